This design comes from an exercise in tuning for small area, a short achievable clock period and few clock cycles per item on the open sky130 flow, not from production work.
At most, simulation tests tie the RTL to the original design; equivalence was not proved.
The runs stand in the order in which they began. Some may have run side by side, so a run need not build on the results above it, and the first need not be the original design.
Not every run is shown, and edits may drop behaviour that the tests do not exercise.
Only the layout flow was run in run 3; the RTL was not checked for function there.
Power is estimated from default activity; no workload was simulated.

==> flow/design.v <==
module exe_stage #(
    parameter int addrWidth = 15
) (
    input  logic                 clk,
    input  logic                 rst,
    input  logic                 flush,
    input  logic [addrWidth-1:0] pc,
    input  logic [31:0]          inst,
    input  logic [31:0]          imm,
    input  logic [31:0]          rs1_rdata,
    input  logic [31:0]          rs2_rdata,
    input  logic                 BP_taken,
    output logic [31:0]          exe_result,
    output logic                 result_valid,
    output logic                 stall_req,
    output logic                 redirect,
    output logic [addrWidth-1:0] redirect_pc
);
    localparam logic [6:0] OPC_OP     = 7'b0110011;
    localparam logic [6:0] OPC_OPIMM  = 7'b0010011;
    localparam logic [6:0] OPC_LUI    = 7'b0110111;
    localparam logic [6:0] OPC_AUIPC  = 7'b0010111;
    localparam logic [6:0] OPC_JAL    = 7'b1101111;
    localparam logic [6:0] OPC_JALR   = 7'b1100111;
    localparam logic [6:0] OPC_BRANCH = 7'b1100011;
    localparam logic [6:0] OPC_LOAD   = 7'b0000011;
    localparam logic [6:0] OPC_STORE  = 7'b0100011;
    typedef enum logic [1:0] {IDLE, BUSY, DONE} div_state_t;
    div_state_t state_reg, state_next;
    logic [6:0] opcode;
    logic [2:0] funct3;
    logic [6:0] funct7;
    assign opcode = inst[6:0];
    assign funct3 = inst[14:12];
    assign funct7 = inst[31:25];
    logic is_op, is_jal, is_jalr, is_branch, valid, is_mul, is_div;
    assign is_op     = (opcode == OPC_OP);
    assign is_jal    = (opcode == OPC_JAL);
    assign is_jalr   = (opcode == OPC_JALR);
    assign is_branch = (opcode == OPC_BRANCH);
    assign valid = (inst != 32'd0) &&
                   (is_op || opcode == OPC_OPIMM || opcode == OPC_LUI || opcode == OPC_AUIPC ||
                    is_jal || is_jalr || is_branch || opcode == OPC_LOAD || opcode == OPC_STORE);
    assign is_mul = is_op && (funct7 == 7'b0000001) && !funct3[2];
    assign is_div = is_op && (funct7 == 7'b0000001) && funct3[2];
    logic [31:0] op_b, alu_result;
    logic [4:0]  shamt;
    logic        alt;
    assign op_b  = is_op ? rs2_rdata : imm;
    assign shamt = op_b[4:0];
    assign alt   = inst[30] && (is_op || funct3 == 3'b101);
    always_comb begin
        alu_result = 32'd0;
        case (funct3)
            3'b000: alu_result = alt ? rs1_rdata - op_b : rs1_rdata + op_b;
            3'b001: alu_result = rs1_rdata << shamt;
            3'b010: alu_result = {31'd0, $signed(rs1_rdata) < $signed(op_b)};
            3'b011: alu_result = {31'd0, rs1_rdata < op_b};
            3'b100: alu_result = rs1_rdata ^ op_b;
            3'b101: alu_result = alt ? 32'($signed(rs1_rdata) >>> shamt) : rs1_rdata >> shamt;
            3'b110: alu_result = rs1_rdata | op_b;
            default: alu_result = rs1_rdata & op_b;
        endcase
    end
    logic               a_sgn, b_sgn;
    logic signed [65:0] mul_full;
    logic [31:0]        mul_result;
    assign a_sgn      = (funct3 != 3'b011);
    assign b_sgn      = !funct3[1];
    assign mul_full   = $signed({a_sgn & rs1_rdata[31], rs1_rdata}) *
                        $signed({b_sgn & rs2_rdata[31], rs2_rdata});
    assign mul_result = (funct3 == 3'b000) ? mul_full[31:0] : mul_full[63:32];
    logic                 cmp_taken, actual_taken;
    logic [31:0]          jalr_sum;
    logic [addrWidth-1:0] pc_plus4, target;
    always_comb begin
        cmp_taken = 1'b0;
        case (funct3)
            3'b000: cmp_taken = (rs1_rdata == rs2_rdata);
            3'b001: cmp_taken = (rs1_rdata != rs2_rdata);
            3'b100: cmp_taken = ($signed(rs1_rdata) < $signed(rs2_rdata));
            3'b101: cmp_taken = ($signed(rs1_rdata) >= $signed(rs2_rdata));
            3'b110: cmp_taken = (rs1_rdata < rs2_rdata);
            3'b111: cmp_taken = (rs1_rdata >= rs2_rdata);
            default: cmp_taken = 1'b0;
        endcase
    end
    assign actual_taken = is_jal || is_jalr || (is_branch && cmp_taken);
    assign jalr_sum     = rs1_rdata + imm;
    assign pc_plus4     = pc + addrWidth'(4);
    assign target       = is_jalr ? {jalr_sum[addrWidth-1:1], 1'b0} : pc + imm[addrWidth-1:0];
    logic [31:0] pc32, main_result;
    assign pc32 = {{(32 - addrWidth){1'b0}}, pc};
    always_comb begin
        main_result = 32'd0;
        case (opcode)
            OPC_OP:              main_result = is_mul ? mul_result : alu_result;
            OPC_OPIMM:           main_result = alu_result;
            OPC_LUI:             main_result = imm;
            OPC_AUIPC:           main_result = pc32 + imm;
            OPC_JAL, OPC_JALR:   main_result = {{(32 - addrWidth){1'b0}}, pc_plus4};
            OPC_LOAD, OPC_STORE: main_result = rs1_rdata + imm;
            default:             main_result = 32'd0;
        endcase
    end
    logic [4:0]  count_reg;
    logic [31:0] quot_reg, rem_reg, divisor_reg;
    logic        neg_q_reg, neg_r_reg;
    logic        div_signed, div_by_zero, div_ovf, div_start;
    logic [31:0] dividend_abs, divisor_abs, step_rem, step_quot;
    logic [32:0] step_shift, step_diff;
    logic        step_ge;
    assign div_signed   = !funct3[0];
    assign div_by_zero  = (rs2_rdata == 32'd0);
    assign div_ovf      = div_signed && rs1_rdata == 32'h8000_0000 && rs2_rdata == 32'hFFFF_FFFF;
    assign div_start    = valid && is_div && !flush && state_reg == IDLE;
    assign dividend_abs = (div_signed && rs1_rdata[31]) ? 32'd0 - rs1_rdata : rs1_rdata;
    assign divisor_abs  = (div_signed && rs2_rdata[31]) ? 32'd0 - rs2_rdata : rs2_rdata;
    assign step_shift   = {rem_reg, quot_reg[31]};
    assign step_diff    = step_shift - {1'b0, divisor_reg};
    assign step_ge      = !step_diff[32];
    assign step_rem     = step_ge ? step_diff[31:0] : step_shift[31:0];
    assign step_quot    = {quot_reg[30:0], step_ge};
    always_comb begin
        state_next = state_reg;
        if (flush) begin
            state_next = IDLE;
        end else begin
            case (state_reg)
                IDLE:    if (valid && is_div) state_next = (div_by_zero || div_ovf) ? DONE : BUSY;
                BUSY:    if (count_reg == 5'd31) state_next = DONE;
                DONE:    state_next = IDLE;
                default: state_next = IDLE;
            endcase
        end
    end
    always_ff @(posedge clk or posedge rst) begin
        if (rst) state_reg <= IDLE;
        else     state_reg <= state_next;
    end
    always_ff @(posedge clk or posedge rst) begin
        if (rst) begin
            count_reg   <= 5'd0;
            quot_reg    <= 32'd0;
            rem_reg     <= 32'd0;
            divisor_reg <= 32'd0;
            neg_q_reg   <= 1'b0;
            neg_r_reg   <= 1'b0;
        end else if (div_start) begin
            if (div_by_zero) begin
                quot_reg <= 32'hFFFF_FFFF;
                rem_reg  <= rs1_rdata;
            end else if (div_ovf) begin
                quot_reg <= 32'h8000_0000;
                rem_reg  <= 32'd0;
            end else begin
                quot_reg    <= dividend_abs;
                rem_reg     <= 32'd0;
                divisor_reg <= divisor_abs;
                neg_q_reg   <= div_signed && (rs1_rdata[31] ^ rs2_rdata[31]);
                neg_r_reg   <= div_signed && rs1_rdata[31];
                count_reg   <= 5'd0;
            end
        end else if (state_reg == BUSY && !flush) begin
            count_reg <= count_reg + 5'd1;
            if (count_reg == 5'd31) begin
                quot_reg <= neg_q_reg ? 32'd0 - step_quot : step_quot;
                rem_reg  <= neg_r_reg ? 32'd0 - step_rem : step_rem;
            end else begin
                quot_reg <= step_quot;
                rem_reg  <= step_rem;
            end
        end
    end
    always_comb begin
        exe_result   = 32'd0;
        result_valid = 1'b0;
        stall_req    = 1'b0;
        redirect     = 1'b0;
        redirect_pc  = valid ? (actual_taken ? target : pc_plus4) : '0;
        if (valid && !flush) begin
            if (is_div) begin
                if (state_reg == DONE) begin
                    result_valid = 1'b1;
                    exe_result   = funct3[1] ? rem_reg : quot_reg;
                end else begin
                    stall_req = 1'b1;
                end
            end else begin
                result_valid = 1'b1;
                exe_result   = main_result;
                redirect     = (actual_taken != BP_taken) || is_jalr;
            end
        end
    end
    logic unused_bits;
    assign unused_bits = ^{inst[24:15], inst[11:7], mul_full[65:64],
                           jalr_sum[31:addrWidth], jalr_sum[0]};
endmodule
==> flow/run.sh <==
#!/bin/bash
# synth_recipe.tcl (not shown) runs the flow's synth.tcl, then flattens the netlist and writes it again
# the make line also repeats each setting of config.mk as NAME=value (left out here)
make -C /OpenROAD-flow-scripts/flow DESIGN_CONFIG=/design/flow/config.mk WORK_HOME=/design/flow/orfs CLKGATE_MAP_FILE= SYNTH_SCRIPT=/design/flow/synth_recipe.tcl finish
==> flow/config.mk <==
export PLATFORM = sky130hd
export DESIGN_NAME = exe_stage
export DESIGN_NICKNAME = exe_stage
export VERILOG_FILES = /design/flow/design.v
export SDC_FILE = /design/flow/constraint.sdc
export NUM_CORES = 4
export LEC_CHECK = 0
export CAP_MARGIN = 20
export CORE_MARGIN = 2
export CORE_UTILIZATION = 40
export SETUP_SLACK_MARGIN = 0.6
export SLEW_MARGIN = 20
==> flow/constraint.sdc <==
create_clock -name core_clock -period 15.0 [get_ports {clk}]
set_input_delay 3.0000 -clock core_clock [delete_from_list [all_inputs] [get_ports {clk}]]
set_output_delay 3.0000 -clock core_clock [all_outputs]
set_load 0.01 [all_outputs]
==> results.toml, run 1 <==
[place]
dp_hpwl_um = 251000
place_congestion = 1.04
port_buffers = 181
dp.cells = 10200

[cells_and_area]
ff_latch_area_sq_um = 2630
multi_input_area_sq_um = 53500
final_nets = 9897
fill_cells = 15400
syn2layout_area_growth_pct = 15.4
drive_gt1_share_pct = 12.2
utilization_pct = 46.4
stdcell_count = 10200

[floorplan]
die_height_um = 397
start_util_pct = 40.2
io-pin-count = 197
dieArea_sq_um = 158000
rows = 144
die_x_um = 397
coreArea_sq_um = 154000

[worst_setup_path]
r2r_end = "rem_reg[30]$_DFFE_PP0P_"
timing.rr.start = "quot_reg[31]$_DFFE_PP0P_"
crit_family = "adder cells"
cp-start-kind = "primary input"
crit_buf_inv = 10
critical_path_depth = 31
max_stage_delay_ns = 0.64
r2r_slack_ns = 7.89
cp_max_fo = 18
endpoint_kind = "primary output"
crit_start = "rs2_rdata[15]"
cp.required_ns = 12.00
path_class = "in2out"
cpMostUsedCell = "fa_1"
ff2ff_path_depth = 25
cp-endpoint = "exe_result[26]"
slowest_stage = "fa_1"
critPathArrivalTime_ns = 11.31

[synth]
async_flop_share_pct = 100
synth_top_cell_by_area = "fa_1"
synth_xor_area_share_pct = 4.36
synth_cells = 7818
synthAdderAreaFrac_pct = 45.9
synth.top_cell.area_share_pct = 36.6
synth_cell_types = 95
synth_flop_cell = "dfrtp_1"
synth_edf_count = 0
synth_comb_area_leader = "adder cells"
synth_compound_area_share_pct = 15.8
seq_area_frac_synth_pct = 4.25
synth_fp_nets = 9558
ys_warn_count = 1
syn_area_sq_um = 61800
synth.mux.area_fraction_pct = 2.52
avgSynthCellArea_sq_um = 7.91
ys_ff_latch = 105
synthSimpleGateAreaFrac_pct = 16.1
netlist_top_cells_area = "fa_1 37%, ha_1 9.4%, inv_1 7.8%"

[global_routing]
grt_max_degree = 66
grt-ovfl-total = 0
grt_pass1_wl_um = 437000
antenna_found_initial = 24
first_global_vias = 60500
grtUsageTotal_pct = 38.4

[clocking]
cts_tree = "built"
cts_hold_buf = 0
numClockSinks = 105
cts_root_buf = "clkbuf_16"
htree_levels = 3
clock_path_buffers = 2
clk_pin_slew_ns = 0.09
cts_buffers = 9
clk_latency_ns = 0.39

[routing]
dr.pass1.iters = 7
drc_errors = 0
drt_iter0_markers = 6266
ant_nets = 0
wl_per_cell_um = 30.1
num_vias = 60400
vias_per_cell = 5.90
routed_wl_um = 308000

[sta]
drv_slew = 0
clock.fmax_ghz = 0.0699
hold_slack_ns = 0.488
hold_viol_final = 0
period_minus_slack_ns = 14.31
tightest_slew_ns = 1.31
skew_ns = 0.0162
fin_setup_tns_ns = 0
rsz0062_at_grt = "yes"
setup_viol = 0
max_slew_margin_pct = 12.0
post-route-period-util_pct = 95.4

[worst_hold_path]
min_path_type = "reg2reg"

[job]
cap_violations = 0

[outcome]
status = "complete, no violations"
==> worst min-delay path: stages, from the launching register on <==
cell and delay [ns]:
dfrtp_1 0.35, nand2_1 0.05, o21ai_0 0.06
==> per-stage QoR <==
step	area, sq um	worst slack, ns
after CTS	70500	0.566
final	71400	0.689
after global placement	69500	-0.651
after detailed placement	69500	-0.621
after floorplan	61800	0.650
after global routing	71400	0.446
==> placed cells by master, fill, tap and decap left out, drive strengths merged, types with 18 or more instances in the layout <==
cell / count
nand2b: 41
o211ai: 53
nand2: 1064
or3: 25
a21oi: 455
ha: 463
nor4: 36
a31oi: 59
clkdlybuf4s50: 100
a21o: 107
nand3: 82
and3: 38
o31ai: 40
o21a: 46
o22ai: 22
mux2i: 108
xor2: 97
o21bai: 33
and2: 35
o221ai: 23
a22oi: 23
nor3: 126
nor2b: 34
a211oi: 72
mux2: 22
nor2: 751
o21ai: 381
nand4: 53
clkbuf: 22
xnor2: 211
diode: 18
a221oi: 40
fa: 1130
dfrtp: 105
buf: 674
inv: 1290
==> cell usage after synthesis (all sizes together), types with 25 or more instances <==
master  instances
xnor2         211
mux2i         108
or3            25
nand2        1064
nor4           36
inv          1294
a21oi         455
a221oi         40
o21bai         33
a211oi         72
buf           126
o211ai         53
xor2           97
clkbuf        363
nand4          53
o21a           46
and2           35
fa           1130
nand2b         41
a21o          107
nand3          82
nor3          126
dfrtp         105
nor2b          34
ha            463
a31oi          59
and3           38
o31ai          40
nor2          751
o21ai         381
==> timing repair <==
action | CTS | global route
gates cloned | 1 | 4
resized for setup | 182 | 203
pin swaps | 64 | 105
setup endpoints to repair | 32 | 31
setup buffers | 10 | 21
endpoints found under the hold margin | 0 | 0
==> logic make-up (layout without fill, tap and decap cells) <==
group	after synthesis	count (layout)
flip-flops	105	105
other	0	18
XOR/XNOR	308	308
AND/OR/NAND/NOR	2335	2335
adder cells (fa/ha/maj)	1593	1593
buffers and inverters	1799	2143
multiplexers	140	140
AO/OA/AOI/OAI	1538	1538
==> metal layers <==
metal	vias to the layer above	track usage, %	routed length (um)
li1	25800	-	-
met1	30700	51.4	125000
met2	3181	59.8	135000
met3	705	5.29	25400
met4	6	21.7	21900
met5	-	0	41
==> area by class of cell <==
type / count / area share [%]
multi-input combinational: 5914 / 75.0
timing repair buffer: 817 / 10.3
inverter: 1310 / 6.95
sequential: 105 / 3.68
tap: 2044 / 3.58
clock buffer: 9 / 0.316
clock inverter: 7 / 0.110
antenna: 18 / 0.0631
==> worst min path at each step <==
stage	slack, ns	end	depth (start not counted)	start
3_5_place_dp	0.47	divisor_reg[5]$_DFFE_PP0P_	2	divisor_reg[5]$_DFFE_PP0P_
2_1_floorplan	0.45	divisor_reg[31]$_DFFE_PP0P_	2	divisor_reg[31]$_DFFE_PP0P_
6_report	0.49	divisor_reg[5]$_DFFE_PP0P_	2	divisor_reg[5]$_DFFE_PP0P_
5_1_grt	0.51	divisor_reg[9]$_DFFE_PP0P_	2	divisor_reg[9]$_DFFE_PP0P_
4_1_cts	0.49	divisor_reg[31]$_DFFE_PP0P_	2	divisor_reg[31]$_DFFE_PP0P_
3_3_place_gp	0.46	divisor_reg[7]$_DFFE_PP0P_	2	divisor_reg[7]$_DFFE_PP0P_
Testbench counts, summed over its fixed seeds: cycles 53,808, insts 24,000.
Power of run 1 is left out: the tool's default activity adds up to more than one toggle a clock period on the data nets, which glitch-free logic cannot reach.
==> run 2, diff against run 1 <==
==> flow/design.v (replaced) <==
module exe_stage #(
    parameter int addrWidth = 15
) (
    input  logic                 clk,
    input  logic                 rst,
    input  logic                 flush,
    input  logic [addrWidth-1:0] pc,
    input  logic [31:0]          inst,
    input  logic [31:0]          imm,
    input  logic [31:0]          rs1_rdata,
    input  logic [31:0]          rs2_rdata,
    input  logic                 BP_taken,
    output logic [31:0]          exe_result,
    output logic                 result_valid,
    output logic                 stall_req,
    output logic                 redirect,
    output logic [addrWidth-1:0] redirect_pc
);
    localparam logic [6:0] OPC_OP     = 7'b0110011;
    localparam logic [6:0] OPC_OPIMM  = 7'b0010011;
    localparam logic [6:0] OPC_LUI    = 7'b0110111;
    localparam logic [6:0] OPC_AUIPC  = 7'b0010111;
    localparam logic [6:0] OPC_JAL    = 7'b1101111;
    localparam logic [6:0] OPC_JALR   = 7'b1100111;
    localparam logic [6:0] OPC_BRANCH = 7'b1100011;
    localparam logic [6:0] OPC_LOAD   = 7'b0000011;
    localparam logic [6:0] OPC_STORE  = 7'b0100011;
    logic [6:0] opcode;
    logic [2:0] funct3;
    assign opcode = inst[6:0];
    assign funct3 = inst[14:12];
    logic is_op, is_opimm, is_lui, is_auipc, is_jal, is_jalr, is_branch, is_mem;
    logic valid, is_m, is_mul, is_div;
    assign is_op     = (opcode == OPC_OP);
    assign is_opimm  = (opcode == OPC_OPIMM);
    assign is_lui    = (opcode == OPC_LUI);
    assign is_auipc  = (opcode == OPC_AUIPC);
    assign is_jal    = (opcode == OPC_JAL);
    assign is_jalr   = (opcode == OPC_JALR);
    assign is_branch = (opcode == OPC_BRANCH);
    assign is_mem    = (opcode == OPC_LOAD) || (opcode == OPC_STORE);
    assign valid = is_op || is_opimm || is_lui || is_auipc || is_jal || is_jalr ||
                   is_branch || is_mem;
    assign is_m   = is_op && (inst[31:25] == 7'b0000001);
    assign is_mul = is_m && !funct3[2];
    assign is_div = is_m && funct3[2];
    logic        use_rs2, alt, do_sub, cmp_uns;
    logic [31:0] op_b;
    assign use_rs2 = is_op || is_branch;
    assign op_b    = use_rs2 ? rs2_rdata : imm;
    assign alt     = inst[30] && (is_op || funct3 == 3'b101);
    assign do_sub  = is_branch || ((is_op || is_opimm) &&
                     ((funct3 == 3'b010) || (funct3 == 3'b011) || (is_op && funct3 == 3'b000 && inst[30])));
    assign cmp_uns = is_branch ? funct3[1] : funct3[0];
    logic [32:0] sum33;
    assign sum33 = {!cmp_uns & rs1_rdata[31], rs1_rdata} +
                   ({!cmp_uns & op_b[31], op_b} ^ {33{do_sub}}) + {32'd0, do_sub};
    logic lt;
    assign lt = sum33[32];
    logic [31:0] xor_r;
    assign xor_r = rs1_rdata ^ op_b;
    logic [4:0]  shamt;
    logic        sh_left;
    logic [31:0] sh_in, sh_out, sh_res;
    logic [32:0] sh_full;
    assign shamt   = op_b[4:0];
    assign sh_left = !funct3[2];
    always_comb begin
        for (int i = 0; i < 32; i++) sh_in[i] = sh_left ? rs1_rdata[31-i] : rs1_rdata[i];
    end
    assign sh_full = $signed({alt & rs1_rdata[31], sh_in}) >>> shamt;
    assign sh_out  = sh_full[31:0];
    always_comb begin
        for (int i = 0; i < 32; i++) sh_res[i] = sh_left ? sh_out[31-i] : sh_out[i];
    end
    logic [31:0] alu_result;
    always_comb begin
        case (funct3)
            3'b000:  alu_result = sum33[31:0];
            3'b001:  alu_result = sh_res;
            3'b010:  alu_result = {31'd0, lt};
            3'b011:  alu_result = {31'd0, lt};
            3'b100:  alu_result = xor_r;
            3'b101:  alu_result = sh_res;
            3'b110:  alu_result = rs1_rdata | op_b;
            default: alu_result = rs1_rdata & op_b;
        endcase
    end
    logic                 eq, cmp_taken, actual_taken;
    logic [addrWidth-1:0] pc_plus4, pc_imm, target;
    logic                 pc_imm_c;
    assign eq = (xor_r == 32'd0);
    always_comb begin
        case (funct3)
            3'b000:  cmp_taken = eq;
            3'b001:  cmp_taken = !eq;
            3'b100:  cmp_taken = lt;
            3'b101:  cmp_taken = !lt;
            3'b110:  cmp_taken = lt;
            3'b111:  cmp_taken = !lt;
            default: cmp_taken = 1'b0;
        endcase
    end
    assign actual_taken   = is_jal || is_jalr || (is_branch && cmp_taken);
    assign pc_plus4       = pc + addrWidth'(4);
    assign {pc_imm_c, pc_imm} = {1'b0, pc} + {1'b0, imm[addrWidth-1:0]};
    assign target         = is_jalr ? {sum33[addrWidth-1:1], 1'b0} : pc_imm;
    logic [31:0] auipc_r;
    assign auipc_r = {imm[31:addrWidth] + {{(31 - addrWidth){1'b0}}, pc_imm_c}, pc_imm};
    typedef enum logic [1:0] {S_IDLE, S_ITER, S_OUT} md_state_t;
    md_state_t state;
    logic [63:0] acc;         
    logic [32:0] dvs;         
    logic [3:0]  cnt;
    logic        a_sgn, b_sgn;
    logic [32:0] ma;
    logic [36:0] bx;          
    assign a_sgn = (funct3[1:0] != 2'b11);
    assign b_sgn = !funct3[1];
    assign ma    = {a_sgn & rs1_rdata[31], rs1_rdata};
    assign bx    = {{4{b_sgn & rs2_rdata[31]}}, rs2_rdata, 1'b0};
    logic [8:0] pair_nz;
    logic [3:0] mul_start;
    always_comb begin
        for (int m = 0; m < 9; m++)
            pair_nz[m] = !((bx[4*m +: 5] == 5'b00000) || (bx[4*m +: 5] == 5'b11111));
        mul_start = 4'd0;
        for (int m = 1; m < 9; m++)
            if (pair_nz[m]) mul_start = 4'(m);
    end
    logic [4:0] pbits;
    always_comb begin
        pbits = 5'd0;
        for (int m = 0; m < 9; m++)
            if (cnt == 4'(m)) pbits = bx[4*m +: 5];
    end
    function automatic logic [35:0] booth_mag(input logic [32:0] a, input logic [2:0] b);
        logic one, two;
        one = b[1] ^ b[0];
        two = (b[2] & !b[1] & !b[0]) | (!b[2] & b[1] & b[0]);
        booth_mag = one ? {{3{a[32]}}, a} : two ? {{2{a[32]}}, a, 1'b0} : 36'd0;
    endfunction
    logic        neg0, neg1;
    logic [35:0] m0, m1;
    logic [63:0] mul_next;
    assign neg0 = pbits[2] & !(pbits[1] & pbits[0]);
    assign neg1 = pbits[4] & !(pbits[3] & pbits[2]);
    assign m0   = booth_mag(ma, pbits[2:0]) ^ {36{neg0}};
    assign m1   = booth_mag(ma, pbits[4:2]) ^ {36{neg1}};
    assign mul_next = {acc[59:0], 4'd0} + {{28{m0[35]}}, m0} + {{26{m1[35]}}, m1, 2'd0} +
                      {61'd0, neg1, 1'b0, neg0};
    logic        div_sgn, sA, sB, b_zero;
    logic [31:0] a_abs, b_abs;
    logic [5:0]  lzA, lzB;
    logic [5:0]  dlz;
    assign div_sgn = !funct3[0];
    assign sA      = div_sgn & rs1_rdata[31];
    assign sB      = div_sgn & rs2_rdata[31];
    assign a_abs   = sA ? 32'd0 - rs1_rdata : rs1_rdata;
    assign b_abs   = sB ? 32'd0 - rs2_rdata : rs2_rdata;
    assign b_zero  = (rs2_rdata == 32'd0);
    function automatic logic [5:0] clz32(input logic [31:0] v);
        clz32 = 6'd32;
        for (int i = 0; i < 32; i++)
            if (v[i]) clz32 = 6'(31 - i);
    endfunction
    assign lzA = clz32(a_abs);
    assign lzB = clz32(b_abs);
    assign dlz = lzB - lzA;    
    logic        div_q0;      
    logic [4:0]  e_sh;
    logic [32:0] dvs_init;
    assign div_q0   = lzA > lzB;
    assign e_sh     = dlz[4:0] | 5'd1;
    assign dvs_init = {1'b0, b_abs} << e_sh;
    logic [31:0] rem_r, quo_r;
    assign rem_r = acc[63:32];
    assign quo_r = acc[31:0];
    logic [33:0] d1, d2;
    logic        ge1, ge2;
    logic [31:0] r1, r2;
    assign d1  = {2'b0, rem_r} - {1'b0, dvs};
    assign ge1 = !d1[33];
    assign r1  = ge1 ? d1[31:0] : rem_r;
    assign d2  = {2'b0, r1} - {2'b0, dvs[32:1]};
    assign ge2 = !d2[33];
    assign r2  = ge2 ? d2[31:0] : r1;
    logic        negR, negQ, neg_o;
    logic [31:0] md_sel, md_result;
    assign negQ  = sA ^ sB;
    assign negR  = sA;
    assign neg_o = funct3[1] ? negR : negQ;
    assign md_sel = is_div ? (funct3[1] ? rem_r : quo_r)
                           : ((funct3[1:0] == 2'b00) ? acc[31:0] : acc[63:32]);
    assign md_result = (is_div && neg_o) ? 32'd0 - md_sel : md_sel;
    logic md_go, md_now;
    assign md_go  = valid && is_m && !flush;
    assign md_now = is_div && b_zero;
    always_ff @(posedge clk or posedge rst) begin
        if (rst) begin
            state <= S_IDLE;
        end else if (flush) begin
            state <= S_IDLE;
        end else begin
            case (state)
                S_IDLE:  if (md_go && !md_now)
                             state <= (is_div ? div_q0 : 1'b0) ? S_OUT : S_ITER;
                S_ITER:  if (cnt == 4'd0) state <= S_OUT;
                default: state <= S_IDLE;
            endcase
        end
    end
    always_ff @(posedge clk) begin
        if (state == S_IDLE) begin
            if (is_div) begin
                acc <= {a_abs, 32'd0};
                dvs <= dvs_init;
                cnt <= dlz[4:1];
            end else begin
                acc <= 64'd0;
                cnt <= mul_start;
            end
        end else if (state == S_ITER) begin
            cnt <= cnt - 4'd1;
            if (is_div) begin
                acc <= {r2, quo_r[29:0], ge1, ge2};
                dvs <= {2'b0, dvs[32:2]};
            end else begin
                acc <= mul_next;
            end
        end
    end
    logic [31:0] main_result;
    always_comb begin
        case (opcode)
            OPC_OP:              main_result = alu_result;
            OPC_OPIMM:           main_result = alu_result;
            OPC_LUI:             main_result = imm;
            OPC_AUIPC:           main_result = auipc_r;
            OPC_JAL, OPC_JALR:   main_result = {{(32 - addrWidth){1'b0}}, pc_plus4};
            OPC_LOAD, OPC_STORE: main_result = sum33[31:0];
            default:             main_result = 32'd0;
        endcase
    end
    always_comb begin
        exe_result   = main_result;
        result_valid = 1'b0;
        stall_req    = 1'b0;
        redirect     = 1'b0;
        redirect_pc  = actual_taken ? target : pc_plus4;
        if (valid && !flush) begin
            if (is_m) begin
                if (md_now) begin
                    result_valid = 1'b1;
                    exe_result   = funct3[1] ? rs1_rdata : 32'hFFFF_FFFF;
                    redirect     = is_mul && BP_taken;
                end else if (state == S_OUT) begin
                    result_valid = 1'b1;
                    exe_result   = md_result;
                    redirect     = is_mul && BP_taken;
                end else begin
                    stall_req = 1'b1;
                end
            end else begin
                result_valid = 1'b1;
                redirect     = (actual_taken != BP_taken) || is_jalr;
            end
        end
    end
endmodule
==> results.toml, run 2 <==
[floorplan]
rows = 102
dieArea_sq_um = 79800
die_x_um = 282
io-pin-count = 197
start_util_pct = 40.2
coreArea_sq_um = 77100
die_height_um = 282

[synth]
synthAdderAreaFrac_pct = 14.7
synth_compound_area_share_pct = 29.6
synth.most_common_cell = "nand2_1"
synthSimpleGateAreaFrac_pct = 19.3
synth.mux.area_fraction_pct = 7.80
synth_cells = 4381
synth_top_cell_by_area = "ha_1"
synth.top_cell.area_share_pct = 10.5
synth_common_cells = "440 x nand2_1, 416 x a21oi_1, 364 x inv_1, 352 x nor2_1, 331 x o21ai_0"
async_flop_share_pct = 1.94
synth_cell_types = 98
syn_area_sq_um = 31000
ys_warn_count = 1
synth_fp_nets = 4853
synth_comb_area_leader = "compound AO/OA/AOI/OAI gates"
seq_area_frac_synth_pct = 9.94
synth_xor_area_share_pct = 10.6
ys_ff_latch = 103
avgSynthCellArea_sq_um = 7.08
netlist_top_cells_area = "ha_1 11%, edfxtp_1 9.8%, xnor2_1 6.9%"
synth_flop_cell = "edfxtp_1"
synth_edf_count = 101

[routing]
drc_errors = 0
ant_nets = 0
vias_per_cell = 6.40
dr.pass1.iters = 6
num_vias = 34700
drt_iter0_markers = 4550
wl_per_cell_um = 27.2
routed_wl_um = 148000

[worst_setup_path]
endpoint_kind = "primary output"
path_class = "in2out"
cp.required_ns = 12.00
critPathArrivalTime_ns = 10.13
timing.rr.start = "cnt[1]$_DFFE_PN_"
crit_start = "inst[4]"
ff2ff_path_depth = 27
r2r_end = "acc[63]$_DFFE_PN_"
cp_max_fo = 22
cp-start-kind = "primary input"
r2r_slack_ns = 6.12
cp-endpoint = "exe_result[28]"

[job]
cap_violations = 0

[sta]
hold_slack_ns = 0.629
setup_viol = 0
period_minus_slack_ns = 13.13
max_slew_margin_pct = 30.6
skew_ns = 0.0192
post-route-period-util_pct = 87.5
clock.fmax_ghz = 0.0762
hold_viol_final = 0
tightest_slew_ns = 1.03
drv_slew = 0
fin_setup_tns_ns = 0
rsz0062_at_grt = "no"

[global_routing]
grtUsageTotal_pct = 36.3
grt_pass1_wl_um = 215000
grt-ovfl-total = 0
grt_max_degree = 69
antenna_found_initial = 4
first_global_vias = 32700

[power]
ir_drop_mv = 0.0691
powerDensity_nw_per_um2 = 91.2
leakage_nw = 14.7

[place]
dp_hpwl_um = 117000
place_area_sq_um = 33900
port_buffers = 181
dp.cells = 5407
place_congestion = 1.10

[worst_hold_path]
min_path_type = "reg2reg"

[cells_and_area]
utilization_pct = 44.4
fin_area_sq_um = 34200
mostFrequentLayoutCell = "nand2_1"
final_cell_mix = "439 x nand2_1, 414 x a21oi_1, 363 x inv_1, 348 x nor2_1, 331 x o21ai_0"
syn2layout_area_growth_pct = 10.2
final_nets = 4850
largest_register_ffs = 64
stdcell_count = 5424
fill_cells = 8141
drive_gt1_share_pct = 5.50
regMostFlops = "acc"

[clocking]
clk_pin_slew_ns = 0.09
cts_hold_buf = 0
cts_root_buf = "clkbuf_16"
numClockSinks = 103
clk_latency_ns = 0.42
htree_levels = 3
cts_buffers = 9
clock_path_buffers = 2
cts.repair.resized = 0
post_cts_buffers = 0
cts_tree = "built"

[outcome]
status = "complete, no violations"
[run 2: power by group]
part | internal [mW] | switching [mW]
Combinational | 0.916 | 1.61
Clock | 0.118 | 0.150
Sequential | 0.326 | 0.00179
[run 2: per-layer routing]
layer / GRT usage [%] / vias to the layer above / share of wire, %
met5: 0 / - / 0.016
met4: 19.0 / 4 / 6.3
met3: 10.1 / 453 / 11
met2: 57.0 / 1952 / 43
met1: 45.3 / 16500 / 39
li1: - / 15800 / -
[run 2: critical path, cell delays in order]
cell and delay, ns:
clkdlybuf4s50_1 0.77, xor2_1 0.29, nand3_2 0.55, buf_4 0.46
mux2i_4 0.30, mux2_2 0.41, fa_1 0.41, a21o_1 0.19
a21oi_1 0.20, nand2b_1 0.15, a21oi_1 0.10, a41oi_1 0.71
o21ai_0 0.35, o211ai_1 0.45, o31ai_1 0.16, xnor2_1 0.19
nor2_1 0.12, a211oi_1 0.07, o22ai_1 0.58, clkdlybuf4s50_1 0.66
[run 2: layout make-up]
| type | instances | area, sq um | area share, % |
|---|---|---|---|
| diodes | 1 | 2.50 | 0.00732 |
| clock buffers | 9 | 225 | 0.659 |
| clock inverters | 7 | 76.3 | 0.223 |
| inverters | 369 | 1390 | 4.05 |
| multi-input cells | 3627 | 25700 | 75.1 |
| flip-flops and latches | 103 | 3080 | 9.02 |
| well taps | 1040 | 1300 | 3.81 |
| repair buffers | 268 | 2450 | 7.17 |
[run 2: per-stage QoR]
stage / worst slack, ns / total power, mW
3_5_place_dp: 2.14 / 2.80
2_1_floorplan: 4.20 / 2.09
6_report: 1.87 / 3.12
4_1_cts: 2.12 / 3.07
5_1_grt: 1.60 / 3.37
3_3_place_gp: 2.18 / 2.79
[run 2: worst min-delay path by stage]
stage,start,endpoint,slack [ns],depth (start not counted)
2_1_floorplan,state[1]$_DFFE_PP0P_,state[1]$_DFFE_PP0P_,0.49,1
3_3_place_gp,dvs[26]$_DFFE_PP_,dvs[24]$_DFFE_PP_,0.59,2
3_5_place_dp,dvs[26]$_DFFE_PP_,dvs[24]$_DFFE_PP_,0.61,2
4_1_cts,dvs[26]$_DFFE_PP_,dvs[24]$_DFFE_PP_,0.63,2
5_1_grt,dvs[28]$_DFFE_PP_,dvs[26]$_DFFE_PP_,0.65,2
6_report,dvs[26]$_DFFE_PP_,dvs[24]$_DFFE_PP_,0.63,2
[run 2: cell families after synthesis]
group	Yosys count
XOR/XNOR	373
adder cells (fa/ha/maj)	325
AND/OR/NAND/NOR	1288
AO/OA/AOI/OAI	1443
buffers and inverters	651
multiplexers	198
flip-flops	103
Testbench counts for the RTL of run 2, summed over its fixed seeds: cycles 36,027, insts 24,000.
==> run 3, diff against run 2 <==
--- a/flow/design.v
+++ b/flow/design.v
@@ -55,4 +55,7 @@
     logic [32:0] sum33;
-    assign sum33 = {!cmp_uns & rs1_rdata[31], rs1_rdata} +
-                   ({!cmp_uns & op_b[31], op_b} ^ {33{do_sub}}) + {32'd0, do_sub};
+    logic        sum33_co;
+    exe_add #(33) u_alu_add (
+        .a({!cmp_uns & rs1_rdata[31], rs1_rdata}),
+        .b({!cmp_uns & op_b[31], op_b} ^ {33{do_sub}}),
+        .ci(do_sub), .s(sum33), .co(sum33_co));
     logic lt;
@@ -61,2 +64,7 @@
     assign xor_r = rs1_rdata ^ op_b;
+    logic [31:0] b_abs;
+    logic [4:0]  dlz;
+    logic [31:0] dvs;         
+    logic [3:0]  cnt;
+    logic        st_idle, st_align, st_iter, st_out;
     logic [4:0]  shamt;
@@ -65,6 +73,8 @@
     logic [32:0] sh_full;
-    assign shamt   = op_b[4:0];
-    assign sh_left = !funct3[2];
+    logic [31:0] sh_src;
+    assign shamt   = st_align ? {cnt, 1'b0} : op_b[4:0];
+    assign sh_left = !funct3[2] || st_align;
+    assign sh_src  = st_align ? dvs : rs1_rdata;
     always_comb begin
-        for (int i = 0; i < 32; i++) sh_in[i] = sh_left ? rs1_rdata[31-i] : rs1_rdata[i];
+        for (int i = 0; i < 32; i++) sh_in[i] = sh_left ? sh_src[31-i] : sh_src[i];
     end
@@ -109,7 +119,9 @@
     assign auipc_r = {imm[31:addrWidth] + {{(31 - addrWidth){1'b0}}, pc_imm_c}, pc_imm};
-    typedef enum logic [1:0] {S_IDLE, S_ITER, S_OUT} md_state_t;
+    typedef enum logic [1:0] {S_IDLE, S_ALIGN, S_ITER, S_OUT} md_state_t;
     md_state_t state;
     logic [63:0] acc;         
-    logic [32:0] dvs;         
-    logic [3:0]  cnt;
+    assign st_idle  = (state == S_IDLE);
+    assign st_align = (state == S_ALIGN);
+    assign st_iter = (state == S_ITER);
+    assign st_out  = (state == S_OUT);
     logic        a_sgn, b_sgn;
@@ -121,4 +133,5 @@
     assign bx    = {{4{b_sgn & rs2_rdata[31]}}, rs2_rdata, 1'b0};
-    logic [8:0] pair_nz;
+    logic [8:0] pair_nz, pair_top;
     logic [3:0] mul_start;
+    logic [4:0] pbits_first, pbits_cnt, pbits;
     always_comb begin
@@ -126,31 +139,51 @@
             pair_nz[m] = !((bx[4*m +: 5] == 5'b00000) || (bx[4*m +: 5] == 5'b11111));
-        mul_start = 4'd0;
-        for (int m = 1; m < 9; m++)
-            if (pair_nz[m]) mul_start = 4'(m);
-    end
-    logic [4:0] pbits;
-    always_comb begin
-        pbits = 5'd0;
-        for (int m = 0; m < 9; m++)
-            if (cnt == 4'(m)) pbits = bx[4*m +: 5];
+        pair_top[8] = pair_nz[8];
+        for (int m = 7; m >= 0; m--)
+            pair_top[m] = pair_nz[m] && !(|(pair_nz >> (m + 1)));
+        mul_start   = 4'd0;
+        pbits_first = 5'd0;
+        pbits_cnt   = 5'd0;
+        for (int m = 0; m < 9; m++) begin
+            if (pair_top[m]) mul_start = 4'(m);
+            pbits_first = pbits_first | ({5{pair_top[m]}} & bx[4*m +: 5]);
+            if (cnt == 4'(m)) pbits_cnt = bx[4*m +: 5];
+        end
     end
-    function automatic logic [35:0] booth_mag(input logic [32:0] a, input logic [2:0] b);
-        logic one, two;
+    assign pbits = st_iter ? pbits_cnt : pbits_first;
+    function automatic logic [37:0] booth_pp(input logic [32:0] a, input logic [2:0] b);
+        logic one, two, neg;
+        logic [37:0] mag;
         one = b[1] ^ b[0];
         two = (b[2] & !b[1] & !b[0]) | (!b[2] & b[1] & b[0]);
-        booth_mag = one ? {{3{a[32]}}, a} : two ? {{2{a[32]}}, a, 1'b0} : 36'd0;
+        neg = b[2] & !(b[1] & b[0]);
+        mag = one ? {{5{a[32]}}, a} : two ? {{4{a[32]}}, a, 1'b0} : 38'd0;
+        booth_pp = mag ^ {38{neg}};
     endfunction
     logic        neg0, neg1;
-    logic [35:0] m0, m1;
+    logic [63:0] acc_m;
+    logic [37:0] x1, x2, x3, cs_s, cs_c;
+    logic [39:0] tsum;
+    logic [2:0]  delta;
+    logic [25:0] hi_next;
     logic [63:0] mul_next;
-    assign neg0 = pbits[2] & !(pbits[1] & pbits[0]);
-    assign neg1 = pbits[4] & !(pbits[3] & pbits[2]);
-    assign m0   = booth_mag(ma, pbits[2:0]) ^ {36{neg0}};
-    assign m1   = booth_mag(ma, pbits[4:2]) ^ {36{neg1}};
-    assign mul_next = {acc[59:0], 4'd0} + {{28{m0[35]}}, m0} + {{26{m1[35]}}, m1, 2'd0} +
-                      {61'd0, neg1, 1'b0, neg0};
+    assign acc_m = st_iter ? acc : 64'd0;
+    assign neg0  = pbits[2] & !(pbits[1] & pbits[0]);
+    assign neg1  = pbits[4] & !(pbits[3] & pbits[2]);
+    assign x1    = {acc_m[33:0], 1'b0, neg1, 1'b0, neg0};
+    assign x2    = booth_pp(ma, pbits[2:0]);
+    logic [37:0] pp1;
+    assign pp1   = booth_pp(ma, pbits[4:2]);
+    assign x3    = {pp1[35:0], 2'b00};
+    assign cs_s  = x1 ^ x2 ^ x3;
+    assign cs_c  = (x1 & x2) | (x1 & x3) | (x2 & x3);
+    logic        hi_co;
+    exe_add #(39) u_mul_add (.a({1'b0, cs_s}), .b({cs_c, 1'b0}), .ci(1'b0),
+                             .s(tsum[38:0]), .co(tsum[39]));
+    assign delta = {1'b0, tsum[39:38]} - {2'b00, x2[37]} - {2'b00, x3[37]};
+    exe_add #(26) u_hi_add (.a(acc_m[59:34]), .b({{23{delta[2]}}, delta}), .ci(1'b0),
+                            .s(hi_next), .co(hi_co));
+    assign mul_next = {st_iter ? hi_next : {{23{delta[2]}}, delta}, tsum[37:0]};
     logic        div_sgn, sA, sB, b_zero;
-    logic [31:0] a_abs, b_abs;
+    logic [31:0] a_abs;
     logic [5:0]  lzA, lzB;
-    logic [5:0]  dlz;
     assign div_sgn = !funct3[0];
@@ -158,4 +191,5 @@
     assign sB      = div_sgn & rs2_rdata[31];
-    assign a_abs   = sA ? 32'd0 - rs1_rdata : rs1_rdata;
-    assign b_abs   = sB ? 32'd0 - rs2_rdata : rs2_rdata;
+    logic a_co, b_co;
+    exe_add #(32) u_absa (.a(rs1_rdata ^ {32{sA}}), .b(32'd0), .ci(sA), .s(a_abs), .co(a_co));
+    exe_add #(32) u_absb (.a(rs2_rdata ^ {32{sB}}), .b(32'd0), .ci(sB), .s(b_abs), .co(b_co));
     assign b_zero  = (rs2_rdata == 32'd0);
@@ -168,10 +202,4 @@
     assign lzB = clz32(b_abs);
-    assign dlz = lzB - lzA;    
-    logic        div_q0;      
-    logic [4:0]  e_sh;
-    logic [32:0] dvs_init;
-    assign div_q0   = lzA > lzB;
-    assign e_sh     = dlz[4:0] | 5'd1;
-    assign dvs_init = {1'b0, b_abs} << e_sh;
-    logic [31:0] rem_r, quo_r;
+    assign dlz = (lzA > lzB) ? 5'd0 : 5'(lzB - lzA);
+    logic [31:0] rem_r, quo_r, q_next;
     assign rem_r = acc[63:32];
@@ -181,10 +209,12 @@
     logic [31:0] r1, r2;
-    assign d1  = {2'b0, rem_r} - {1'b0, dvs};
-    assign ge1 = !d1[33];
+    logic d1_co, d2_co;
+    exe_add #(34) u_d1 (.a({2'b0, rem_r}), .b(~{1'b0, dvs, 1'b0}), .ci(1'b1), .s(d1), .co(d1_co));
+    assign ge1 = !d1[33] && !st_out;
     assign r1  = ge1 ? d1[31:0] : rem_r;
-    assign d2  = {2'b0, r1} - {2'b0, dvs[32:1]};
+    exe_add #(34) u_d2 (.a({2'b0, r1}), .b(~{2'b0, dvs}), .ci(1'b1), .s(d2), .co(d2_co));
     assign ge2 = !d2[33];
     assign r2  = ge2 ? d2[31:0] : r1;
+    assign q_next = {quo_r[29:0], ge1, ge2};
     logic        negR, negQ, neg_o;
-    logic [31:0] md_sel, md_result;
+    logic [31:0] md_result;
     assign negQ  = sA ^ sB;
@@ -192,7 +222,6 @@
     assign neg_o = funct3[1] ? negR : negQ;
-    assign md_sel = is_div ? (funct3[1] ? rem_r : quo_r)
-                           : ((funct3[1:0] == 2'b00) ? acc[31:0] : acc[63:32]);
-    assign md_result = (is_div && neg_o) ? 32'd0 - md_sel : md_sel;
+    assign md_result = is_div ? (neg_o ? d2[31:0] : dvs)
+                              : ((funct3[1:0] == 2'b00) ? acc[31:0] : acc[63:32]);
     logic md_go, md_now;
-    assign md_go  = valid && is_m && !flush;
+    assign md_go  = is_m && !flush;
     assign md_now = is_div && b_zero;
@@ -206,3 +235,4 @@
                 S_IDLE:  if (md_go && !md_now)
-                             state <= (is_div ? div_q0 : 1'b0) ? S_OUT : S_ITER;
+                             state <= is_div ? S_ALIGN : (mul_start == 4'd0) ? S_OUT : S_ITER;
+                S_ALIGN: state <= S_ITER;
                 S_ITER:  if (cnt == 4'd0) state <= S_OUT;
@@ -213,19 +243,20 @@
     always_ff @(posedge clk) begin
-        if (state == S_IDLE) begin
-            if (is_div) begin
-                acc <= {a_abs, 32'd0};
-                dvs <= dvs_init;
-                cnt <= dlz[4:1];
-            end else begin
-                acc <= 64'd0;
-                cnt <= mul_start;
-            end
-        end else if (state == S_ITER) begin
+        if (st_iter) begin
             cnt <= cnt - 4'd1;
             if (is_div) begin
-                acc <= {r2, quo_r[29:0], ge1, ge2};
-                dvs <= {2'b0, dvs[32:2]};
+                if (cnt == 4'd0) begin
+                    acc <= {32'd0, q_next};
+                    dvs <= funct3[1] ? r2 : q_next;
+                end else begin
+                    acc <= {r2, q_next};
+                    dvs <= {2'b0, dvs[31:2]};
+                end
             end else begin
                 acc <= mul_next;
+                dvs <= sh_res;
             end
+        end else begin
+            cnt <= is_div ? dlz[4:1] : mul_start - 4'd1;
+            acc <= is_div ? {a_abs, 32'd0} : mul_next;
+            dvs <= st_align ? sh_res : b_abs;
         end
@@ -270 +301,34 @@
 endmodule
+module exe_add #(
+    parameter int W = 32
+) (
+    input  logic [W-1:0] a,
+    input  logic [W-1:0] b,
+    input  logic         ci,
+    output logic [W-1:0] s,
+    output logic         co
+);
+    logic [W-1:0] g, p, c;
+    always_comb begin
+        logic [W-1:0] gg, pp;
+        g  = a & b;
+        p  = a ^ b;
+        gg = g;
+        pp = p;
+        gg[0] = g[0] | (p[0] & ci);
+        for (int d = 1; d < W; d = d * 2)
+            for (int i = 2 * d - 1; i < W; i += 2 * d) begin
+                gg[i] = gg[i] | (pp[i] & gg[i-d]);
+                pp[i] = pp[i] & pp[i-d];
+            end
+        for (int d = 64; d >= 1; d = d / 2)
+            for (int i = 3 * d - 1; i < W; i += 2 * d) begin
+                gg[i] = gg[i] | (pp[i] & gg[i-d]);
+                pp[i] = pp[i] & pp[i-d];
+            end
+        c[0] = ci;
+        for (int i = 1; i < W; i++) c[i] = gg[i-1];
+        co = gg[W-1];
+    end
+    assign s = p ^ c;
+endmodule
--- a/flow/config.mk
+++ b/flow/config.mk
@@ -10,3 +10,3 @@
 export CORE_UTILIZATION = 40
-export SETUP_SLACK_MARGIN = 0.6
+export SETUP_SLACK_MARGIN = 4
 export SLEW_MARGIN = 20
==> results.toml, run 3 <==
[outcome]
status = "complete, no violations"

[cells_and_area]
final_nets = 4733
syn2layout_area_growth_pct = 19.4
final_cell_mix = "434 x nand2_1, 334 x a21oi_1, 305 x nor2_1, 271 x inv_1, 271 x ha_1"
mostFrequentLayoutCell = "nand2_1"
largest_register_ffs = 64
regMostFlops = "acc"
fill_cells = 7254
drive_gt1_share_pct = 14.7
utilization_pct = 48.1

[sta]
setup_viol = 0
hold_slack_ns = 0.594
clock.fmax_ghz = 0.0801
drv_slew = 0
rsz0062_at_grt = "yes"
hold_viol_final = 0
max_slew_margin_pct = 17.0
skew_ns = 0.0304
fin_setup_tns_ns = 0
tightest_slew_ns = 1.23
post-route-period-util_pct = 83.3
period_minus_slack_ns = 12.49

[worst_hold_path]
min_from = "dvs[25]$_DFF_P_"
min_to = "dvs[23]$_DFF_P_"
min_path_type = "reg2reg"
holdPathStages = 2

[worst_setup_path]
timing.rr.start = "cnt[0]$_DFF_P_"
critPathArrivalTime_ns = 12.79
cp.required_ns = 15.30
r2r_end = "acc[61]$_DFF_P_"
endpoint_kind = "flip-flop"
r2r_slack_ns = 4.40
ff2ff_path_depth = 56
cp-start-kind = "primary input"
cp_max_fo = 8
max_stage_delay_ns = 0.52
slowest_stage = "fa_1"
path_class = "in2reg"

[routing]
vias_per_cell = 6.54
drc_errors = 0
num_vias = 33700
dr.pass1.iters = 8
routed_wl_um = 149000
drt_iter0_markers = 5040
ant_nets = 0
wl_per_cell_um = 28.9

[global_routing]
grtUsageTotal_pct = 38.6
first_global_vias = 30400
grt_max_degree = 71
grt_pass1_wl_um = 212000
antenna_found_initial = 8
grt-ovfl-total = 0

[place]
dp_hpwl_um = 114000
port_buffers = 181
place_congestion = 1.09

[synth]
synth_edf_count = 0
synth_flop_cell = "dfxtp_1"
netlist_top_cells_area = "ha_1 13%, fa_1 7.1%, dfxtp_1 7.0%"
ys_warn_count = 6
async_flop_share_pct = 1.96
synth_cell_types = 99
synth.top_cell.area_share_pct = 12.7
syn_area_sq_um = 28800
synth_common_cells = "438 x nand2_1, 374 x a21oi_1, 321 x nor2_1, 291 x ha_1, 278 x inv_1"
synth_cells = 4074
synth_fp_nets = 4614
avgSynthCellArea_sq_um = 7.06
seq_area_frac_synth_pct = 7.14
synth.most_common_cell = "nand2_1"
ys_ff_latch = 102
synth_top_cell_by_area = "ha_1"

[floorplan]
dieArea_sq_um = 74000
die_height_um = 272
io-pin-count = 197
die_x_um = 272
rows = 98
start_util_pct = 40.3
coreArea_sq_um = 71400

[clocking]
clock_path_buffers = 2
cts_root_buf = "clkbuf_16"
clk_pin_slew_ns = 0.08
cts_buffers = 9
cts_hold_buf = 0
htree_levels = 3
numClockSinks = 102
clk_latency_ns = 0.43
cts_tree = "built"

[job]
cap_violations = 0
==> run 3: final cells by class <==
cell class / count / area, sq um / area share, %
Multi-Input combinational cell: 3405 / 26100 / 76.2
Inverter: 284 / 1070 / 3.12
Clock inverter: 6 / 75.1 / 0.219
Tap cell: 950 / 1190 / 3.46
Timing Repair Buffer: 391 / 3540 / 10.3
Clock buffer: 10 / 229 / 0.667
Sequential cell: 102 / 2060 / 6.01
Antenna cell: 6 / 15.0 / 0.0437
==> run 3: worst max-delay path by stage <==
stage / end / slack, ns / from / depth (start not counted)
after global placement: acc[63]$_DFF_P_ / 0.99 / rs2_rdata[15] / 48
after floorplan: acc[61]$_DFF_P_ / 3.21 / rs2_rdata[11] / 48
after detailed placement: acc[63]$_DFF_P_ / 1.0 / rs2_rdata[15] / 48
final: acc[61]$_DFF_P_ / 2.51 / rs2_rdata[23] / 53
after CTS: acc[61]$_DFF_P_ / 2.65 / rs2_rdata[31] / 52
after global routing: acc[63]$_DFF_P_ / 2.08 / rs2_rdata[23] / 54
==> run 3: repair_timing <==
item / 4_1_cts / 5_1_grt
pin swaps: 94 / 85
cloned: 4 / 1
resized for setup: 344 / 187
endpoints found under the setup margin: 71 / 72
setup buffers: 89 / 35
==> run 3: critical path: cells and delay by family <==
family          cells  cell delay (ns)
simple gates        7             1.06
compound gates     30             4.99
fa+ha+maj           8             2.34
xor+xnor            1             0.18
buf+inv             6             0.86
mux                 1             0.34
==> run 3: stage by stage <==
stage                     cell area, sq um  setup WS [ns]  instances
after CTS                            33500           2.65       5112
after detailed placement             31600          0.998       5003
after global routing                 34300           2.08       5148
after global placement               31600          0.985       5003
final                                34300           2.51       5154
after floorplan                      29000           3.21       4074
==> run 3: cell families (layout without fill, tap and decap cells) <==
family	Yosys count	after routing	share of synthesized area [%]
other	0	6	0
muxes	234	234	8.47
xor gates and xnor gates	330	330	10.1
and+or+nand+nor	1176	1178	18.8
DFF	102	102	7.14
AOI/OAI and AO/OA	1269	1270	28.2
adders and majority gates	393	393	19.8
buffers and inverters	570	691	7.57
==> run 3: per-layer routing <==
layer  share of wire (%)  wire length (um)  vias to the layer above  GRT usage (%)
li1                    -                 -                    14800              -
met1                  38             57100                    15800           50.7
met2                  40             59400                     2511           55.1
met3                  13             19900                      557           10.7
met4                 8.4             12400                        2           25.3
met5              0.0074                11                        -              0
Power of run 3 is not shown: the default activity estimate is doubtful for this run.
==> run 4, diff against run 3 <==
--- a/flow/design.v
+++ b/flow/design.v
@@ -66,3 +66,3 @@
     logic [4:0]  dlz;
-    logic [31:0] dvs;         
+    logic [32:0] dvs;         
     logic [3:0]  cnt;
@@ -76,3 +76,3 @@
     assign sh_left = !funct3[2] || st_align;
-    assign sh_src  = st_align ? dvs : rs1_rdata;
+    assign sh_src  = st_align ? dvs[32:1] : rs1_rdata;
     always_comb begin
@@ -121,7 +121,9 @@
     md_state_t state;
-    logic [63:0] acc;         
+    logic [63:0] acc;
+    logic [2:0]  p;
+    logic        md_div;      
     assign st_idle  = (state == S_IDLE);
     assign st_align = (state == S_ALIGN);
-    assign st_iter = (state == S_ITER);
-    assign st_out  = (state == S_OUT);
+    assign st_iter  = (state == S_ITER);
+    assign st_out   = (state == S_OUT);
     logic        a_sgn, b_sgn;
@@ -151,3 +153,5 @@
     end
-    assign pbits = st_iter ? pbits_cnt : pbits_first;
+    logic div_it;             
+    assign div_it = st_iter && md_div;
+    assign pbits  = div_it ? 5'd0 : st_iter ? pbits_cnt : pbits_first;
     function automatic logic [37:0] booth_pp(input logic [32:0] a, input logic [2:0] b);
@@ -161,16 +165,22 @@
     endfunction
+    logic [34:0] a2, b2, s2;
+    logic        co2;
+    assign a2 = {1'b0, acc[63:30]};
+    assign b2 = md_div ? ~{dvs, 2'b00} : {{24{p[2]}}, p, 8'd0};
+    exe_add #(35) u_add2 (.a(a2), .b(b2), .ci(md_div), .s(s2), .co(co2));
+    logic        ge1, ge2;
+    logic [31:0] r1, r2, q_next;
+    assign ge1 = co2;
+    assign r1  = ge1 ? s2[33:2] : acc[63:32];
     logic        neg0, neg1;
-    logic [63:0] acc_m;
-    logic [37:0] x1, x2, x3, cs_s, cs_c;
+    logic [37:0] lm, x1, x2, x3, cs_s, cs_c, pp0, pp1;
     logic [39:0] tsum;
     logic [2:0]  delta;
-    logic [25:0] hi_next;
-    logic [63:0] mul_next;
-    assign acc_m = st_iter ? acc : 64'd0;
+    assign lm    = st_iter ? acc[37:0] : 38'd0;
     assign neg0  = pbits[2] & !(pbits[1] & pbits[0]);
     assign neg1  = pbits[4] & !(pbits[3] & pbits[2]);
-    assign x1    = {acc_m[33:0], 1'b0, neg1, 1'b0, neg0};
-    assign x2    = booth_pp(ma, pbits[2:0]);
-    logic [37:0] pp1;
+    assign pp0   = booth_pp(ma, pbits[2:0]);
     assign pp1   = booth_pp(ma, pbits[4:2]);
+    assign x1    = div_it ? {2'b0, r1, 4'd0} : {lm[33:0], 1'b0, neg1, 1'b0, neg0};
+    assign x2    = div_it ? ~{2'b0, dvs[32:1], 4'd0} : pp0;
     assign x3    = {pp1[35:0], 2'b00};
@@ -178,9 +188,8 @@
     assign cs_c  = (x1 & x2) | (x1 & x3) | (x2 & x3);
-    logic        hi_co;
-    exe_add #(39) u_mul_add (.a({1'b0, cs_s}), .b({cs_c, 1'b0}), .ci(1'b0),
-                             .s(tsum[38:0]), .co(tsum[39]));
+    exe_add #(39) u_add1 (.a({1'b0, cs_s}), .b({cs_c, 1'b0}), .ci(div_it),
+                          .s(tsum[38:0]), .co(tsum[39]));
     assign delta = {1'b0, tsum[39:38]} - {2'b00, x2[37]} - {2'b00, x3[37]};
-    exe_add #(26) u_hi_add (.a(acc_m[59:34]), .b({{23{delta[2]}}, delta}), .ci(1'b0),
-                            .s(hi_next), .co(hi_co));
-    assign mul_next = {st_iter ? hi_next : {{23{delta[2]}}, delta}, tsum[37:0]};
+    assign ge2    = tsum[38];
+    assign r2     = ge2 ? tsum[35:4] : r1;
+    assign q_next = {acc[29:0], ge1, ge2};
     logic        div_sgn, sA, sB, b_zero;
@@ -203,16 +212,13 @@
     assign dlz = (lzA > lzB) ? 5'd0 : 5'(lzB - lzA);
-    logic [31:0] rem_r, quo_r, q_next;
-    assign rem_r = acc[63:32];
-    assign quo_r = acc[31:0];
-    logic [33:0] d1, d2;
-    logic        ge1, ge2;
-    logic [31:0] r1, r2;
-    logic d1_co, d2_co;
-    exe_add #(34) u_d1 (.a({2'b0, rem_r}), .b(~{1'b0, dvs, 1'b0}), .ci(1'b1), .s(d1), .co(d1_co));
-    assign ge1 = !d1[33] && !st_out;
-    assign r1  = ge1 ? d1[31:0] : rem_r;
-    exe_add #(34) u_d2 (.a({2'b0, r1}), .b(~{2'b0, dvs}), .ci(1'b1), .s(d2), .co(d2_co));
-    assign ge2 = !d2[33];
-    assign r2  = ge2 ? d2[31:0] : r1;
-    assign q_next = {quo_r[29:0], ge1, ge2};
+    logic [31:0] a_oc, b_oc, a_smear;
+    logic        q0_lt, q0_lt2, q0_fast;
+    assign a_oc = rs1_rdata ^ {32{sA}};
+    assign b_oc = rs2_rdata ^ {32{sB}};
+    always_comb begin
+        a_smear[31] = a_oc[31];
+        for (int i = 30; i >= 0; i--) a_smear[i] = a_smear[i+1] | a_oc[i];
+    end
+    assign q0_lt   = |(b_oc & ~a_smear);
+    assign q0_lt2  = |(b_oc & ~{a_smear[30:0], 1'b1});
+    assign q0_fast = (q0_lt && !(sA && !sB)) || q0_lt2;
     logic        negR, negQ, neg_o;
@@ -222,7 +228,7 @@
     assign neg_o = funct3[1] ? negR : negQ;
-    assign md_result = is_div ? (neg_o ? d2[31:0] : dvs)
-                              : ((funct3[1:0] == 2'b00) ? acc[31:0] : acc[63:32]);
+    assign md_result = md_div ? (neg_o ? s2[34:3] : dvs[32:1])
+                              : ((funct3[1:0] == 2'b00) ? acc[31:0] : {s2[33:8], acc[37:32]});
     logic md_go, md_now;
     assign md_go  = is_m && !flush;
-    assign md_now = is_div && b_zero;
+    assign md_now = is_div && (b_zero || q0_fast);
     always_ff @(posedge clk or posedge rst) begin
@@ -243,15 +249,17 @@
     always_ff @(posedge clk) begin
+        md_div <= is_div;
+        p      <= delta;
         if (st_iter) begin
             cnt <= cnt - 4'd1;
-            if (is_div) begin
+            if (md_div) begin
                 if (cnt == 4'd0) begin
                     acc <= {32'd0, q_next};
-                    dvs <= funct3[1] ? r2 : q_next;
+                    dvs <= {funct3[1] ? r2 : q_next, 1'b0};
                 end else begin
                     acc <= {r2, q_next};
-                    dvs <= {2'b0, dvs[31:2]};
+                    dvs <= {2'b0, dvs[32:2]};
                 end
             end else begin
-                acc <= mul_next;
-                dvs <= sh_res;
+                acc <= {s2[29:8], acc[37:34], tsum[37:0]};
+                dvs <= {sh_res, 1'b0};
             end
@@ -259,4 +267,4 @@
             cnt <= is_div ? dlz[4:1] : mul_start - 4'd1;
-            acc <= is_div ? {a_abs, 32'd0} : mul_next;
-            dvs <= st_align ? sh_res : b_abs;
+            acc <= is_div ? {a_abs, 32'd0} : {26'd0, tsum[37:0]};
+            dvs <= {st_align ? sh_res : b_abs, 1'b0};
         end
@@ -285,3 +293,3 @@
                     result_valid = 1'b1;
-                    exe_result   = funct3[1] ? rs1_rdata : 32'hFFFF_FFFF;
+                    exe_result   = funct3[1] ? rs1_rdata : {32{b_zero}};
                     redirect     = is_mul && BP_taken;
--- a/flow/config.mk
+++ b/flow/config.mk
@@ -10,3 +10,3 @@
 export CORE_UTILIZATION = 40
-export SETUP_SLACK_MARGIN = 4
+export SETUP_SLACK_MARGIN = 0.6
 export SLEW_MARGIN = 20
==> results.toml, run 4 <==
[outcome]
status = "complete, no violations"

[floorplan]
die_height_um = 273
rows = 98
io-pin-count = 197
coreArea_sq_um = 71600
start_util_pct = 40.5
dieArea_sq_um = 74700
die_x_um = 273

[cells_and_area]
mostFrequentLayoutCell = "nand2_1"
regMostFlops = "acc"
drive_gt1_share_pct = 7.05
largest_register_ffs = 64
syn2layout_area_growth_pct = 11.1
final_cell_mix = "484 x nand2_1, 367 x a21oi_1, 362 x nor2_1, 263 x o21ai_0, 239 x ha_1"
stdcell_count = 5154
final_nets = 4671

[power]
swShare_pct = 55.9
power_frac_seq_pct = 18.2
leakage_nw = 13.5
ir_drop_mv = 0.0619
p_comb_share_pct = 71.0
powerDensity_nw_per_um2 = 80.3
power.switching_mw = 1.45
power.share.clock_pct = 10.7
total_power_mw = 2.59
p_int_mw = 1.14

[worst_setup_path]
endpoint_kind = "primary output"
ff2ff_path_depth = 46
path_class = "in2out"
cp.required_ns = 12.00
cp-start-kind = "primary input"
cp_max_fo = 23
critPathArrivalTime_ns = 10.80

[synth]
synth_top_cell_by_area = "ha_1"
synth_cells = 4189
async_flop_share_pct = 1.87
synth_flop_cell = "dfxtp_1"
avgSynthCellArea_sq_um = 6.93
ys_warn_count = 5
synth.most_common_cell = "nand2_1"
seq_area_frac_synth_pct = 7.41
synth_cell_types = 98
synth_common_cells = "486 x nand2_1, 368 x a21oi_1, 365 x nor2_1, 263 x o21ai_0, 246 x clkbuf_1"
ys_ff_latch = 107
synth.top_cell.area_share_pct = 10.5
synth_fp_nets = 4667
syn_area_sq_um = 29000
synth_edf_count = 0
netlist_top_cells_area = "ha_1 11%, mux2i_1 7.5%, dfxtp_1 7.2%"

[place]
dp_hpwl_um = 130000
place_ws_ns = 1.43
place_congestion = 1.10
port_buffers = 181
dp.cells = 5132

[sta]
rsz0062_at_grt = "no"
clock.fmax_ghz = 0.0724
tightest_slew_ns = 1.29
post-route-period-util_pct = 92.0
hold_viol_final = 0
max_slew_margin_pct = 13.9
hold_slack_ns = 0.489
drv_slew = 0
fin_setup_tns_ns = 0
setup_viol = 0
period_minus_slack_ns = 13.80
setup_slack_ns = 1.20
skew_ns = 0.0298

[clocking]
cts_root_buf = "clkbuf_16"
clk_latency_ns = 0.43
post_cts_buffers = 0
numClockSinks = 107
clock_path_buffers = 2
clk_pin_slew_ns = 0.10
cts_buffers = 9
cts.repair.resized = 0
htree_levels = 3
cts_tree = "built"
cts_hold_buf = 0

[routing]
vias_per_cell = 6.75
wl_per_cell_um = 33.0
routed_wl_um = 170000
drt_iter0_markers = 5603
num_vias = 34800
drc_errors = 0
dr.pass1.iters = 7
ant_nets = 0

[worst_hold_path]
holdPathStages = 2
min_path_type = "reg2reg"

[global_routing]
grt-ovfl-total = 0
grt_pass1_wl_um = 240000
first_global_vias = 32300
antenna_found_initial = 14
grtUsageTotal_pct = 44.5
grt_max_degree = 116

[job]
cap_violations = 0
[run 4: cell count changes in the layout (fill, tap and decap cells not counted), sizes merged, moves of 44 or more]
| cell | previous run | this run |
|---|---|---|
| ha | 291 | 244 |
| nor2 | 321 | 365 |
| buf | 238 | 162 |
| xor2 | 123 | 61 |
| nand2 | 439 | 486 |
| inv | 286 | 218 |
| clkdlybuf4s50 | 104 | 177 |
[run 4: metrics by stage]
step	area (sq um)	utilization, %
after detailed placement	31900	44.6
after global routing	32200	45.0
after floorplan	29000	-
after global placement	31900	44.6
after CTS	32200	45.0
final	32200	45.0
[run 4: worst max-delay path, stage by stage]
cell and delay (ns):
clkdlybuf4s50_1 0.77, nor2b_1 0.33, nand3_1 0.12, buf_4 0.23, or3_1 0.42, and2_2 0.46
buf_4 0.34, xnor2_1 0.27, ha_1 0.29, and3_1 0.19, a221oi_2 0.26, o21ai_2 0.13
o211a_1 0.31, or4_4 0.47, a221o_1 0.47, o41ai_2 0.34, and4bb_1 0.34, mux2i_1 0.21
nor3_4 0.77, buf_4 0.26, mux2i_1 0.22, clkdlybuf4s50_1 0.57
[run 4: cell families (layout without fill, tap and decap cells)]
kind of cell | after synthesis | count (layout) | share of synthesized area, %
AO/OA/AOI/OAI | 1335 | 1335 | 29.8
XOR/XNOR | 272 | 272 | 8.21
adder cells (fa/ha/maj) | 331 | 331 | 16.5
buffers and inverters | 561 | 570 | 7.62
flip-flops | 107 | 107 | 7.41
multiplexers | 271 | 271 | 9.63
other | 0 | 6 | 0
AND/OR/NAND/NOR | 1312 | 1312 | 20.8
[run 4: layout make-up]
cell class                      instances  area [sq um]
Antenna cell                            6          15.0
Clock buffer                           10           229
Clock inverter                          6          55.1
Fill cell                            7634         39400
Inverter                              215           810
Multi-Input combinational cell       3521         24800
Sequential cell                       107          2160
Tap cell                              950          1190
Timing Repair Buffer                  339          3010
[run 4: path summary, 6_finish.rpt]
check                          startpoint                    to  slack (ns)
max                               inst[4]       redirect_pc[14]        1.20
min                        acc[4]$_DFF_P_        acc[6]$_DFF_P_        0.49
max reg2reg                md_div$_DFF_P_        dvs[7]$_DFF_P_        3.21
min reg2reg                acc[4]$_DFF_P_        acc[6]$_DFF_P_        0.49
max in group asynchronous             rst  state[1]$_DFFE_PP0P_       12.17
min in group asynchronous             rst  state[0]$_DFFE_PP0P_        2.71
[run 4: per-layer routing]
layer / GRT usage [%] / wire [um]
met1: 58.0 / 66900
met4: 29.5 / 13600
met2: 63.3 / 67900
met3: 12.7 / 21800
met5: 0 / 34
[run 4: power groups by stage]
| stage | clock network, mW | registers [mW] | logic, mW |
|---|---|---|---|
| 2_1_floorplan | 0 | 0.410 | 1.10 |
| 3_3_place_gp | 0 | 0.473 | 1.74 |
| 3_5_place_dp | 0 | 0.471 | 1.76 |
| 4_1_cts | 0.275 | 0.465 | 1.77 |
| 5_1_grt | 0.282 | 0.475 | 1.95 |
| 6_report | 0.277 | 0.472 | 1.84 |
Testbench counts for the RTL of run 4, summed over its fixed seeds: cycles 34,726, insts 24,000.
==> run 5, diff against run 4 <==
--- a/flow/design.v
+++ b/flow/design.v
@@ -48,8 +48,8 @@
     logic [31:0] op_b;
-    assign use_rs2 = is_op || is_branch;
+    assign use_rs2 = inst[5] && !inst[2] && (inst[4] || inst[6]);
     assign op_b    = use_rs2 ? rs2_rdata : imm;
-    assign alt     = inst[30] && (is_op || funct3 == 3'b101);
-    assign do_sub  = is_branch || ((is_op || is_opimm) &&
-                     ((funct3 == 3'b010) || (funct3 == 3'b011) || (is_op && funct3 == 3'b000 && inst[30])));
-    assign cmp_uns = is_branch ? funct3[1] : funct3[0];
+    assign alt     = inst[30];
+    assign do_sub  = inst[4] ? ((funct3[2:1] == 2'b01) || (inst[5] && funct3 == 3'b000 && inst[30]))
+                             : (inst[6] && !inst[2]);
+    assign cmp_uns = inst[4] ? funct3[0] : funct3[1];
     logic [32:0] sum33;
@@ -85,15 +85,2 @@
     end
-    logic [31:0] alu_result;
-    always_comb begin
-        case (funct3)
-            3'b000:  alu_result = sum33[31:0];
-            3'b001:  alu_result = sh_res;
-            3'b010:  alu_result = {31'd0, lt};
-            3'b011:  alu_result = {31'd0, lt};
-            3'b100:  alu_result = xor_r;
-            3'b101:  alu_result = sh_res;
-            3'b110:  alu_result = rs1_rdata | op_b;
-            default: alu_result = rs1_rdata & op_b;
-        endcase
-    end
     logic                 eq, cmp_taken, actual_taken;
@@ -271,16 +258,28 @@
     end
-    logic [31:0] main_result;
-    always_comb begin
-        case (opcode)
-            OPC_OP:              main_result = alu_result;
-            OPC_OPIMM:           main_result = alu_result;
-            OPC_LUI:             main_result = imm;
-            OPC_AUIPC:           main_result = auipc_r;
-            OPC_JAL, OPC_JALR:   main_result = {{(32 - addrWidth){1'b0}}, pc_plus4};
-            OPC_LOAD, OPC_STORE: main_result = sum33[31:0];
-            default:             main_result = 32'd0;
-        endcase
-    end
+    logic is_alu, sel_sum, sel_sll, sel_slt, sel_xor, sel_srl, sel_or, sel_and;
+    logic sel_pc4, sel_now, sel_md;
+    assign is_alu  = (is_op && !is_m) || is_opimm;
+    assign sel_sum = (is_alu && funct3 == 3'b000) || is_mem;
+    assign sel_sll = is_alu && funct3 == 3'b001;
+    assign sel_slt = is_alu && funct3[2:1] == 2'b01;
+    assign sel_xor = is_alu && funct3 == 3'b100;
+    assign sel_srl = is_alu && funct3 == 3'b101;
+    assign sel_or  = is_alu && funct3 == 3'b110;
+    assign sel_and = is_alu && funct3 == 3'b111;
+    assign sel_pc4 = is_jal || is_jalr;
+    assign sel_now = is_m && md_now;
+    assign sel_md  = is_m && st_out;
+    assign exe_result = ({32{sel_sum}} & sum33[31:0])
+                      | ({32{sel_sll}} & sh_res)
+                      | ({32{sel_slt}} & {31'd0, lt})
+                      | ({32{sel_xor}} & xor_r)
+                      | ({32{sel_srl}} & sh_res)
+                      | ({32{sel_or}}  & (rs1_rdata | op_b))
+                      | ({32{sel_and}} & (rs1_rdata & op_b))
+                      | ({32{is_lui}}  & imm)
+                      | ({32{is_auipc}} & auipc_r)
+                      | ({32{sel_pc4}} & {{(32 - addrWidth){1'b0}}, pc_plus4})
+                      | ({32{sel_now}} & (funct3[1] ? rs1_rdata : {32{b_zero}}))
+                      | ({32{sel_md}}  & md_result);
     always_comb begin
-        exe_result   = main_result;
         result_valid = 1'b0;
@@ -293,3 +292,2 @@
                     result_valid = 1'b1;
-                    exe_result   = funct3[1] ? rs1_rdata : {32{b_zero}};
                     redirect     = is_mul && BP_taken;
@@ -297,3 +295,2 @@
                     result_valid = 1'b1;
-                    exe_result   = md_result;
                     redirect     = is_mul && BP_taken;
==> results.toml, run 5 <==
[worst_setup_path]
cp_max_fo = 10
cp-start-kind = "primary input"
cp.required_ns = 12.00
path_class = "in2out"
endpoint_kind = "primary output"
critPathArrivalTime_ns = 10.28

[global_routing]
first_global_vias = 31300
grt_max_degree = 128
grt_pass1_wl_um = 228000
grt_util_met1_pct = 53.1
use_met3_pct = 12.1
top_usage_layer = "met2"
use_met2_pct = 62.2
grtUsageTotal_pct = 42.4
grt-ovfl-total = 0
antenna_found_initial = 4

[floorplan]
dieArea_sq_um = 73700
start_util_pct = 40.2
die_height_um = 272
io-pin-count = 197
rows = 98
coreArea_sq_um = 71100
die_x_um = 272

[cells_and_area]
largest_register_ffs = 64
drive_gt1_share_pct = 7.52
syn2layout_area_growth_pct = 10.9
final_cell_mix = "410 x nand2_1, 349 x nor2_1, 325 x a21oi_1, 241 x ha_1, 230 x mux2i_1"
final_nets = 4490
regMostFlops = "acc"
utilization_pct = 44.7
mostFrequentLayoutCell = "nand2_1"

[synth]
async_flop_share_pct = 1.87
synth_cell_types = 104
synth_edf_count = 0
avgSynthCellArea_sq_um = 7.15
synth_common_cells = "411 x nand2_1, 358 x nor2_1, 325 x a21oi_1, 244 x ha_1, 231 x mux2i_1"
synth.most_common_cell = "nand2_1"
syn_area_sq_um = 28600
synth_fp_nets = 4481
synth.top_cell.area_share_pct = 10.7
ys_ff_latch = 107
synth_flop_cell = "dfxtp_1"
synth_top_cell_by_area = "ha_1"
seq_area_frac_synth_pct = 7.52
netlist_top_cells_area = "ha_1 11%, mux2i_1 8.1%, dfxtp_1 7.3%"
synth_cells = 4003
ys_warn_count = 5

[sta]
hold_viol_final = 0
tightest_slew_ns = 1.33
max_slew_margin_pct = 10.5
drv_slew = 0
setup_slack_ns = 1.72
period_minus_slack_ns = 13.28
post-route-period-util_pct = 88.5
clock.fmax_ghz = 0.0753
fin_setup_tns_ns = 0
setup_viol = 0
rsz0062_at_grt = "no"
skew_ns = 0.0200

[clocking]
clock_path_buffers = 2
clk_pin_slew_ns = 0.09
post_cts_buffers = 0
cts_buffers = 9
cts_tree = "built"
clk_latency_ns = 0.42
cts_hold_buf = 0
numClockSinks = 107
cts_root_buf = "clkbuf_16"
htree_levels = 3
cts.repair.resized = 0

[place]
dp_hpwl_um = 127000
place_congestion = 1.06
place_ws_ns = 1.98
port_buffers = 181

[routing]
ant_nets = 0
num_vias = 33900
dr.pass1.iters = 9
drt_iter0_markers = 4819
vias_per_cell = 6.82
routed_wl_um = 162000
drc_errors = 0
wl_per_cell_um = 32.7

[outcome]
status = "complete, no violations"

[job]
cap_violations = 0

[worst_hold_path]
min_path_type = "reg2reg"
==> run 5: cell types whose count changed after synthesis, sizes merged, moves of 16 or more <==
cell	before	now
a21oi	368	325
a221oi	18	35
a22oi	46	11
and3	31	47
clkbuf	247	219
nand2	486	411
o21ai	296	226
o221ai	33	75
==> run 5: cells by family after synthesis <==
logic type	Yosys count	share of synthesized area (%)
DFF	107	7.52
muxes	302	11.2
buffers and inverters	546	7.57
AOI/OAI and AO/OA	1203	28.2
and+or+nand+nor	1232	20.2
adders and majority gates	331	16.7
xor gates and xnor gates	282	8.63
==> run 5: layout make-up <==
| cell class | count | area (sq um) |
|---|---|---|
| fillers | 7534 | 39400 |
| repair buffers | 317 | 2840 |
| clock inverters | 7 | 62.6 |
| clock buffers | 9 | 225 |
| diodes | 2 | 5.00 |
| inverters | 227 | 852 |
| well taps | 950 | 1190 |
| multi-input cells | 3350 | 24400 |
| flip-flops and latches | 107 | 2160 |
==> run 5: stage by stage <==
step | hold WS, ns | area [sq um] | cells
after floorplan | 0.447 | 28600 | 4003
after global placement | 0.486 | 31400 | 4950
after detailed placement | 0.492 | 31400 | 4950
after CTS | 0.501 | 31700 | 4966
after global routing | 0.528 | 31800 | 4967
final | 0.508 | 31800 | 4969
==> run 5: final timing paths <==
kind / slack (ns) / startpoint / depth (start not counted) / endpoint
worst min-delay path: 0.51 / acc[3]$_DFF_P_ / 2 / acc[5]$_DFF_P_
min in group asynchronous: 2.73 / rst / 2 / state[0]$_DFFE_PP0P_
worst max register to register: 3.22 / md_div$_DFF_P_ / 40 / dvs[22]$_DFF_P_
max in group asynchronous: 12.16 / rst / 2 / state[1]$_DFFE_PP0P_
worst max-delay path: 1.72 / rs2_rdata[2] / 19 / exe_result[30]
worst min register to register: 0.51 / acc[3]$_DFF_P_ / 2 / acc[5]$_DFF_P_
==> run 5: layer usage <==
metal / share of wire (%) / routed length, um / up-vias
met1: 37 / 60900 / 16100
met5: 0.017 / 27 / -
li1: - / - / 14600
met4: 8.8 / 14300 / 4
met3: 13 / 21400 / 596
met2: 41 / 65800 / 2501
==> run 5: worst max-delay path, cell delays in order <==
cell,delay [ns]
clkdlybuf4s50_1,0.82
inv_1,0.31
nor3_1,0.84
nor2_1,0.27
xnor2_1,0.22
ha_1,0.31
nand2b_1,0.07
a21oi_1,0.64
o211ai_1,0.31
nand4_1,0.31
nand4_1,0.28
nand2b_1,0.15
a21o_1,0.14
fa_1,0.45
a222oi_1,0.36
o211ai_1,0.15
a21oi_1,0.65
o211ai_1,0.38
clkdlybuf4s50_1,0.60
Testbench counts for the RTL of run 5, summed over its fixed seeds: cycles 34,726, insts 24,000.
Power of run 5 is not shown: the default activity estimate is doubtful for this run.
==> run 6, diff against run 5 <==
==> flow/flow/run.sh (new file) <==
#!/bin/bash
# The standard layout (standard.sh, unchanged synthesis and steps),
# with the port buffers made of sky130_fd_sc_hd__buf_2 cells instead of the
# default delay buffers. make's full output goes to flow_make.log here; each
# ORFS step keeps its own log under orfs/logs.
set -euo pipefail
bash standard.sh "BUFFER_PORTS_ARGS=-buffer_cell sky130_fd_sc_hd__buf_2" finish > flow_make.log 2>&1
==> flow/standard.sh (new file) <==
#!/bin/bash
# synth_recipe.tcl (not shown) runs the flow's synth.tcl, then flattens the netlist and writes it again
# the make line also repeats each setting of config.mk as NAME=value (left out here)
make -C /OpenROAD-flow-scripts/flow DESIGN_CONFIG=/design/flow/config.mk WORK_HOME=/design/flow/orfs CLKGATE_MAP_FILE= SYNTH_SCRIPT=/design/flow/synth_recipe.tcl "${@:-finish}"
--- a/flow/config.mk
+++ b/flow/config.mk
@@ -7,2 +7,3 @@
 export LEC_CHECK = 0
+export ABC_AREA = 1
 export CAP_MARGIN = 20
removed: flow/run.sh
==> results.toml, run 6 <==
[synth]
ys_ff_latch = 107
synth_top_cell_by_area = "nand2_1"
synth.most_common_cell = "nand2_1"
syn_area_sq_um = 26700
synth_edf_count = 0
synth_cell_types = 70
avgSynthCellArea_sq_um = 5.92
netlist_top_cells_area = "nand2_1 17%, ha_1 11%, o21ai_0 11%"
seq_area_frac_synth_pct = 8.07
ys_warn_count = 5
synth.top_cell.area_share_pct = 17.4
synth_fp_nets = 4979
async_flop_share_pct = 1.87
synth_cells = 4501
synth_common_cells = "1234 x nand2_1, 563 x o21ai_0, 518 x inv_1, 266 x nor2_1, 244 x ha_1"
synth_flop_cell = "dfxtp_1"

[floorplan]
start_util_pct = 40.5
dieArea_sq_um = 68700
die_height_um = 262
die_x_um = 262
rows = 94
io-pin-count = 197
coreArea_sq_um = 65900

[job]
cap_violations = 0

[clocking]
cts_root_buf = "clkbuf_16"
clock_path_buffers = 2
post_cts_buffers = 0
cts.repair.resized = 0
cts_buffers = 9
cts_tree = "built"
clk_latency_ns = 0.43
htree_levels = 3
clk_pin_slew_ns = 0.08
cts_hold_buf = 0
numClockSinks = 107

[sta]
setup_slack_ns = 2.44
fin_setup_tns_ns = 0
setup_viol = 0
tightest_slew_ns = 1.17
post-route-period-util_pct = 83.7
skew_ns = 0.0277
hold_viol_final = 0
period_minus_slack_ns = 12.56
hold_slack_ns = 0.479
clock.fmax_ghz = 0.0796
max_slew_margin_pct = 22.0
drv_slew = 0
rsz0062_at_grt = "no"

[routing]
num_vias = 33200
vias_per_cell = 6.16
ant_nets = 0
dr.pass1.iters = 7
wl_per_cell_um = 27.1
routed_wl_um = 146000
drc_errors = 0
drt_iter0_markers = 5277

[worst_setup_path]
endpoint_kind = "primary output"
critPathArrivalTime_ns = 9.56
crit_family = "compound AO/OA/AOI/OAI gates"
cp-start-kind = "primary input"
path_class = "in2out"
r2r_slack_ns = 3.88
crit_buf_inv = 8
max_stage_delay_ns = 0.51
slowest_stage = "buf_4"
cpMostUsedCell = "nor2_1"
cp_max_fo = 33
cp.required_ns = 12.00

[global_routing]
grt_util_met1_pct = 54.0
grt-ovfl-total = 0
grtUsageTotal_pct = 41.5
top_usage_layer = "met2"
grt_pass1_wl_um = 206000
antenna_found_initial = 7
grt_max_degree = 71
use_met3_pct = 12.5
first_global_vias = 29900
use_met2_pct = 58.3

[cells_and_area]
mostFrequentLayoutCell = "nand2_1"
regMostFlops = "acc"
syn2layout_area_growth_pct = 6.87
ff_latch_area_sq_um = 2160
drive_gt1_share_pct = 8.04
fill_cells = 7309
final_nets = 4986
final_cell_mix = "1230 x nand2_1, 562 x o21ai_0, 517 x inv_1, 258 x nor2_1, 240 x ha_1"
largest_register_ffs = 64
multi_input_area_sq_um = 21500

[place]
place_ws_ns = 2.46
dp_hpwl_um = 115000
place_congestion = 1.10
port_buffers = 181

[worst_hold_path]
min_path_type = "reg2reg"

[outcome]
status = "complete, no violations"
run 6: cell types whose count changed after synthesis, sizes merged, moves of 111 or more:
cell,delta
o21ai,+370
mux2i,-228
a21oi,-111
nand3,+180
inv,+313
nand2,+829
xnor2,-187
run 6: cell type report:
class	count	area share (%)
Antenna cell	6	0.0527
Clock buffer	9	0.790
Clock inverter	7	0.369
Inverter	539	7.11
Multi-Input combinational cell	3608	75.5
Sequential cell	107	7.56
Tap cell	864	3.79
Timing Repair Buffer	243	4.81
run 6: final timing paths:
| kind | startpoint | end | cells past startpoint |
|---|---|---|---|
| max in group asynchronous | rst | state[0]$_DFFE_PP0P_ | 2 |
| max | inst[12] | exe_result[31] | 36 |
| min | acc[1]$_DFF_P_ | acc[3]$_DFF_P_ | 2 |
| min in group asynchronous | rst | state[1]$_DFFE_PP0P_ | 2 |
| min reg2reg | acc[1]$_DFF_P_ | acc[3]$_DFF_P_ | 2 |
| max reg2reg | md_div$_DFF_P_ | dvs[19]$_DFF_P_ | 47 |
run 6: through the flow:
step	utilization, %	instances	cell area (sq um)
6_report	43.3	5383	28500
5_1_grt	43.2	5378	28500
4_1_cts	43.2	5377	28500
3_5_place_dp	42.7	5361	28200
3_3_place_gp	42.7	5361	28100
2_1_floorplan	-	4501	26700
run 6: kinds of logic after synthesis:
| group | share of synthesized area (%) |
|---|---|
| multiplexers | 0.188 |
| AO/OA/AOI/OAI | 26.5 |
| buffers and inverters | 11.6 |
| AND/OR/NAND/NOR | 29.4 |
| adder cells (fa/ha/maj) | 18.0 |
| flip-flops | 8.07 |
| XOR/XNOR | 6.30 |
run 6: layer usage:
metal / vias up / wire length, um
met5: - / 24
met4: 4 / 12100
li1: 15100 / -
met2: 2338 / 57300
met1: 15300 / 55700
met3: 430 / 20600
run 6: worst register-to-register path: cells and delay by family (launching register included):
kind,cells,cell delay [ns]
compound gates,17,4.65
simple gates,18,2.16
flops,1,0.64
buf+inv,7,1.77
fa+ha+maj,5,1.83
Power of run 6 is not shown: the default activity estimate is doubtful for this run.
==> run 7, diff against run 6 <==
--- a/flow/design.v
+++ b/flow/design.v
@@ -178,3 +178,3 @@
     assign delta = {1'b0, tsum[39:38]} - {2'b00, x2[37]} - {2'b00, x3[37]};
-    assign ge2    = tsum[38];
+    assign ge2    = (r1 >= dvs[32:1]);
     assign r2     = ge2 ? tsum[35:4] : r1;
@@ -228,3 +228,4 @@
                 S_IDLE:  if (md_go && !md_now)
-                             state <= is_div ? S_ALIGN : (mul_start == 4'd0) ? S_OUT : S_ITER;
+                             state <= is_div ? ((dlz[4:1] == 4'd0) ? S_ITER : S_ALIGN)
+                                             : (mul_start == 4'd0) ? S_OUT : S_ITER;
                 S_ALIGN: state <= S_ITER;
==> results.toml, run 7 <==
[worst_setup_path]
timing.rr.start = "md_div$_DFF_P_"
cp.required_ns = 12.00
cpMostUsedCell = "nor2_1"
ff2ff_path_depth = 52
crit_buf_inv = 6
critPathArrivalTime_ns = 9.58
r2r_slack_ns = 3.29
path_class = "in2out"
r2r_end = "dvs[28]$_DFF_P_"
cp_max_fo = 29
max_stage_delay_ns = 0.57
slowest_stage = "a2111oi_0"
crit_start = "inst[13]"
endpoint_kind = "primary output"
crit_family = "compound AO/OA/AOI/OAI gates"
cp-start-kind = "primary input"

[synth]
avgSynthCellArea_sq_um = 6.00
synth_flop_cell = "dfxtp_1"
syn_area_sq_um = 27300
synth_cells = 4556
synth_cell_types = 76
ys_warn_count = 5
async_flop_share_pct = 1.87
netlist_top_cells_area = "nand2_1 16%, ha_1 13%, o21ai_0 10%"
ys_ff_latch = 107
synth_edf_count = 0
synth_common_cells = "1145 x nand2_1, 566 x o21ai_0, 563 x inv_1, 274 x ha_1, 265 x nor2_1"
seq_area_frac_synth_pct = 7.88
synth_fp_nets = 5064
synth.most_common_cell = "nand2_1"
synth_top_cell_by_area = "nand2_1"
synth.top_cell.area_share_pct = 15.7

[clocking]
clk_latency_ns = 0.43
htree_levels = 3
cts_root_buf = "clkbuf_16"
clk_pin_slew_ns = 0.12
cts_hold_buf = 0
post_cts_buffers = 0
cts.repair.resized = 0
cts_tree = "built"
clock_path_buffers = 2
numClockSinks = 107
cts_buffers = 9

[routing]
routed_wl_um = 165000
drt_iter0_markers = 4426
num_vias = 33900
vias_per_cell = 6.23
dr.pass1.iters = 8
drc_errors = 0
ant_nets = 0
wl_per_cell_um = 30.4

[sta]
clock.fmax_ghz = 0.0795
drv_slew = 0
period_minus_slack_ns = 12.58
rsz0062_at_grt = "no"
skew_ns = 0.0333
fin_setup_tns_ns = 0
hold_viol_final = 0
post-route-period-util_pct = 83.9
setup_viol = 0
tightest_slew_ns = 1.29
max_slew_margin_pct = 13.3

[floorplan]
start_util_pct = 40.5
rows = 95
coreArea_sq_um = 67400
io-pin-count = 197
die_height_um = 265
die_x_um = 265
dieArea_sq_um = 70400

[global_routing]
grtUsageTotal_pct = 45.8
grt-ovfl-total = 0
antenna_found_initial = 13
first_global_vias = 31200
grt_pass1_wl_um = 229000
grt_max_degree = 67

[cells_and_area]
syn2layout_area_growth_pct = 6.86
fill_cells = 7526
final_nets = 5070
regMostFlops = "acc"
drive_gt1_share_pct = 8.19
mostFrequentLayoutCell = "nand2_1"
final_cell_mix = "1143 x nand2_1, 564 x o21ai_0, 562 x inv_1, 271 x ha_1, 257 x nand3_1"
largest_register_ffs = 64

[worst_hold_path]
min_path_type = "reg2reg"
holdPathStages = 2
min_from = "acc[7]$_DFF_P_"
min_to = "acc[9]$_DFF_P_"

[place]
dp_hpwl_um = 133000
port_buffers = 181
place_congestion = 1.06

[outcome]
status = "complete, no violations"

[job]
cap_violations = 0
[run 7: cell count changes after synthesis, sizes merged, moves of 10 or more]
| cell | change |
|---|---|
| a21oi | +25 |
| ha | +30 |
| inv | +38 |
| nand2 | -85 |
| nand3 | +20 |
| o2111ai | +10 |
| o211ai | -16 |
| o221ai | +18 |
| or2 | +10 |
[run 7: worst reg2reg max path: cells and delay by family, from the launching register on]
| family | cells | cell delay (ns) |
|---|---|---|
| AOI/OAI and AO/OA | 18 | 5.10 |
| adders and majority gates | 5 | 2.09 |
| and+or+nand+nor | 17 | 2.01 |
| buffers and inverters | 11 | 1.94 |
| DFF | 1 | 0.32 |
| xor gates and xnor gates | 1 | 0.16 |
[run 7: final cells by class]
type	count	area [sq um]	area share, %
Antenna cell	3	7.51	0.0257
Inverter	580	2180	7.46
Timing Repair Buffer	247	1400	4.80
Multi-Input combinational cell	3617	22100	75.5
Clock inverter	7	93.8	0.321
Sequential cell	107	2150	7.37
Tap cell	873	1090	3.74
Clock buffer	9	225	0.771
[run 7: how the worst max path moves through the flow]
stage | to | slack (ns) | cells after the start
floorplan | exe_result[31] | 4.64 | 33
global placement | dvs[28]$_DFF_P_ | 2.49 | 43
detailed placement | dvs[26]$_DFF_P_ | 2.33 | 43
CTS | exe_result[29] | 2.73 | 26
global route | dvs[28]$_DFF_P_ | 1.91 | 43
finish | exe_result[29] | 2.42 | 26
[run 7: metal layers]
| layer | up-vias | track usage [%] | share of wire, % |
|---|---|---|---|
| met5 | - | 0 | 0.032 |
| met4 | 8 | 28.9 | 7.3 |
| met3 | 426 | 14.3 | 13 |
| met2 | 2073 | 66.1 | 40 |
| met1 | 16000 | 58.8 | 39 |
| li1 | 15400 | - | - |
[run 7: cells by family after synthesis]
kind of cell	after synthesis	share of synthesized area (%)
AO/OA/AOI/OAI	1230	27.1
XOR/XNOR	179	5.76
adder cells (fa/ha/maj)	361	18.9
buffers and inverters	832	11.8
flip-flops	107	7.88
multiplexers	8	0.293
AND/OR/NAND/NOR	1839	28.2
[run 7: metrics by stage]
step / hold slack (ns) / cells / utilization (%) / cell area [sq um] / setup WS (ns)
3_3_place_gp: 0.506 / 5424 / 42.8 / 28900 / 2.49
5_1_grt: 0.541 / 5440 / 43.3 / 29200 / 1.91
3_5_place_dp: 0.513 / 5424 / 42.8 / 28900 / 2.33
6_report: 0.511 / 5443 / 43.3 / 29200 / 2.42
4_1_cts: 0.507 / 5440 / 43.3 / 29200 / 2.73
2_1_floorplan: 0.473 / 4556 / - / 27300 / 4.64
Testbench counts for the RTL of run 7, summed over its fixed seeds: cycles 34,532, insts 24,000.
Power of run 7 is not shown: the default activity estimate is doubtful for this run.
==> run 8, diff against run 7 <==
--- a/flow/config.mk
+++ b/flow/config.mk
@@ -11,3 +11,3 @@
 export CORE_UTILIZATION = 40
-export SETUP_SLACK_MARGIN = 0.6
+export SETUP_SLACK_MARGIN = 2.0
 export SLEW_MARGIN = 20
==> results.toml, run 8 <==
[worst_setup_path]
path_class = "in2out"
max_stage_delay_ns = 0.57
crit_start = "inst[13]"
crit_family = "compound AO/OA/AOI/OAI gates"
timing.rr.start = "md_div$_DFF_P_"
critPathArrivalTime_ns = 9.58
ff2ff_path_depth = 52
r2r_end = "dvs[28]$_DFF_P_"
cp-start-kind = "primary input"
cp.required_ns = 12.00
crit_buf_inv = 6
r2r_slack_ns = 3.31
cpMostUsedCell = "nor2_1"
cp-endpoint = "exe_result[29]"
endpoint_kind = "primary output"
critical_path_depth = 26
cp_max_fo = 29
slowest_stage = "a2111oi_0"

[synth]
synth_fp_nets = 5064
avgSynthCellArea_sq_um = 6.00
netlist_top_cells_area = "nand2_1 16%, ha_1 13%, o21ai_0 10%"
synth_common_cells = "1145 x nand2_1, 566 x o21ai_0, 563 x inv_1, 274 x ha_1, 265 x nor2_1"
ys_ff_latch = 107
ys_warn_count = 5
synth_cell_types = 76
synth_edf_count = 0
async_flop_share_pct = 1.87
synth_top_cell_by_area = "nand2_1"
syn_area_sq_um = 27300
synth.top_cell.area_share_pct = 15.7
synth_cells = 4556
seq_area_frac_synth_pct = 7.88
synth_flop_cell = "dfxtp_1"
synth.most_common_cell = "nand2_1"

[place]
dp_hpwl_um = 133000
place_congestion = 1.06
port_buffers = 181

[sta]
period_minus_slack_ns = 12.58
hold_viol_final = 0
skew_ns = 0.0341
max_slew_margin_pct = 11.6
tightest_slew_ns = 1.31
fin_setup_tns_ns = 0
clock.fmax_ghz = 0.0795
setup_viol = 0
rsz0062_at_grt = "no"
post-route-period-util_pct = 83.9
drv_slew = 0

[clocking]
cts_buffers = 9
cts.repair.resized = 0
cts_tree = "built"
clock_path_buffers = 2
cts_root_buf = "clkbuf_16"
cts_hold_buf = 0
htree_levels = 3
post_cts_buffers = 0
clk_pin_slew_ns = 0.12
numClockSinks = 107
clk_latency_ns = 0.43

[global_routing]
grt_max_degree = 67
grtUsageTotal_pct = 45.8
antenna_found_initial = 13
first_global_vias = 31200
grt_pass1_wl_um = 229000
grt-ovfl-total = 0

[routing]
ant_nets = 0
num_vias = 33900
drc_errors = 0
routed_wl_um = 165000
vias_per_cell = 6.22
wl_per_cell_um = 30.4
dr.pass1.iters = 9
drt_iter0_markers = 4428

[cells_and_area]
drive_gt1_share_pct = 8.19
utilization_pct = 43.3
regMostFlops = "acc"
final_nets = 5070
largest_register_ffs = 64
final_cell_mix = "1143 x nand2_1, 564 x o21ai_0, 562 x inv_1, 271 x ha_1, 257 x nand3_1"
mostFrequentLayoutCell = "nand2_1"
syn2layout_area_growth_pct = 6.88

[floorplan]
dieArea_sq_um = 70400
coreArea_sq_um = 67400
die_x_um = 265
io-pin-count = 197
rows = 95
start_util_pct = 40.5
die_height_um = 265

[worst_hold_path]
min_path_type = "reg2reg"

[outcome]
status = "complete, no violations"

[job]
cap_violations = 0
[run 8: kinds of logic after synthesis]
logic type	Yosys count	synth area share (%)
adders and majority gates	361	18.9
AOI/OAI and AO/OA	1230	27.1
muxes	8	0.293
buffers and inverters	832	11.8
and+or+nand+nor	1839	28.2
DFF	107	7.88
xor gates and xnor gates	179	5.76
[run 8: cell type report]
class                           count  area [sq um]
Timing Repair Buffer              247          1410
Tap cell                          873          1090
Multi-Input combinational cell   3617         22100
Inverter                          580          2180
Clock inverter                      7          93.8
Sequential cell                   107          2150
Fill cell                        7524         38200
Clock buffer                        9           225
Antenna cell                        3          7.51
[run 8: worst min-delay path by stage]
stage                           end            start  cells past startpoint
floorplan           acc[18]$_DFF_P_  acc[16]$_DFF_P_                      2
global placement     acc[5]$_DFF_P_   acc[3]$_DFF_P_                      2
detailed placement   acc[5]$_DFF_P_   acc[3]$_DFF_P_                      2
CTS                  acc[9]$_DFF_P_   acc[7]$_DFF_P_                      2
global route         acc[9]$_DFF_P_   acc[7]$_DFF_P_                      2
finish               acc[9]$_DFF_P_   acc[7]$_DFF_P_                      2
[run 8: worst min-delay path, delay by kind of cell (launching register included)]
family	cells	cell delay (ns)
AO/OA/AOI/OAI	1	0.08
flip-flops	1	0.34
buffers and inverters	1	0.07
[run 8: through the flow]
| step | setup WS [ns] | std cells | cell area (sq um) | hold WS, ns |
|---|---|---|---|---|
| after floorplan | 4.64 | 4556 | 27300 | 0.473 |
| after global placement | 2.49 | 5424 | 28900 | 0.506 |
| after detailed placement | 2.33 | 5424 | 28900 | 0.513 |
| after CTS | 2.73 | 5440 | 29200 | 0.507 |
| after global routing | 2.12 | 5440 | 29200 | 0.541 |
| final | 2.42 | 5443 | 29200 | 0.510 |
[run 8: per-layer routing]
| metal | GRT usage, % | vias up | wire length (um) |
|---|---|---|---|
| met4 | 28.9 | 8 | 12300 |
| li1 | - | 15400 | - |
| met2 | 66.1 | 2080 | 66500 |
| met5 | 0 | - | 53 |
| met3 | 14.3 | 436 | 21100 |
| met1 | 58.8 | 16000 | 65400 |
Power of run 8 is not shown: the default activity estimate is doubtful for this run.
==> run 9, diff against run 8 <==
--- a/flow/design.v
+++ b/flow/design.v
@@ -178,3 +178,3 @@
     assign delta = {1'b0, tsum[39:38]} - {2'b00, x2[37]} - {2'b00, x3[37]};
-    assign ge2    = (r1 >= dvs[32:1]);
+    assign ge2    = tsum[38];
     assign r2     = ge2 ? tsum[35:4] : r1;
--- a/flow/config.mk
+++ b/flow/config.mk
@@ -11,3 +11,3 @@
 export CORE_UTILIZATION = 40
-export SETUP_SLACK_MARGIN = 2.0
+export SETUP_SLACK_MARGIN = 2.5
 export SLEW_MARGIN = 20
==> results.toml, run 9 <==
[routing]
drt_iter0_markers = 4658
dr.pass1.iters = 9
ant_nets = 0
drc_errors = 0
routed_wl_um = 151000
vias_per_cell = 6.21
num_vias = 33600
wl_per_cell_um = 27.9

[sta]
clock.fmax_ghz = 0.0813
period_minus_slack_ns = 12.30
drv_slew = 0
fin_setup_tns_ns = 0
skew_ns = 0.0131
hold_viol_final = 0
post-route-period-util_pct = 82.0
rsz0062_at_grt = "yes"
tightest_slew_ns = 1.37
max_slew_margin_pct = 7.65
setup_viol = 0

[cells_and_area]
final_cell_mix = "1187 x nand2_1, 580 x o21ai_0, 551 x inv_1, 273 x nor2_1, 239 x ha_1"
syn2layout_area_growth_pct = 7.00
final_nets = 5003
mostFrequentLayoutCell = "nand2_1"
largest_register_ffs = 64
drive_gt1_share_pct = 8.50
regMostFlops = "acc"

[synth]
synth_cells = 4514
synth.most_common_cell = "nand2_1"
synth_flop_cell = "dfxtp_1"
seq_area_frac_synth_pct = 8.00
async_flop_share_pct = 1.87
netlist_top_cells_area = "nand2_1 17%, ha_1 11%, o21ai_0 11%"
avgSynthCellArea_sq_um = 5.96
ys_ff_latch = 107
synth_cell_types = 78
synth_top_cell_by_area = "nand2_1"
synth_fp_nets = 4990
ys_warn_count = 5
syn_area_sq_um = 26900
synth_common_cells = "1188 x nand2_1, 586 x o21ai_0, 552 x inv_1, 282 x nor2_1, 242 x ha_1"
synth_edf_count = 0
synth.top_cell.area_share_pct = 16.6

[floorplan]
coreArea_sq_um = 66900
dieArea_sq_um = 69300
die_x_um = 263
die_height_um = 263
start_util_pct = 40.2
io-pin-count = 197
rows = 95

[clocking]
cts_hold_buf = 0
clock_path_buffers = 2
cts_buffers = 9
cts_tree = "built"
clk_latency_ns = 0.41
clk_pin_slew_ns = 0.10
numClockSinks = 107
cts_root_buf = "clkbuf_16"
htree_levels = 3

[worst_hold_path]
min_to = "acc[3]$_DFF_P_"
min_from = "acc[1]$_DFF_P_"
holdPathStages = 2
min_path_type = "reg2reg"

[worst_setup_path]
cp_max_fo = 6
timing.rr.start = "md_div$_DFF_P_"
r2r_end = "dvs[1]$_DFF_P_"
path_class = "in2out"
slowest_stage = "a2111oi_0"
critPathArrivalTime_ns = 9.30
cpMostUsedCell = "a21oi_1"
ff2ff_path_depth = 48
endpoint_kind = "primary output"
r2r_slack_ns = 4.02
max_stage_delay_ns = 0.95
cp-start-kind = "primary input"
cp.required_ns = 12.00

[global_routing]
antenna_found_initial = 13
grt_max_degree = 86
grt_pass1_wl_um = 212000
grt-ovfl-total = 0
first_global_vias = 30400
grtUsageTotal_pct = 42.1

[place]
port_buffers = 181
dp_hpwl_um = 120000
place_congestion = 1.12

[outcome]
status = "complete, no violations"

[job]
cap_violations = 0
[run 9: changes by cell type after synthesis, moves of 14 or more]
cell | before | now
buf_1 | 29 | 15
a21oi_1 | 238 | 207
o21ai_0 | 566 | 586
nand2_1 | 1145 | 1188
nand3_1 | 259 | 217
ha_1 | 274 | 242
o221ai_1 | 64 | 48
nor2_1 | 265 | 282
[run 9: routing by layer]
layer | wire length [um] | track usage [%] | up-vias | part of all wire [%]
met5 | 74 | 0 | - | 0.049
met4 | 12500 | 28.6 | 10 | 8.3
met3 | 18300 | 10.1 | 514 | 12
met2 | 60400 | 60.8 | 2257 | 40
met1 | 59700 | 55.3 | 15600 | 40
li1 | - | - | 15100 | -
[run 9: cell families after synthesis]
family                     Yosys count  share of synthesized area [%]
DFF                                107                           8.00
muxes                                3                          0.112
xor gates and xnor gates           188                           6.51
and+or+nand+nor                   1860                           28.9
adders and majority gates          329                           17.7
AOI/OAI and AO/OA                 1205                           26.7
buffers and inverters              822                           12.0
[run 9: stage by stage]
step	instances	utilization, %	hold WS (ns)	worst slack, ns	instance area (sq um)
after floorplan	4514	-	0.441	4.31	26900
after global placement	5381	42.4	0.449	2.29	28400
after detailed placement	5381	42.4	0.462	2.23	28400
after CTS	5400	42.9	0.470	2.63	28700
after global routing	5405	43.0	0.482	2.42	28800
final	5408	43.0	0.473	2.70	28800
[run 9: critical path: cells and delay by family]
family,cells,cell delay [ns]
simple gates,11,1.44
fa+ha+maj,3,0.83
buf+inv,6,0.70
compound gates,12,3.32
[run 9: what timing repair did]
item,in CTS,in global routing
setup buffers,3,4
endpoints found under the setup margin,1,34
resized for setup,0,12
pin swaps,1,1
gates cloned,0,1
[run 9: cell type report]
class	instances	area, sq um
Clock inverter	6	58.8
Clock buffer	10	229
Fill cell	7454	38100
Sequential cell	107	2150
Timing Repair Buffer	246	1440
Timing Repair inverter	1	5.00
Multi-Input combinational cell	3585	21600
Inverter	577	2170
Tap cell	873	1090
Antenna cell	3	7.51
[run 9: worst max path at each step]
stage,to,depth (start not counted),slack [ns],startpoint
6_report,exe_result[25],32,2.70,pc[2]
5_1_grt,dvs[1]$_DFF_P_,49,2.42,rs2_rdata[31]
4_1_cts,dvs[1]$_DFF_P_,48,2.63,rs2_rdata[31]
3_5_place_dp,dvs[1]$_DFF_P_,48,2.23,rs2_rdata[31]
3_3_place_gp,dvs[1]$_DFF_P_,48,2.29,rs2_rdata[31]
2_1_floorplan,exe_result[30],31,4.31,inst[13]
Testbench counts for the RTL of run 9, summed over its fixed seeds: cycles 34,532, insts 24,000.
Power of run 9 is not shown: the default activity estimate is doubtful for this run.
==> run 10, diff against run 9 <==
--- a/flow/design.v
+++ b/flow/design.v
@@ -56,6 +56,4 @@
     logic        sum33_co;
-    exe_add #(33) u_alu_add (
-        .a({!cmp_uns & rs1_rdata[31], rs1_rdata}),
-        .b({!cmp_uns & op_b[31], op_b} ^ {33{do_sub}}),
-        .ci(do_sub), .s(sum33), .co(sum33_co));
+    assign {sum33_co, sum33} = {1'b0, !cmp_uns & rs1_rdata[31], rs1_rdata} +
+                               {1'b0, {!cmp_uns & op_b[31], op_b} ^ {33{do_sub}}} + {33'd0, do_sub};
     logic lt;
@@ -105,3 +103,5 @@
     logic [31:0] auipc_r;
-    assign auipc_r = {imm[31:addrWidth] + {{(31 - addrWidth){1'b0}}, pc_imm_c}, pc_imm};
+    logic [31-addrWidth:0] imm_hi_inc;
+    assign imm_hi_inc = imm[31:addrWidth] + 1'b1;
+    assign auipc_r = {pc_imm_c ? imm_hi_inc : imm[31:addrWidth], pc_imm};
     typedef enum logic [1:0] {S_IDLE, S_ALIGN, S_ITER, S_OUT} md_state_t;
==> results.toml, run 10 <==
[synth]
synth_cell_types = 70
netlist_top_cells_area = "nand2_1 18%, ha_1 11%, o21ai_0 9.0%"
synth_flop_cell = "dfxtp_1"
synth_fp_nets = 5228
synth_common_cells = "1333 x nand2_1, 539 x inv_1, 492 x o21ai_0, 399 x nand3_1, 299 x nor2_1"
syn_area_sq_um = 27500
seq_area_frac_synth_pct = 7.82
synth_top_cell_by_area = "nand2_1"
synth.top_cell.area_share_pct = 18.2
synth_cells = 4767
avgSynthCellArea_sq_um = 5.77
ys_ff_latch = 107
ys_warn_count = 4
synth_edf_count = 0
async_flop_share_pct = 1.87
synth.most_common_cell = "nand2_1"

[clocking]
cts_root_buf = "clkbuf_16"
htree_levels = 3
cts_buffers = 9
clk_latency_ns = 0.43
cts.repair.resized = 0
clk_pin_slew_ns = 0.10
numClockSinks = 107
post_cts_buffers = 0
clock_path_buffers = 2
cts_hold_buf = 0
cts_tree = "built"

[global_routing]
first_global_vias = 31100
grtUsageTotal_pct = 42.7
grt_max_degree = 85
antenna_found_initial = 7
grt_util_met1_pct = 55.5
grt_pass1_wl_um = 220000
use_met2_pct = 59.2
grt-ovfl-total = 0
use_met3_pct = 14.3
top_usage_layer = "met2"

[cells_and_area]
drive_gt1_share_pct = 7.74
final_cell_mix = "1329 x nand2_1, 538 x inv_1, 492 x o21ai_0, 397 x nand3_1, 293 x nor2_1"
final_nets = 5238
mostFrequentLayoutCell = "nand2_1"
regMostFlops = "acc"
syn2layout_area_growth_pct = 6.54
largest_register_ffs = 64

[floorplan]
io-pin-count = 197
dieArea_sq_um = 70900
rows = 96
start_util_pct = 40.2
die_height_um = 266
die_x_um = 266
coreArea_sq_um = 68300

[sta]
post-route-period-util_pct = 79.0
fin_setup_tns_ns = 0
setup_viol = 0
tightest_slew_ns = 1.21
skew_ns = 0.0263
drv_slew = 0
period_minus_slack_ns = 11.85
rsz0062_at_grt = "no"
hold_viol_final = 0
clock.fmax_ghz = 0.0844
max_slew_margin_pct = 18.8

[routing]
wl_per_cell_um = 27.6
dr.pass1.iters = 9
drt_iter0_markers = 5736
drc_errors = 0
num_vias = 35100
vias_per_cell = 6.20
routed_wl_um = 156000
ant_nets = 0

[worst_setup_path]
path_class = "in2reg"
cp-start-kind = "primary input"
endpoint_kind = "flip-flop"
slowest_stage = "fa_1"
crit_family = "simple AND/OR/NAND/NOR gates"
cp.required_ns = 15.29
crit_buf_inv = 8
cp_max_fo = 47
max_stage_delay_ns = 0.50
critPathArrivalTime_ns = 12.14
cpMostUsedCell = "nand2_1"

[place]
dp_hpwl_um = 124000
place_congestion = 1.10
port_buffers = 181

[worst_hold_path]
min_path_type = "reg2reg"

[outcome]
status = "complete, no violations"

[job]
cap_violations = 0
==> run 10: cell types whose count changed in the layout (fill, tap and decap cells not counted), moves of 12 or more <==
cell / change
nor2_1: +20
nand2_1: +142
o221ai_1: -15
inv_1: -13
nand2_2: +12
nand3_1: +182
o21ai_0: -88
fa_1: -15
o211ai_1: +29
a21oi_1: +37
==> run 10: worst paths after layout <==
| check | from | to | slack [ns] | cells past startpoint |
|---|---|---|---|---|
| max in group asynchronous | rst | state[0]$_DFFE_PP0P_ | 12.50 | 2 |
| min in group asynchronous | rst | state[1]$_DFFE_PP0P_ | 2.39 | 2 |
| hold reg to reg | acc[9]$_DFF_P_ | acc[11]$_DFF_P_ | 0.54 | 2 |
| setup reg to reg | md_div$_DFF_P_ | dvs[18]$_DFF_P_ | 4.19 | 48 |
| setup / recovery | rs2_rdata[31] | dvs[18]$_DFF_P_ | 3.15 | 44 |
| hold / removal | acc[9]$_DFF_P_ | acc[11]$_DFF_P_ | 0.54 | 2 |
==> run 10: per-stage QoR <==
stage          cells  setup WS (ns)  utilization (%)  instance area (sq um)  hold slack, ns
2_1_floorplan   4767           5.15                -                  27500           0.454
3_3_place_gp    5648           2.70             42.4                  29000           0.517
3_5_place_dp    5648           2.58             42.4                  29000           0.521
4_1_cts         5663           2.97             42.8                  29300           0.534
6_report        5666           3.15             42.9                  29300           0.542
5_1_grt         5663           2.51             42.9                  29300           0.565
==> run 10: cell families after synthesis <==
group	count (synthesis)	share of synthesized area (%)
compound gates	1140	24.3
xor+xnor	182	6.03
fa+ha+maj	314	16.3
buf+inv	810	11.6
flops	107	7.82
mux	4	0.146
simple gates	2210	33.9
==> run 10: worst reg2reg max path: cells and delay by family (launching register included) <==
family	cells	cell delay, ns
adder cells (fa/ha/maj)	5	1.51
buffers and inverters	8	2.11
AND/OR/NAND/NOR	18	2.29
AO/OA/AOI/OAI	17	4.46
flip-flops	1	0.35
==> run 10: final cells by class <==
class	count	area, sq um
Antenna cell	3	7.51
Clock buffer	9	225
Clock inverter	6	50.0
Fill cell	7659	39000
Inverter	560	2110
Multi-Input combinational cell	3850	22200
Sequential cell	107	2150
Tap cell	882	1100
Timing Repair Buffer	249	1420
==> run 10: routing by layer <==
layer | up-vias | share of wire [%]
met5 | - | 0.040
met4 | 10 | 8.3
met3 | 488 | 14
met2 | 2533 | 39
met1 | 16100 | 39
li1 | 16000 | -
Testbench counts for the RTL of run 10, summed over its fixed seeds: cycles 34,532, insts 24,000.
Power of run 10 is not shown: the default activity estimate is doubtful for this run.
==> run 11, diff against run 10 <==
--- a/flow/config.mk
+++ b/flow/config.mk
@@ -11,3 +11,3 @@
 export CORE_UTILIZATION = 40
-export SETUP_SLACK_MARGIN = 2.5
+export SETUP_SLACK_MARGIN = 3.5
 export SLEW_MARGIN = 20
==> results.toml, run 11 <==
[clocking]
clk_pin_slew_ns = 0.09
htree_levels = 3
cts_tree = "built"
numClockSinks = 107
cts_root_buf = "clkbuf_16"
clock_path_buffers = 2
cts_buffers = 9
cts_hold_buf = 0
clk_latency_ns = 0.43

[routing]
wl_per_cell_um = 27.6
num_vias = 35200
drt_iter0_markers = 5606
dr.pass1.iters = 7
drc_errors = 0
vias_per_cell = 6.22
ant_nets = 0
routed_wl_um = 157000

[synth]
synth_cells = 4767
ys_warn_count = 4
synth_cell_types = 70
syn_area_sq_um = 27500
synth_common_cells = "1333 x nand2_1, 539 x inv_1, 492 x o21ai_0, 399 x nand3_1, 299 x nor2_1"
seq_area_frac_synth_pct = 7.82
ys_ff_latch = 107
synth_top_cell_by_area = "nand2_1"
synth.top_cell.area_share_pct = 18.2
synth.most_common_cell = "nand2_1"
netlist_top_cells_area = "nand2_1 18%, ha_1 11%, o21ai_0 9.0%"
synth_edf_count = 0
async_flop_share_pct = 1.87
avgSynthCellArea_sq_um = 5.77
synth_fp_nets = 5228
synth_flop_cell = "dfxtp_1"

[place]
place_ws_ns = 2.58
dp_hpwl_um = 124000
port_buffers = 181
place_congestion = 1.10

[cells_and_area]
final_nets = 5240
mostFrequentLayoutCell = "nand2_1"
largest_register_ffs = 64
fill_cells = 7658
drive_gt1_share_pct = 7.97
regMostFlops = "acc"
syn2layout_area_growth_pct = 6.98
final_cell_mix = "1329 x nand2_1, 536 x inv_1, 487 x o21ai_0, 397 x nand3_1, 292 x nor2_1"

[worst_setup_path]
critPathArrivalTime_ns = 8.29
cp-start-kind = "primary input"
r2r_end = "dvs[18]$_DFF_P_"
cp_max_fo = 34
crit_start = "inst[12]"
timing.rr.start = "md_div$_DFF_P_"
r2r_slack_ns = 4.65
ff2ff_path_depth = 48
endpoint_kind = "primary output"
path_class = "in2out"
cp-endpoint = "redirect_pc[3]"
cp.required_ns = 12.00

[global_routing]
grt_max_degree = 85
grtUsageTotal_pct = 42.7
antenna_found_initial = 7
grt-ovfl-total = 0
first_global_vias = 31100
grt_pass1_wl_um = 219000

[floorplan]
die_height_um = 266
start_util_pct = 40.2
dieArea_sq_um = 70900
io-pin-count = 197
rows = 96
die_x_um = 266
coreArea_sq_um = 68300

[worst_hold_path]
min_path_type = "reg2reg"
holdPathStages = 2

[job]
cap_violations = 0

[sta]
clock.fmax_ghz = 0.0886
period_minus_slack_ns = 11.29
drv_slew = 0
tightest_slew_ns = 1.11
fin_setup_tns_ns = 0
post-route-period-util_pct = 75.3
rsz0062_at_grt = "yes"
setup_viol = 0
hold_viol_final = 0
setup_slack_ns = 3.71
skew_ns = 0.0228
max_slew_margin_pct = 25.8

[outcome]
status = "complete, no violations"
-- run 11: cell counts after synthesis --
Identical to the previous run, type by type.
-- run 11: timing repair --
item | CTS | global route
endpoints found under the setup margin | 36 | 65
setup buffers | 0 | 2
endpoints found under the hold margin | 0 | 0
gates resized for setup | 9 | 27
-- run 11: layer usage --
metal  track usage [%]  wire length (um)  vias to the layer above
met5                 0                65                        -
met4              29.0             12700                       10
met3              13.8             22000                      451
met2              59.1             60600                     2598
met1              55.7             61100                    16200
li1                  -                 -                    16000
-- run 11: final cells by class --
class / count / area [sq um] / share of cell area [%]
diodes: 1 / 2.50 / 0.00850
clock inverters: 6 / 50.0 / 0.170
flip-flops and latches: 107 / 2150 / 7.32
clock buffers: 9 / 225 / 0.765
inverters: 560 / 2120 / 7.21
well taps: 882 / 1100 / 3.75
multi-input cells: 3850 / 22300 / 75.8
repair buffers: 251 / 1470 / 5.00
-- run 11: how the worst min path moves through the flow --
stage,from,end
after floorplan,acc[0]$_DFF_P_,acc[2]$_DFF_P_
after global placement,acc[2]$_DFF_P_,acc[4]$_DFF_P_
after detailed placement,acc[1]$_DFF_P_,acc[3]$_DFF_P_
after CTS,acc[9]$_DFF_P_,acc[11]$_DFF_P_
after global routing,acc[0]$_DFF_P_,acc[2]$_DFF_P_
final,acc[9]$_DFF_P_,acc[11]$_DFF_P_
-- run 11: logic make-up after synthesis --
kind of cell             after synthesis  synth area share, %
AO/OA/AOI/OAI                       1140                 24.3
flip-flops                           107                 7.82
multiplexers                           4                0.146
AND/OR/NAND/NOR                     2210                 33.9
adder cells (fa/ha/maj)              314                 16.3
buffers and inverters                810                 11.6
XOR/XNOR                             182                 6.03
-- run 11: worst max-delay path: stages --
cell,delay (ns)
buf_2,0.33
inv_8,0.17
nand2_1,0.13
buf_6,0.34
nor2_1,0.18
nand3_1,0.12
nand2_1,0.08
nand2_4,0.24
buf_4,0.36
xor2_1,0.26
ha_1,0.33
a21oi_1,0.28
o21ai_0,0.22
a221oi_2,0.44
nand2_1,0.08
nand3b_1,0.21
nand3b_1,0.11
nand2_1,0.06
nand2_1,0.08
nand2_1,0.12
nand2_1,0.08
buf_4,0.26
clkinvlp_4,0.28
o21ai_0,0.28
buf_2,0.21
-- run 11: metrics by stage --
step                      area [sq um]  utilization, %  instances  hold slack, ns
after floorplan                  27500               -       4767           0.454
after global placement           29000            42.4       5648           0.517
after detailed placement         29000            42.4       5648           0.521
after CTS                        29300            42.9       5663           0.534
after global routing             29400            43.0       5665           0.565
final                            29400            43.1       5666           0.538
Power of run 11 is not shown: the default activity estimate is doubtful for this run.
==> run 12, diff against run 11 <==
--- a/flow/config.mk
+++ b/flow/config.mk
@@ -11,3 +11,3 @@
 export CORE_UTILIZATION = 40
-export SETUP_SLACK_MARGIN = 3.5
+export SETUP_SLACK_MARGIN = 5.0
 export SLEW_MARGIN = 20
==> results.toml, run 12 <==
[outcome]
status = "complete, no violations"

[worst_setup_path]
cp_max_fo = 54
endpoint_kind = "primary output"
timing.rr.start = "md_div$_DFF_P_"
cp-start-kind = "primary input"
cp.required_ns = 12.00
critPathArrivalTime_ns = 7.07
crit_start = "inst[14]"
path_class = "in2out"

[routing]
num_vias = 35900
drc_errors = 0
met2WireLength_um = 62300
wl_per_cell_um = 28.3
routed_wl_um = 162000
m1WireLength_um = 61200
dr.pass1.iters = 9
vias_per_cell = 6.28
ant_nets = 0
drt_iter0_markers = 5840
highest_layer = "met5"
dr_wl_met3_um = 23500

[sta]
rsz0062_at_grt = "yes"
fin_setup_tns_ns = 0
hold_viol_final = 0
tightest_slew_ns = 1.16
hold_slack_ns = 0.544
period_minus_slack_ns = 10.07
clock.fmax_ghz = 0.0993
skew_ns = 0.0263
max_slew_margin_pct = 22.7
setup_viol = 0
drv_slew = 0
post-route-period-util_pct = 67.1

[floorplan]
dieArea_sq_um = 70900
rows = 96
io-pin-count = 197
coreArea_sq_um = 68300
die_x_um = 266
start_util_pct = 40.2
die_height_um = 266

[global_routing]
first_global_vias = 31300
grtUsageTotal_pct = 43.2
grt_max_degree = 85
antenna_found_initial = 6
grt_pass1_wl_um = 222000
grt-ovfl-total = 0

[synth]
synth.top_cell.area_share_pct = 18.2
ys_warn_count = 4
synth_common_cells = "1333 x nand2_1, 539 x inv_1, 492 x o21ai_0, 399 x nand3_1, 299 x nor2_1"
avgSynthCellArea_sq_um = 5.77
synth_edf_count = 0
synth_cells = 4767
synth_fp_nets = 5228
async_flop_share_pct = 1.87
netlist_top_cells_area = "nand2_1 18%, ha_1 11%, o21ai_0 9.0%"
synth_cell_types = 70
synth_flop_cell = "dfxtp_1"
syn_area_sq_um = 27500
seq_area_frac_synth_pct = 7.82
ys_ff_latch = 107
synth_top_cell_by_area = "nand2_1"
synth.most_common_cell = "nand2_1"

[cells_and_area]
largest_register_ffs = 64
final_nets = 5297
utilization_pct = 45.1
final_cell_mix = "1309 x nand2_1, 530 x inv_1, 452 x o21ai_0, 389 x nand3_1, 279 x nor2_1"
mostFrequentLayoutCell = "nand2_1"
drive_gt1_share_pct = 11.2
regMostFlops = "acc"
syn2layout_area_growth_pct = 12.0

[clocking]
cts_tree = "built"
clk_pin_slew_ns = 0.09
htree_levels = 3
cts_root_buf = "clkbuf_16"
clock_path_buffers = 2
numClockSinks = 107
clk_latency_ns = 0.43
cts_hold_buf = 0
cts_buffers = 9

[worst_hold_path]
min_from = "acc[2]$_DFF_P_"
min_path_type = "reg2reg"

[place]
place_congestion = 1.10
dp_hpwl_um = 124000
port_buffers = 181

[job]
cap_violations = 0
## run 12: cell types whose count changed in the layout (fill, tap and decap cells not counted), moves of 9 or more
cell | previous run | this run
o21ai_2 | 4 | 21
buf_2 | 181 | 172
a21oi_1 | 239 | 228
o21ai_1 | 46 | 61
nor2_1 | 292 | 279
o21ai_0 | 487 | 452
nand2_1 | 1329 | 1309
nand2_2 | 13 | 26
buf_4 | 65 | 98
## run 12: through the flow
step | area [sq um] | worst slack, ns | cells
2_1_floorplan | 27500 | 5.15 | 4767
3_3_place_gp | 29000 | 2.70 | 5648
3_5_place_dp | 29000 | 2.58 | 5648
4_1_cts | 29900 | 4.98 | 5682
5_1_grt | 30800 | 4.82 | 5722
6_report | 30800 | 4.93 | 5724
## run 12: final cells by class
type                       instances  area (sq um)
inverter                         560          2160
fill                            7497         37500
clock inverter                     6          50.0
clock buffer                       9           225
antenna                            2          5.00
timing repair buffer             304          2200
multi-input combinational       3854         22900
tap                              882          1100
sequential                       107          2150
## run 12: what timing repair did
item                                    in CTS  in global routing
setup buffers                               17                 30
resized for setup                          109                142
pin swaps                                    6                 33
endpoints found under the setup margin     122                116
gates cloned                                 2                 10
## run 12: cells by family after synthesis
family          Yosys count  synth area share, %
fa+ha+maj               314                 16.3
buf+inv                 810                 11.6
xor+xnor                182                 6.03
compound gates         1140                 24.3
flops                   107                 7.82
simple gates           2210                 33.9
mux                       4                0.146
## run 12: worst max-delay path: stages
cell and delay (ns):
buf_2 0.11, buf_8 0.18, nand2_1 0.12, buf_6 0.40, inv_1 0.10, buf_6 0.25
o21ai_1 0.49, inv_1 0.07, o21ai_0 0.30, o21ai_0 0.19, o21ai_0 0.30, o211ai_1 0.19
nand3_1 0.12, nand2_1 0.28, o21ai_0 0.50, nor2_1 0.09, nand3_1 0.13, buf_2 0.16
## run 12: per-layer routing
metal / up-vias / global-route usage [%]
li1: 16100 / -
met4: 10 / 30.2
met5: - / 0
met1: 16500 / 56.3
met2: 2733 / 59.7
met3: 589 / 13.8
## run 12: final timing paths
kind                       slack (ns)                   end  cells after the start
setup / recovery                 4.93        exe_result[31]                     18
hold / removal                   0.54        acc[4]$_DFF_P_                      2
hold reg to reg                  0.54        acc[4]$_DFF_P_                      2
min in group asynchronous        2.39  state[1]$_DFFE_PP0P_                      2
setup reg to reg                 5.56       dvs[13]$_DFF_P_                     47
max in group asynchronous       12.50  state[0]$_DFFE_PP0P_                      2
Power of run 12 is not shown: the default activity estimate is doubtful for this run.
==> run 13, diff against run 12 <==
--- a/flow/config.mk
+++ b/flow/config.mk
@@ -11,3 +11,3 @@
 export CORE_UTILIZATION = 40
-export SETUP_SLACK_MARGIN = 5.0
+export SETUP_SLACK_MARGIN = 4.25
 export SLEW_MARGIN = 20
==> results.toml, run 13 <==
[outcome]
status = "complete, no violations"

[synth]
seq_area_frac_synth_pct = 7.82
avgSynthCellArea_sq_um = 5.77
synth_cell_types = 70
synth_cells = 4767
synth_fp_nets = 5228
synth_common_cells = "1333 x nand2_1, 539 x inv_1, 492 x o21ai_0, 399 x nand3_1, 299 x nor2_1"
synth_top_cell_by_area = "nand2_1"
netlist_top_cells_area = "nand2_1 18%, ha_1 11%, o21ai_0 9.0%"
synth.most_common_cell = "nand2_1"
ys_ff_latch = 107
synth_flop_cell = "dfxtp_1"
async_flop_share_pct = 1.87
syn_area_sq_um = 27500
synth.top_cell.area_share_pct = 18.2
synth_edf_count = 0
ys_warn_count = 4

[global_routing]
grt-ovfl-total = 0
grtUsageTotal_pct = 42.7
grt_max_degree = 85
first_global_vias = 31200
grt_pass1_wl_um = 220000
antenna_found_initial = 6

[floorplan]
coreArea_sq_um = 68300
io-pin-count = 197
rows = 96
die_x_um = 266
start_util_pct = 40.2
dieArea_sq_um = 70900
die_height_um = 266

[place]
place_congestion = 1.10
place_ws_ns = 2.58
port_buffers = 181
dp_hpwl_um = 124000

[clocking]
clock_path_buffers = 2
cts_tree = "built"
cts_buffers = 9
htree_levels = 3
clk_latency_ns = 0.43
numClockSinks = 107
clk_pin_slew_ns = 0.09
cts_root_buf = "clkbuf_16"

[sta]
clock.fmax_ghz = 0.0937
hold_viol_final = 0
tightest_slew_ns = 1.29
setup_slack_ns = 4.33
fin_setup_tns_ns = 0
max_slew_margin_pct = 14.0
skew_ns = 0.0234
post-route-period-util_pct = 71.1
setup_viol = 0
period_minus_slack_ns = 10.67
drv_slew = 0
rsz0062_at_grt = "yes"
hold_slack_ns = 0.543

[routing]
routed_wl_um = 157000
num_vias = 35400
dr.pass1.iters = 9
drc_errors = 0
vias_per_cell = 6.23
drt_iter0_markers = 5654
wl_per_cell_um = 27.7
ant_nets = 0

[worst_setup_path]
r2r_slack_ns = 5.08
endpoint_kind = "primary output"
timing.rr.start = "md_div$_DFF_P_"
cp.required_ns = 12.00
cp-start-kind = "primary input"
r2r_end = "dvs[15]$_DFF_P_"
path_class = "in2out"
cp_max_fo = 22
critPathArrivalTime_ns = 7.67
ff2ff_path_depth = 47

[cells_and_area]
largest_register_ffs = 64
final_cell_mix = "1325 x nand2_1, 535 x inv_1, 481 x o21ai_0, 395 x nand3_1, 289 x nor2_1"
syn2layout_area_growth_pct = 8.00
regMostFlops = "acc"
drive_gt1_share_pct = 8.56
final_nets = 5249
mostFrequentLayoutCell = "nand2_1"

[worst_hold_path]
min_to = "acc[11]$_DFF_P_"
min_from = "acc[9]$_DFF_P_"
holdPathStages = 2
min_path_type = "reg2reg"

[job]
cap_violations = 0
run 13: cell counts after synthesis:
No cell type changed its count.
run 13: metal layers:
metal  vias to the layer above  part of all wire (%)  GRT usage [%]
li1                      16000                     -              -
met1                     16200                    39           55.6
met2                      2628                    39           58.7
met3                       506                    14           14.1
met4                         6                   8.5           30.0
met5                         -                 0.023              0
run 13: cells by family (layout without fill, tap and decap cells):
group	count (synthesis)	count (layout)	share of synthesized area, %
AND/OR/NAND/NOR	2210	2211	33.9
AO/OA/AOI/OAI	1140	1140	24.3
buffers and inverters	810	834	11.6
adder cells (fa/ha/maj)	314	314	16.3
XOR/XNOR	182	182	6.03
flip-flops	107	107	7.82
multiplexers	4	4	0.146
other	0	4	0
run 13: cell type report:
| class | instances | area [sq um] |
|---|---|---|
| Antenna cell | 4 | 10.0 |
| Fill cell | 7627 | 38600 |
| Timing Repair Buffer | 259 | 1600 |
| Sequential cell | 107 | 2150 |
| Tap cell | 882 | 1100 |
| Clock buffer | 9 | 225 |
| Inverter | 560 | 2130 |
| Clock inverter | 6 | 50.0 |
| Multi-Input combinational cell | 3851 | 22400 |
run 13: per-stage QoR:
step	std cells	utilization [%]	area, sq um
global route	5674	43.4	29700
detailed placement	5648	42.4	29000
floorplan	4767	-	27500
CTS	5665	43.0	29400
finish	5678	43.5	29700
global placement	5648	42.4	29000
run 13: what timing repair did:
action | in CTS | in global routing
resized for setup | 38 | 41
cloned | 0 | 3
pin swaps | 1 | 2
hold buffers | 0 | 0
setup buffers | 2 | 6
endpoints found under the setup margin | 87 | 87
run 13: critical path, stage by stage:
cell	delay, ns
buf_4	0.23
clkinv_8	0.21
nand2_4	0.23
buf_12	0.23
nor2_2	0.08
nand3_1	0.10
nand2_1	0.13
nand2_8	0.19
buf_6	0.26
xor2_1	0.25
ha_1	0.35
a21oi_2	0.22
o21ai_0	0.20
a221oi_2	0.28
buf_4	0.17
nand2_1	0.04
nand3b_1	0.18
nand3b_1	0.11
nand2_1	0.06
nand2_1	0.08
nand2_1	0.11
nand2_1	0.10
buf_6	0.21
clkinv_4	0.13
o21ai_0	0.24
buf_2	0.21
run 13: how the worst max path moves through the flow:
stage	startpoint	end	slack, ns	cells past startpoint
6_report	inst[12]	redirect_pc[3]	4.33	26
5_1_grt	rs2_rdata[31]	dvs[4]$_DFF_P_	4.14	48
4_1_cts	rs2_rdata[10]	dvs[4]$_DFF_P_	4.26	46
3_5_place_dp	rs2_rdata[31]	dvs[22]$_DFF_P_	2.58	45
3_3_place_gp	rs2_rdata[31]	dvs[22]$_DFF_P_	2.70	43
2_1_floorplan	rs2_rdata[31]	p[1]$_DFF_P_	5.15	46
Power of run 13 is not shown: the default activity estimate is doubtful for this run.
==> run 14, diff against run 13 <==
--- a/flow/config.mk
+++ b/flow/config.mk
@@ -10,4 +10,4 @@
 export CORE_MARGIN = 2
-export CORE_UTILIZATION = 40
-export SETUP_SLACK_MARGIN = 4.25
+export CORE_UTILIZATION = 45
+export SETUP_SLACK_MARGIN = 5.0
 export SLEW_MARGIN = 20
==> results.toml, run 14 <==
[cells_and_area]
fill_cells = 6643
mostFrequentLayoutCell = "nand2_1"
drive_gt1_share_pct = 10.8
multi_input_area_sq_um = 22800
final_nets = 5289
largest_register_ffs = 64
final_cell_mix = "1309 x nand2_1, 526 x inv_1, 454 x o21ai_0, 391 x nand3_1, 280 x nor2_1"
regMostFlops = "acc"
syn2layout_area_growth_pct = 11.4
ff_latch_area_sq_um = 2150

[worst_hold_path]
min_path_type = "reg2reg"
holdPathStages = 2
min_to = "acc[2]$_DFF_P_"
min_from = "acc[0]$_DFF_P_"

[floorplan]
coreArea_sq_um = 60400
io-pin-count = 197
rows = 90
die_x_um = 251
dieArea_sq_um = 63100
start_util_pct = 45.6
die_height_um = 251

[sta]
max_slew_margin_pct = 13.8
rsz0062_at_grt = "yes"
fin_setup_tns_ns = 0
drv_slew = 0
period_minus_slack_ns = 9.91
setup_viol = 0
tightest_slew_ns = 1.29
clock.fmax_ghz = 0.101
hold_viol_final = 0
skew_ns = 0.0225
post-route-period-util_pct = 66.0

[synth]
synth_top_cell_by_area = "nand2_1"
synthAdderAreaFrac_pct = 16.3
seq_area_frac_synth_pct = 7.82
async_flop_share_pct = 1.87
syn_area_sq_um = 27500
ys_ff_latch = 107
avgSynthCellArea_sq_um = 5.77
synth_cell_types = 70
synth_comb_area_leader = "simple AND/OR/NAND/NOR gates"
synth_fp_nets = 5228
synth_cells = 4767
synth.top_cell.area_share_pct = 18.2
synth.mux.area_fraction_pct = 0.146
synth_edf_count = 0
netlist_top_cells_area = "nand2_1 18%, ha_1 11%, o21ai_0 9.0%"
synth_xor_area_share_pct = 6.03
synthSimpleGateAreaFrac_pct = 33.9
synth_compound_area_share_pct = 24.3
synth.most_common_cell = "nand2_1"
synth_flop_cell = "dfxtp_1"
synth_common_cells = "1333 x nand2_1, 539 x inv_1, 492 x o21ai_0, 399 x nand3_1, 299 x nor2_1"
ys_warn_count = 4

[clocking]
htree_levels = 3
numClockSinks = 107
clk_pin_slew_ns = 0.08
cts_buffers = 9
clk_latency_ns = 0.41
cts_root_buf = "clkbuf_16"
clock_path_buffers = 2
cts_tree = "built"

[worst_setup_path]
critPathArrivalTime_ns = 6.91
cp.required_ns = 12.00
max_stage_delay_ns = 0.51
endpoint_kind = "primary output"
r2r_slack_ns = 5.64
path_class = "in2out"
path_cells = "buf_2 > inv_1 > nand2_1 > o21ai_0 > o21ai_0 > inv_1 > o21ai_0 > inv_1 > o21ai_1 > nand2_1 > o21ai_0 > o211ai_1 > nand3_1 > nand2_1 > o21ai_2 > nor2_1 > nand3_1 > buf_2"
cpMostUsedCell = "o21ai_0"
timing.rr.start = "md_div$_DFF_P_"
cp_max_fo = 8
slowest_stage = "o21ai_0"
cp-start-kind = "primary input"
ff2ff_path_depth = 49
r2r_end = "dvs[18]$_DFF_P_"

[routing]
dr.pass1.iters = 8
drc_errors = 0
vias_per_cell = 6.42
routed_wl_um = 163000
wl_per_cell_um = 29.1
num_vias = 36000
ant_nets = 0
drt_iter0_markers = 6001

[place]
place_congestion = 1.09
dp_hpwl_um = 125000
port_buffers = 181

[global_routing]
first_global_vias = 31700
grt-ovfl-total = 0
antenna_found_initial = 7
grtUsageTotal_pct = 49.1
grt_max_degree = 84
grt_pass1_wl_um = 225000

[job]
cap_violations = 0

[outcome]
status = "complete, no violations"
run 14: worst max-delay path: cells and delay by family:
| family | cells | cell delay [ns] |
|---|---|---|
| simple gates | 6 | 0.86 |
| buf+inv | 5 | 1.11 |
| compound gates | 7 | 1.93 |
run 14: logic make-up (layout without fill, tap and decap cells):
logic type	after synthesis	in the layout
xor gates and xnor gates	182	182
DFF	107	107
buffers and inverters	810	872
other	0	3
adders and majority gates	314	314
and+or+nand+nor	2210	2213
AOI/OAI and AO/OA	1140	1140
muxes	4	4
run 14: per-stage QoR:
stage               util [%]  hold slack, ns  setup slack (ns)  cells  area, sq um
floorplan                  -           0.454              5.15   4767        27500
global placement        47.7           0.496              2.25   5539        28800
detailed placement      47.7           0.501              2.14   5539        28800
CTS                     49.4           0.510              4.96   5577        29800
global route            50.8           0.527              4.85   5616        30600
finish                  50.8           0.508              5.09   5617        30600
run 14: worst max-delay path by stage:
stage / to / start
floorplan: p[1]$_DFF_P_ / rs2_rdata[31]
global placement: dvs[18]$_DFF_P_ / rs2_rdata[31]
detailed placement: dvs[18]$_DFF_P_ / rs2_rdata[31]
CTS: dvs[18]$_DFF_P_ / rs2_rdata[29]
global route: dvs[18]$_DFF_P_ / rs2_rdata[9]
finish: exe_result[31] / rs1_rdata[20]
run 14: layout make-up:
cell class                      count  area share (%)
Clock buffer                        9           0.735
Clock inverter                      6           0.184
Multi-Input combinational cell   3853            74.3
Sequential cell                   107            7.03
Timing Repair Buffer              297            7.48
Tap cell                          782            3.19
Inverter                          560            7.01
Antenna cell                        3          0.0245
run 14: routing by layer:
layer	up-vias	share of wire (%)	GRT usage [%]
met5	-	0.017	0.309
met4	2	9.0	33.7
met3	577	14	11.4
met2	2727	39	70.4
met1	16600	38	64.9
li1	16100	-	-
run 14: what timing repair did:
action | 4_1_cts | 5_1_grt
pin swaps | 10 | 21
gates resized for setup | 114 | 105
setup buffers | 18 | 26
cloned | 5 | 11
hold buffers | 0 | 0
endpoints found under the setup margin | 124 | 112
Power of run 14 is not shown: the default activity estimate is doubtful for this run.
==> run 15, diff against run 14 <==
--- a/flow/config.mk
+++ b/flow/config.mk
@@ -8,6 +8,6 @@
 export ABC_AREA = 1
-export CAP_MARGIN = 20
+export CAP_MARGIN = 10
 export CORE_MARGIN = 2
-export CORE_UTILIZATION = 45
+export CORE_UTILIZATION = 40
 export SETUP_SLACK_MARGIN = 5.0
-export SLEW_MARGIN = 20
+export SLEW_MARGIN = 10
==> results.toml, run 15 <==
[global_routing]
antenna_found_initial = 6
grt_max_degree = 85
grtUsageTotal_pct = 43.2
grt-ovfl-total = 0
first_global_vias = 31300
grt_pass1_wl_um = 222000

[synth]
synth_cells = 4767
synth.most_common_cell = "nand2_1"
synth_flop_cell = "dfxtp_1"
ys_warn_count = 4
synth_common_cells = "1333 x nand2_1, 539 x inv_1, 492 x o21ai_0, 399 x nand3_1, 299 x nor2_1"
ys_ff_latch = 107
synth_top_cell_by_area = "nand2_1"
synth_fp_nets = 5228
async_flop_share_pct = 1.87
synth.top_cell.area_share_pct = 18.2
avgSynthCellArea_sq_um = 5.77
syn_area_sq_um = 27500
seq_area_frac_synth_pct = 7.82
synth_edf_count = 0
synth_cell_types = 70
netlist_top_cells_area = "nand2_1 18%, ha_1 11%, o21ai_0 9.0%"

[sta]
clock.fmax_ghz = 0.0987
hold_viol_final = 0
setup_slack_ns = 4.87
setup_viol = 0
period_minus_slack_ns = 10.13
skew_ns = 0.0246
max_slew_margin_pct = 12.9
fin_setup_tns_ns = 0
drv_slew = 0
rsz0062_at_grt = "yes"
post-route-period-util_pct = 67.6
tightest_slew_ns = 1.30

[worst_setup_path]
cpMostUsedCell = "o21ai_0"
path_class = "in2out"
endpoint_kind = "primary output"
cp-start-kind = "primary input"
max_stage_delay_ns = 0.54
path_cells = "buf_2 > buf_8 > nand2_1 > buf_6 > inv_1 > buf_6 > o21ai_1 > inv_1 > o21ai_0 > o21ai_0 > o21ai_0 > o211ai_1 > nand3_1 > nand2_1 > o21ai_0 > nor2_1 > nand3_1 > buf_2"
slowest_stage = "o21ai_1"
critPathArrivalTime_ns = 7.13
cp_max_fo = 54
cp.required_ns = 12.00

[outcome]
status = "complete, no violations"

[cells_and_area]
largest_register_ffs = 64
final_cell_mix = "1309 x nand2_1, 530 x inv_1, 451 x o21ai_0, 389 x nand3_1, 280 x nor2_1"
drive_gt1_share_pct = 11.2
stdcell_count = 5727
final_nets = 5297
regMostFlops = "acc"
syn2layout_area_growth_pct = 12.0
mostFrequentLayoutCell = "nand2_1"

[clocking]
cts_root_buf = "clkbuf_16"
clk_latency_ns = 0.43
cts_tree = "built"
htree_levels = 3
cts_buffers = 9
clk_pin_slew_ns = 0.09
numClockSinks = 107
clock_path_buffers = 2

[place]
place_congestion = 1.10
dp.cells = 5648
port_buffers = 181
dp_hpwl_um = 124000
place_ws_ns = 2.58

[routing]
ant_nets = 0
drt_iter0_markers = 5810
wl_per_cell_um = 28.2
routed_wl_um = 162000
dr.pass1.iters = 9
vias_per_cell = 6.27
drc_errors = 0
num_vias = 35900

[floorplan]
start_util_pct = 40.2
coreArea_sq_um = 68300
die_x_um = 266
rows = 96
io-pin-count = 197
dieArea_sq_um = 70900
die_height_um = 266

[worst_hold_path]
min_path_type = "reg2reg"

[job]
cap_violations = 0
run 15: changes by cell type in the layout (fill, tap and decap cells not counted), moves of 4 or more:
| cell | change |
|---|---|
| buf_6 | +7 |
| buf_4 | +10 |
| buf_12 | -6 |
| inv_1 | +4 |
run 15: cell type report:
type,count,area (sq um)
Multi-Input combinational cell,3854,22900
Clock buffer,9,225
Timing Repair Buffer,304,2200
Inverter,560,2160
Clock inverter,6,50.0
Fill cell,7494,37500
Sequential cell,107,2150
Antenna cell,5,12.5
Tap cell,882,1100
run 15: worst paths after layout:
path,start,slack (ns),end,cells after the start
setup / recovery,inst[14],4.87,exe_result[31],18
hold / removal,acc[2]$_DFF_P_,0.54,acc[4]$_DFF_P_,2
setup reg to reg,md_div$_DFF_P_,5.58,dvs[13]$_DFF_P_,47
hold reg to reg,acc[2]$_DFF_P_,0.54,acc[4]$_DFF_P_,2
max in group asynchronous,rst,12.50,state[0]$_DFFE_PP0P_,2
min in group asynchronous,rst,2.39,state[1]$_DFFE_PP0P_,2
run 15: per-stage QoR:
| stage | hold WS, ns | area, sq um | utilization (%) |
|---|---|---|---|
| 2_1_floorplan | 0.454 | 27500 | - |
| 3_3_place_gp | 0.517 | 29000 | 42.4 |
| 3_5_place_dp | 0.521 | 29000 | 42.4 |
| 4_1_cts | 0.534 | 29900 | 43.7 |
| 5_1_grt | 0.565 | 30800 | 45.1 |
| 6_report | 0.544 | 30800 | 45.1 |
run 15: what timing repair did:
item	4_1_cts	5_1_grt
setup endpoints to repair	122	116
pin swaps	6	33
hold buffers	0	0
gates cloned	2	10
setup buffers	17	30
resized for setup	109	143
run 15: worst max-delay path: cells and delay by family:
kind            cells  cell delay [ns]
compound gates      6             2.05
buf+inv             7             1.26
simple gates        5             0.74
run 15: cells by family (layout without fill, tap and decap cells):
family | after synthesis | in the layout | share of synthesized area (%)
compound gates | 1140 | 1140 | 24.3
flops | 107 | 107 | 7.82
fa+ha+maj | 314 | 314 | 16.3
mux | 4 | 4 | 0.146
other cells | 0 | 5 | 0
simple gates | 2210 | 2214 | 33.9
xor+xnor | 182 | 182 | 6.03
buf+inv | 810 | 879 | 11.6
run 15: metal layers:
layer	up-vias	global-route usage, %	routed length (um)	share of wire, %
met5	-	0	80	0.049
met1	16400	56.3	61100	38
met2	2790	59.7	62400	39
met3	540	13.8	23500	15
li1	16100	-	-	-
met4	12	30.2	14700	9.1
Power of run 15 is not shown: the default activity estimate is doubtful for this run.

-- re-timing with driven ports --
The results above use ideal ports. As a check the final layouts listed here were re-extracted and re-timed, cells and wires unchanged.
Step 1 (the two cells are an assumption about what drives the block):
set clk [get_ports {clk}]
set_driving_cell -lib_cell sky130_fd_sc_hd__clkbuf_16 $clk
set_driving_cell -lib_cell sky130_fd_sc_hd__buf_2 [delete_from_list [all_inputs] $clk]
Step 2 times the ports against the registers' clock, not the clock port: input delays grow and output delays shrink by t, the midpoint of the rising clock arrivals with the driver on.
Three values: no drivers, after step 1, after step 2; two values: the first two.
run	t (ns)	setup slack, ns	worst setup path at the end
run 1	0.445	0.689 / 0.596 / 0.596	input to output
run 2	0.474	1.868 / 1.825 / 1.825	input to output
run 3	0.475	2.510 / 2.547 / 2.072	input to register
run 4	0.472	1.197 / 1.171 / 1.171	input to output
run 5	0.480	1.720 / 1.698 / 1.698	input to output
run 6	0.481	2.443 / 2.419 / 2.155	input to register
run 7	0.474	2.419 / 2.384 / 2.000	input to register
run 8	0.474	2.416 / 2.380 / 2.216	input to register
run 9	0.459	2.699 / 2.676 / 2.501	input to register
run 10	0.485	3.149 / 3.172 / 2.709	input to register
run 11	0.478	3.709 / 3.686 / 3.481	input to register
run 12	0.491	4.934 / 4.915 / 4.716	input to register
run 13	0.483	4.331 / 4.306 / 4.011	input to register
run 14	0.450	5.093 / 5.049 / 4.722	input to register
run 15	0.488	4.867 / 4.848 / 4.721	input to register
After both steps setup and hold are still met in every run listed. The setup slack of run 10, which loses most, moves by +0.023 ns with the drivers and by -0.440 ns with both steps.
